This is an optimization exercise on Yosys and OpenROAD, whose aim is small area, a short achievable clock period and few clock cycles, not a production implementation. Function was checked by simulation only, so behaviour that the tests miss may differ from the original. Runs are listed by start time; runs that overlapped did not see each other's results, and the first one shown may already differ from the original design. Not every run is shown, and edits may drop behaviour that the tests do not exercise. Power and IR drop assume default switching activity.

File: config.mk
export PLATFORM = sky130hd
export DESIGN_NAME = deadline_timer_queue
export DESIGN_NICKNAME = deadline_timer_queue
export VERILOG_FILES = /design/flow/design.v
export SDC_FILE = /design/flow/constraint.sdc
export NUM_CORES = 4
export LEC_CHECK = 0
export CAP_MARGIN = 20
export CORE_MARGIN = 2
export CORE_UTILIZATION = 40
export SLEW_MARGIN = 20
File: constraint.sdc
create_clock -name core_clock -period 6.0 [get_ports {clk}]
set_input_delay 1.2000 -clock core_clock [delete_from_list [all_inputs] [get_ports {clk}]]
set_output_delay 1.2000 -clock core_clock [all_outputs]
set_load 0.01 [all_outputs]
File: design.v
package dtq_pkg;
    localparam int DEPTH_DEFAULT = 32;
    localparam int DL_W   = 48;
    localparam int TAG_W  = 32;
    localparam int ORD_W  = 32;
    localparam int PER_W  = 16;
    localparam int CFG_W  = 32;
    localparam logic OPC_TICK = 1'b0;
    localparam logic OPC_ADD  = 1'b1;
    localparam logic CFG_MARKER = 1'b0;
    localparam logic CFG_PERIOD = 1'b1;
    localparam logic [1:0] KIND_ACCEPT = 2'd0;
    localparam logic [1:0] KIND_FULL   = 2'd1;
    localparam logic [1:0] KIND_EXPIRE = 2'd2;
    localparam logic [1:0] KIND_DONE   = 2'd3;
    typedef enum logic [3:0] {
        S_CLEAR,
        S_IDLE,
        S_ADD,
        S_ADD_RES,
        S_MARK,
        S_SRCH_INIT,
        S_SRCH,
        S_HANDLE,
        S_DONE
    } state_t;
    typedef enum logic [2:0] {
        OP_NONE,
        OP_CLEAR,
        OP_ADD,
        OP_MARK,
        OP_SRCH
    } scan_op_t;
    typedef struct packed {
        scan_op_t op;
        logic     start;
        logic     tick_inc;
        logic     latch;
        logic     emit_add;
        logic     handle;
        logic     emit_done;
    } cmd_t;
    typedef struct packed {
        logic cnt_done;
        logic scan_done;
        logic best_ok;
        logic out_free;
    } status_t;
    typedef struct packed {
        logic              valid;
        logic              pend;
        logic [DL_W-1:0]   dl;
        logic [TAG_W-1:0]  tag;
        logic [ORD_W-1:0]  ord;
    } slot_t;
endpackage
import dtq_pkg::*;
module dtq_ctrl (
    input  logic              clk,
    input  logic              rst_n,
    input  logic              in_valid,
    input  logic              in_opcode,
    output logic              in_ready,
    output dtq_pkg::cmd_t     cmd,
    input  dtq_pkg::status_t  sts
);
    dtq_pkg::state_t state_reg;
    dtq_pkg::state_t state_next;
    always_ff @(posedge clk or negedge rst_n)
    begin
        if (!rst_n)
        begin
            state_reg <= S_CLEAR;
        end
        else
        begin
            state_reg <= state_next;
        end
    end
    always_comb
    begin
        state_next = state_reg;
        unique case (state_reg)
            S_CLEAR:
            begin
                if (sts.cnt_done) state_next = S_IDLE;
            end
            S_IDLE:
            begin
                if (in_valid) state_next = (in_opcode == OPC_ADD) ? S_ADD : S_MARK;
            end
            S_ADD:
            begin
                if (sts.scan_done) state_next = S_ADD_RES;
            end
            S_ADD_RES:
            begin
                if (sts.out_free) state_next = S_IDLE;
            end
            S_MARK:
            begin
                if (sts.scan_done) state_next = S_SRCH_INIT;
            end
            S_SRCH_INIT:
            begin
                state_next = S_SRCH;
            end
            S_SRCH:
            begin
                if (sts.scan_done) state_next = sts.best_ok ? S_HANDLE : S_DONE;
            end
            S_HANDLE:
            begin
                if (sts.out_free) state_next = S_SRCH_INIT;
            end
            S_DONE:
            begin
                if (sts.out_free) state_next = S_IDLE;
            end
            default:
            begin
                state_next = S_IDLE;
            end
        endcase
    end
    always_comb
    begin
        cmd      = '0;
        cmd.op   = OP_NONE;
        in_ready = 1'b0;
        unique case (state_reg)
            S_CLEAR:     cmd.op = OP_CLEAR;
            S_IDLE:
            begin
                in_ready = 1'b1;
                if (in_valid)
                begin
                    cmd.start    = 1'b1;
                    cmd.latch    = 1'b1;
                    cmd.tick_inc = (in_opcode == OPC_TICK);
                end
            end
            S_ADD:       cmd.op = OP_ADD;
            S_ADD_RES:   cmd.emit_add = sts.out_free;
            S_MARK:      cmd.op = OP_MARK;
            S_SRCH_INIT: cmd.start = 1'b1;
            S_SRCH:      cmd.op = OP_SRCH;
            S_HANDLE:    cmd.handle = sts.out_free;
            S_DONE:      cmd.emit_done = sts.out_free;
            default:     cmd.op = OP_NONE;
        endcase
    end
endmodule
import dtq_pkg::*;
module dtq_datapath #(
    parameter int DEPTH = dtq_pkg::DEPTH_DEFAULT
) (
    input  logic                              clk,
    input  logic                              rst_n,
    input  dtq_pkg::cmd_t                     cmd,
    output dtq_pkg::status_t                  sts,
    input  logic [dtq_pkg::DL_W-1:0]          in_deadline,
    input  logic signed [dtq_pkg::TAG_W-1:0]  in_tag,
    input  logic                              cfg_we,
    input  logic                              cfg_index,
    input  logic [dtq_pkg::CFG_W-1:0]         cfg_wdata,
    output logic                              out_valid,
    input  logic                              out_ready,
    output logic [1:0]                        out_kind,
    output logic [dtq_pkg::DL_W-1:0]          out_deadline,
    output logic signed [dtq_pkg::TAG_W-1:0]  out_tag,
    output logic                              out_switch,
    output logic                              out_last
);
    localparam int AW = (DEPTH > 1) ? $clog2(DEPTH) : 1;
    localparam int CW = AW + 1;
    localparam int SW = 2 + dtq_pkg::DL_W + dtq_pkg::TAG_W + dtq_pkg::ORD_W;
    logic [SW-1:0] mem [DEPTH];
    logic [CW-1:0]      cnt_reg, cnt_next;
    logic               rd_ok_reg;
    logic [AW-1:0]      rd_idx_reg;
    dtq_pkg::slot_t              rd_word_reg;
    logic [DL_W-1:0]    tick_reg;
    logic [ORD_W-1:0]   seq_reg;
    logic [TAG_W-1:0]   marker_reg;
    logic [PER_W-1:0]   period_reg;
    logic               found_reg;
    logic               sw_reg;
    logic [DL_W-1:0]    hold_dl_reg;
    logic [TAG_W-1:0]   hold_tag_reg;
    logic               best_ok_reg;
    logic [AW-1:0]      best_idx_reg;
    logic [DL_W-1:0]    best_dl_reg;
    logic [TAG_W-1:0]   best_tag_reg;
    logic [ORD_W-1:0]   best_ord_reg;
    logic               out_valid_reg;
    logic               cnt_done;
    logic               step;
    logic               add_wr;
    logic               best_sw;
    logic               better;
    logic               out_free;
    logic               out_load;
    logic               wr_en;
    logic [AW-1:0]      wr_addr;
    dtq_pkg::slot_t              wr_data;
    logic [PER_W-1:0]   period_eff;
    assign cnt_done   = (cnt_reg == CW'(DEPTH));
    assign step       = !cnt_done && (cmd.op == OP_ADD || cmd.op == OP_MARK
                                      || cmd.op == OP_SRCH);
    assign add_wr     = (cmd.op == OP_ADD) && rd_ok_reg && !rd_word_reg.valid && !found_reg;
    assign best_sw    = (best_tag_reg == marker_reg);
    assign better     = !best_ok_reg || (rd_word_reg.dl < best_dl_reg)
                        || (rd_word_reg.dl == best_dl_reg && rd_word_reg.ord < best_ord_reg);
    assign out_free   = !out_valid_reg || out_ready;
    assign out_load   = cmd.emit_add || cmd.emit_done || (cmd.handle && !best_sw);
    assign period_eff = (period_reg == '0) ? PER_W'(1) : period_reg;
    assign sts.cnt_done  = cnt_done;
    assign sts.scan_done = cnt_done && !rd_ok_reg;
    assign sts.best_ok   = best_ok_reg;
    assign sts.out_free  = out_free;
    always_comb
    begin
        wr_en   = 1'b0;
        wr_addr = rd_idx_reg;
        wr_data = rd_word_reg;
        if (cmd.op == OP_CLEAR && !cnt_done)
        begin
            wr_en   = 1'b1;
            wr_addr = cnt_reg[AW-1:0];
            wr_data = '0;
        end
        else if (add_wr)
        begin
            wr_en         = 1'b1;
            wr_data.valid = 1'b1;
            wr_data.pend  = 1'b0;
            wr_data.dl    = hold_dl_reg;
            wr_data.tag   = hold_tag_reg;
            wr_data.ord   = seq_reg;
        end
        else if (cmd.op == OP_MARK && rd_ok_reg)
        begin
            wr_en        = 1'b1;
            wr_data.pend = rd_word_reg.valid && (rd_word_reg.dl <= tick_reg);
        end
        else if (cmd.handle)
        begin
            wr_en         = 1'b1;
            wr_addr       = best_idx_reg;
            wr_data.valid = best_sw;
            wr_data.pend  = 1'b0;
            wr_data.dl    = tick_reg + DL_W'(period_eff);
            wr_data.tag   = best_tag_reg;
            wr_data.ord   = seq_reg;
        end
    end
    always_ff @(posedge clk)
    begin
        if (wr_en) mem[wr_addr] <= wr_data;
        if (step) rd_word_reg <= mem[cnt_reg[AW-1:0]];
    end
    always_comb
    begin
        cnt_next = cnt_reg;
        if (cmd.start) cnt_next = '0;
        else if (step || (cmd.op == OP_CLEAR && !cnt_done)) cnt_next = cnt_reg + CW'(1);
    end
    always_ff @(posedge clk or negedge rst_n)
    begin
        if (!rst_n)
        begin
            cnt_reg       <= '0;
            rd_ok_reg     <= 1'b0;
            rd_idx_reg    <= '0;
            tick_reg      <= '0;
            seq_reg       <= '0;
            marker_reg    <= 32'h8000_0000;
            period_reg    <= PER_W'(2);
            found_reg     <= 1'b0;
            sw_reg        <= 1'b0;
            best_ok_reg   <= 1'b0;
            out_valid_reg <= 1'b0;
        end
        else
        begin
            cnt_reg    <= cnt_next;
            rd_ok_reg  <= step;
            rd_idx_reg <= cnt_reg[AW-1:0];
            if (cmd.tick_inc)
            begin
                tick_reg <= tick_reg + DL_W'(1);
                sw_reg   <= 1'b0;
            end
            if (add_wr || (cmd.handle && best_sw)) seq_reg <= seq_reg + ORD_W'(1);
            if (cmd.handle && best_sw) sw_reg <= 1'b1;
            if (cmd.start)
            begin
                found_reg   <= 1'b0;
                best_ok_reg <= 1'b0;
            end
            else
            begin
                if (add_wr) found_reg <= 1'b1;
                if (cmd.op == OP_SRCH && rd_ok_reg && rd_word_reg.pend && better)
                    best_ok_reg <= 1'b1;
            end
            if (cfg_we)
            begin
                case (cfg_index)
                    CFG_MARKER: marker_reg <= cfg_wdata;
                    CFG_PERIOD: period_reg <= cfg_wdata[PER_W-1:0];
                    default:    marker_reg <= marker_reg;
                endcase
            end
            if (out_load) out_valid_reg <= 1'b1;
            else if (out_ready) out_valid_reg <= 1'b0;
        end
    end
    always_ff @(posedge clk)
    begin
        if (cmd.latch)
        begin
            hold_dl_reg  <= in_deadline;
            hold_tag_reg <= in_tag;
        end
        if (cmd.op == OP_SRCH && rd_ok_reg && rd_word_reg.pend && better)
        begin
            best_idx_reg <= rd_idx_reg;
            best_dl_reg  <= rd_word_reg.dl;
            best_tag_reg <= rd_word_reg.tag;
            best_ord_reg <= rd_word_reg.ord;
        end
        if (cmd.emit_add)
        begin
            out_kind     <= found_reg ? KIND_ACCEPT : KIND_FULL;
            out_deadline <= '0;
            out_tag      <= '0;
            out_switch   <= 1'b0;
            out_last     <= 1'b1;
        end
        else if (cmd.emit_done)
        begin
            out_kind     <= KIND_DONE;
            out_deadline <= '0;
            out_tag      <= '0;
            out_switch   <= sw_reg;
            out_last     <= 1'b1;
        end
        else if (out_load)
        begin
            out_kind     <= KIND_EXPIRE;
            out_deadline <= best_dl_reg;
            out_tag      <= best_tag_reg;
            out_switch   <= 1'b0;
            out_last     <= 1'b0;
        end
    end
    assign out_valid = out_valid_reg;
endmodule
import dtq_pkg::*;
module deadline_timer_queue #(
    parameter int DEPTH = dtq_pkg::DEPTH_DEFAULT
) (
    input  logic                              clk,
    input  logic                              rst_n,
    input  logic                              req_valid,
    output logic                              req_ready,
    input  logic                              req_opcode,
    input  logic [dtq_pkg::DL_W-1:0]          req_deadline,
    input  logic signed [dtq_pkg::TAG_W-1:0]  req_tag,
    output logic                              rsp_valid,
    input  logic                              rsp_ready,
    output logic [1:0]                        rsp_kind,
    output logic [dtq_pkg::DL_W-1:0]          rsp_expired_deadline,
    output logic signed [dtq_pkg::TAG_W-1:0]  rsp_expired_tag,
    output logic                              rsp_switch_due,
    output logic                              rsp_last,
    input  logic                              cfg_we,
    input  logic                              cfg_index,
    input  logic [dtq_pkg::CFG_W-1:0]         cfg_wdata
);
    dtq_pkg::cmd_t    cmd;
    dtq_pkg::status_t sts;
    dtq_ctrl u_ctrl (
        .clk       (clk),
        .rst_n     (rst_n),
        .in_valid  (req_valid),
        .in_opcode (req_opcode),
        .in_ready  (req_ready),
        .cmd       (cmd),
        .sts       (sts)
    );
    dtq_datapath #(
        .DEPTH (DEPTH)
    ) u_dp (
        .clk          (clk),
        .rst_n        (rst_n),
        .cmd          (cmd),
        .sts          (sts),
        .in_deadline  (req_deadline),
        .in_tag       (req_tag),
        .cfg_we       (cfg_we),
        .cfg_index    (cfg_index),
        .cfg_wdata    (cfg_wdata),
        .out_valid    (rsp_valid),
        .out_ready    (rsp_ready),
        .out_kind     (rsp_kind),
        .out_deadline (rsp_expired_deadline),
        .out_tag      (rsp_expired_tag),
        .out_switch   (rsp_switch_due),
        .out_last     (rsp_last)
    );
endmodule
File: run.sh
#!/bin/bash
# synth_recipe.tcl (not shown) runs the flow's synth.tcl, then flattens the netlist and writes it again
# the make line also repeats each setting of config.mk as NAME=value (left out here)
make -C /OpenROAD-flow-scripts/flow DESIGN_CONFIG=/design/flow/config.mk WORK_HOME=/design/flow/orfs CLKGATE_MAP_FILE= SYNTH_SCRIPT=/design/flow/synth_recipe.tcl finish
==> impl_results.md, run 1 <==
* Max Cap Viol at 0
* Ys async rst share at 3.531%
* TritonCTS clock tree: done
* Share of the synthesized area in the top cell type at 72.78%
* CTS Root Cell: clkbuf_16
* GPL Wtd Cong at 0.8819
* Stages on worst setup path at 10
* Critical Path RT at 6.55 ns
* DRT antenna net count at 0
* Min Tclk post-route at 4.787 ns
* P&R area growth vs syn at 14.87%
* Lkg Pwr at 58.71 nW
* Drt wl/cell at 32.30 um
* CP Launch Type: input port
* Warnings, synthesis at 2
* Clk sinks at 4191
* Outcome: no timing/DRC/antenna violations
* Initial core utilization at 40.22%
* Mapped Cells at 7546
* Crit path max fanout at 71
* Pre-CTS setup slack at 0.2859 ns
* DRC at 0
* Initial drt markers at 10160
* Final Cycle Share at 79.78%
* Share of cells above drive strength 1 at 27.48%
* First-pass GRT wire length at 629800 um
* Finished Layout Cells at 13870
* Hold Path Class: input port to asynchronous set/reset pin
* Clk latency of the worst-skew pair at 0.98 ns
* Setup violators final at 0
* Final Hold Fails at 0
* Post-cts resize count at 0
* Die area at 413700 um2
* Vias in the first global route at 80420
* Via-per-instance ratio at 5.808
* CTS max path bufs at 4
* Post-synth EDFFs at 3961
* Buf/Inv on CP at 4
* Largest net degree at the start of global routing at 153
* Hold buffer count at CTS at 0
* Crit path top cell by count: nand2_1
* Sequential Power Share at 44.3%
* Comb power frac at 28.8%
* Final Max Tran Viols at 0
* Critical path's slowest cell: clkdlybuf4s50_1
* Rows at 234
* Syn_area_per_cell at 21.66 um2
* PD cells at 510.8 nW/um2
* Initial antenna violation count at 32
* Fin util at 46.20%
* DIE WIDTH at 643.2 um
* CP top delay family: buffers and inverters
* Sw Ratio at 31.57%
* Chip Height at 643.2 um
* Nets at 8335
* WL final at 447800 um
* TritonRoute pass-1 iters at 5
* Fin worst setup slack at 1.213 ns
* Slowest cell delay on critical path at 0.68 ns
* Reg clk slew, reported paths at 0.06 ns
* Largest area contributor in the netlist: edfxtp_1
* Net Sw Power at 30.28 mW
* R2R setup slack at 1.26 ns
* Worst rel slew slack at 23.58%
* Unrepaired setup endpoints after global routing: no
* H-tree depth at 5
* Worst reg-to-reg path cell count at 9
* # IOs at 205
* Worst slew pin tran at 1.146 ns
* Max reg flops at 3648
* Core area at 406400 um2
* Power Internal at 65.63 mW
* Post-synthesis cell type count at 78
* WS Path Type: input port to flop
* Peak supply drop at 461.2 uV
* Synth Flop Type: edfxtp_1
* Overall Global Routing Usage at 21.30%
* Syn Nets at 7813
* Seq cells post-synth at 4191
* Grt ovf at 0
* Seq/Total Area, Yosys at 76.05%
* Clock power share at 26.9%
* Detailed Place HPWL at 268300 um
* Fmax at 0.2089 GHz
* Final hold slack at 0.2918 ns
* Area contributors post-synth: edfxtp_1 (73%), mux4_2 (16%), dfrtp_1 (2.2%), ha_1 (1.1%), mux2_2 (1.1%)
* Post-CTS Setup Bufs at 0
* CP Capture Type: flop
* Buffers on Ports at 204
* Crit path DAT at 5.33 ns
* CTS Buf Count at 420
* Setup Skew at 0.07711 ns
* Dpl cells at 13070
* Pwr Total at 95.91 mW
* Vias at 80540
* Post-Syn Area at 163400 um2
* Critical-path cell list: clkdlybuf4s50_1 > nor2b_1 > nor4_4 > buf_4 > nand2_1 > a31oi_1 > nand2_1 > nor2_4 > buf_12 > buf_16
final timing paths:
kind / startpoint / endpoint
worst min register to register: u_dp.rd_idx_reg[3]$_DFF_PN0_ / u_dp.best_idx_reg[3]$_DFFE_PP_
worst max-delay path: rsp_ready / u_dp.mem[2][92]$_DFFE_PP_
min in group core_clock: u_dp.rd_idx_reg[3]$_DFF_PN0_ / u_dp.best_idx_reg[3]$_DFFE_PP_
worst max register to register: u_dp.cnt_reg[0]$_DFFE_PN0P_ / u_dp.mem[5][106]$_DFFE_PP_
max in group asynchronous: rst_n / u_dp.marker_reg[0]$_DFFE_PN0P_
worst min-delay path: rst_n / u_dp.seq_reg[8]$_DFFE_PN0P_
power groups by stage:
stage	clock (mW)	combinational, mW	sequential [mW]
6_report	25.8	27.7	42.5
5_1_grt	27.3	29.4	42.6
4_1_cts	26.2	28.0	42.5
3_5_place_dp	0	27.9	43.1
3_3_place_gp	0	27.3	43.0
2_1_floorplan	0	16.0	42.7
stage by stage:
| stage | setup TNS (ns) | area [um2] |
|---|---|---|
| finish | 0 | 187800 |
| global route | 0 | 187700 |
| CTS | 0 | 187600 |
| detailed placement | 0 | 174200 |
| global placement | -22.47 | 174100 |
| floorplan | -8355.56 | 163500 |
Yosys cell counts (6+ instances only):
cell,count
nor3b_1,7
o21ai_0,55
a21oi_1,252
nor4_1,32
nand2_1,359
xnor2_1,91
nand3_1,37
mux4_2,1140
nor2b_1,16
a21o_1,20
a211oi_1,17
a31oi_1,6
a22oi_1,32
nand4_1,57
o211ai_1,10
clkbuf_1,313
nand2b_1,7
dfrtp_1,146
nor2_1,112
a221oi_1,7
or3_1,11
or4_1,6
nor3_1,47
buf_1,40
mux2_2,163
or2_2,6
inv_1,144
and3_1,11
o221ai_1,33
o21a_1,7
mux2i_1,9
dfxtp_1,82
xor2_1,63
ha_1,147
buf_2,34
edfxtp_1,3961
metal layers:
layer,wire (um),vias to the layer above,track usage [%],share of wire [%]
li1,-,32520,-,-
met1,178400,43710,29.32,40
met2,217800,3682,34.70,49
met3,32210,615,2.913,7.2
met4,19360,12,8.057,4.3
met5,79,-,0,0.018
final cells by class:
| class | count | area [um2] |
|---|---|---|
| clock buffer | 538 | 11280 |
| inverter | 145 | 544.3 |
| fill | 33590 | 218600 |
| sequential | 4191 | 124300 |
| timing repair buffer | 487 | 4870 |
| antenna | 16 | 40.04 |
| tap | 5428 | 6792 |
| clock inverter | 239 | 2171 |
| multi-input combinational | 2823 | 37740 |
kinds of logic after synthesis:
kind of cell | Yosys count | share of synthesized area [%]
mux | 1312 | 16.89
compound gates | 474 | 1.752
simple gates | 735 | 2.102
buf+inv | 532 | 1.248
flops | 4191 | 76.05
fa+ha+maj | 148 | 1.138
xor+xnor | 154 | 0.8253
placed cells by master, fill, tap and decap left out, types with 28 or more instances in the layout:
master	count
clkbuf_16	429
nand2_1	358
nor3_1	43
o221ai_1	33
a22oi_1	32
a21oi_2	44
xor2_1	63
inv_1	144
clkdlybuf4s50_1	203
nor2_4	34
a21oi_1	205
bufinv_16	33
nor4_1	28
mux2_2	163
clkbuf_1	95
edfxtp_1	3961
buf_12	48
clkinv_2	75
clkinv_1	87
nor2_1	78
ha_1	147
o21ai_0	54
dfxtp_1	82
xnor2_1	91
buf_4	226
nand4_1	57
nand3_1	37
mux4_2	1140
dfrtp_1	141
worst reg2reg max path: stages (launching register included):
cell,delay (ns)
dfrtp_4,0.66
inv_1,0.14
ha_1,0.16
nand2_1,0.07
o41a_2,0.45
buf_4,0.31
o21ai_0,0.66
nand2_1,0.49
nor2_4,0.59
buf_12,0.64
Testbench counts, summed over its fixed seeds: cycles 519,530.
==> run 2, diff against run 1 <==
==> design.v (replaced) <==
package dtq_pkg;
    localparam int DEPTH_DEFAULT = 32;
    localparam int DL_W   = 48;
    localparam int TAG_W  = 32;
    localparam int PER_W  = 16;
    localparam int CFG_W  = 32;
    localparam logic OPC_TICK = 1'b0;
    localparam logic OPC_ADD  = 1'b1;
    localparam logic CFG_MARKER = 1'b0;
    localparam logic CFG_PERIOD = 1'b1;
    localparam logic [1:0] KIND_ACCEPT = 2'd0;
    localparam logic [1:0] KIND_FULL   = 2'd1;
    localparam logic [1:0] KIND_EXPIRE = 2'd2;
    localparam logic [1:0] KIND_DONE   = 2'd3;
endpackage
module dtq_ctrl #(
    parameter int N = 32
) (
    input  logic [N*N-1:0] older,
    input  logic [N-1:0]   set,
    output logic [N-1:0]   first
);
    always_comb
    begin
        for (int i = 0; i < N; i++)
        begin
            logic beaten;
            beaten = 1'b0;
            for (int j = 0; j < N; j++)
            begin
                if (j < i) beaten = beaten | (set[j] & older[j*N+i]);
                if (j > i) beaten = beaten | (set[j] & ~older[i*N+j]);
            end
            first[i] = set[i] & ~beaten;
        end
    end
endmodule
import dtq_pkg::*;
module dtq_datapath #(
    parameter int N = dtq_pkg::DEPTH_DEFAULT
) (
    input  logic                      clk,
    input  logic                      rst_n,
    input  logic                      req_valid,
    output logic                      req_ready,
    input  logic                      req_opcode,
    input  logic [DL_W-1:0]           req_deadline,
    input  logic [TAG_W-1:0]          req_tag,
    output logic                      rsp_valid,
    input  logic                      rsp_ready,
    output logic [1:0]                rsp_kind,
    output logic [DL_W-1:0]           rsp_expired_deadline,
    output logic [TAG_W-1:0]          rsp_expired_tag,
    output logic                      rsp_switch_due,
    output logic                      rsp_last,
    input  logic                      cfg_we,
    input  logic                      cfg_index,
    input  logic [CFG_W-1:0]          cfg_wdata
);
    localparam int AW = $clog2(N);
    logic [N-1:0]        valid_q;
    logic [N-1:0]        late_q;
    logic [N-1:0]        sw_q;
    logic [N*DL_W-1:0]   dl_q;
    logic [N*TAG_W-1:0]  tag_q;
    logic [N*N-1:0]      older_q;
    logic [DL_W-1:0]     nt_q;
    logic [DL_W-1:0]     ra_q;
    logic [DL_W-1:0]     ran_q;
    logic [TAG_W-1:0]    marker_q;
    logic                busy_q;
    logic [N-1:0]        rl_q;
    logic [N-1:0]        rg_q;
    logic [N-1:0]        tc_q;
    logic                bv_q;
    logic [N-1:0]        best_q;
    logic [DL_W-1:0]     bdl_q;
    logic                swf_q;
    logic                rc_busy_q;
    logic [AW-1:0]       rc_idx_q;
    logic                ov_q;
    logic                out_free;
    logic                acc, acc_add, acc_tick, go;
    logic [N-1:0]        eqv;
    logic [N-1:0]        c_rl, c_rg, c_tc;
    logic                c_bv, c_swf;
    logic [DL_W-1:0]     c_ra;
    logic                late_phase, rl_single, scan, proc_late;
    logic [N-1:0]        p, ge, gs, sel_in, first, rd_sel, rc_sel;
    logic                p_sw;
    logic [DL_W-1:0]     rd_dl;
    logic [TAG_W-1:0]    rd_tag;
    logic                late_rearm, late_emit, g_phase, g_emit, g_done;
    logic                full;
    logic [N-1:0]        free1h, add_set, rearm_set, arm_set, remove_set;
    logic [DL_W-1:0]     wr_dl;
    logic                late_new, sw_new, rc_match, scan_take;
    logic [PER_W-1:0]    pe;
    assign out_free  = !ov_q || rsp_ready;
    assign req_ready = !busy_q && out_free && (!rc_busy_q || req_opcode);
    assign acc       = req_valid && req_ready;
    assign acc_add   = acc && (req_opcode == OPC_ADD);
    assign acc_tick  = acc && (req_opcode == OPC_TICK);
    assign go        = acc_tick || (busy_q && out_free);
    always_comb
    begin
        for (int i = 0; i < N; i++)
            eqv[i] = valid_q[i] && !late_q[i] && (dl_q[i*DL_W +: DL_W] == nt_q);
    end
    assign c_rl  = acc_tick ? (valid_q & late_q) : rl_q;
    assign c_tc  = acc_tick ? (valid_q & late_q) : tc_q;
    assign c_rg  = acc_tick ? eqv : rg_q;
    assign c_bv  = acc_tick ? 1'b0 : bv_q;
    assign c_swf = acc_tick ? 1'b0 : swf_q;
    assign c_ra  = acc_tick ? ran_q : ra_q;
    assign late_phase = |c_rl;
    assign rl_single  = ((c_rl & (c_rl - N'(1))) == '0);
    assign scan       = late_phase && (|c_tc) && !(!c_bv && rl_single);
    assign proc_late  = late_phase && !scan;
    assign p          = c_bv ? best_q : c_rl;
    assign p_sw       = |(p & sw_q);
    assign ge     = c_rg & ~sw_q;
    assign gs     = c_rg & sw_q;
    assign sel_in = late_phase ? c_tc : ge;
    dtq_ctrl #(.N(N)) u_first (
        .older (older_q),
        .set   (sel_in),
        .first (first)
    );
    always_comb
    begin
        rc_sel = '0;
        rc_sel[rc_idx_q] = 1'b1;
    end
    assign rd_sel = rc_busy_q ? rc_sel : ((late_phase && !scan) ? p : first);
    always_comb
    begin
        rd_dl  = '0;
        rd_tag = '0;
        for (int i = 0; i < N; i++)
        begin
            rd_dl  = rd_dl  | ({DL_W{rd_sel[i]}}  & dl_q[i*DL_W +: DL_W]);
            rd_tag = rd_tag | ({TAG_W{rd_sel[i]}} & tag_q[i*TAG_W +: TAG_W]);
        end
    end
    assign late_rearm = go && proc_late && p_sw;
    assign late_emit  = go && proc_late && !p_sw;
    assign g_phase    = go && !late_phase;
    assign g_emit     = g_phase && (|ge);
    assign g_done     = g_phase && !(|ge);
    assign scan_take  = !c_bv || (rd_dl < bdl_q);
    assign full       = &valid_q;
    assign free1h     = ~valid_q & (valid_q + N'(1));
    assign add_set    = (acc_add && !full) ? free1h : '0;
    assign rearm_set  = late_rearm ? p : (g_phase ? gs : '0);
    assign arm_set    = add_set | rearm_set;
    assign remove_set = late_emit ? p : (g_emit ? first : '0);
    assign wr_dl      = acc_add ? req_deadline : c_ra;
    assign late_new   = (req_deadline < nt_q);
    assign sw_new     = (req_tag == marker_q);
    assign rc_match   = (rd_tag == marker_q);
    assign pe         = (cfg_wdata[PER_W-1:0] == '0) ? PER_W'(1) : cfg_wdata[PER_W-1:0];
    for (genvar i = 0; i < N; i++)
    begin : g_slot
        always_ff @(posedge clk)
        begin
            if (arm_set[i]) dl_q[i*DL_W +: DL_W] <= wr_dl;
            if (add_set[i]) tag_q[i*TAG_W +: TAG_W] <= req_tag;
            if (add_set[i]) late_q[i] <= late_new;
            else if (acc_tick) late_q[i] <= 1'b0;
            if (add_set[i]) sw_q[i] <= sw_new;
            else if (rc_busy_q && rc_sel[i]) sw_q[i] <= rc_match;
        end
        always_ff @(posedge clk or negedge rst_n)
        begin
            if (!rst_n) valid_q[i] <= 1'b0;
            else valid_q[i] <= (valid_q[i] && !remove_set[i]) || add_set[i];
        end
        for (genvar j = 0; j < N; j++)
        begin : g_age
            if (i < j)
            begin : g_pair
                always_ff @(posedge clk)
                begin
                    if (arm_set[i] ^ arm_set[j]) older_q[i*N+j] <= arm_set[j];
                end
            end
            else
            begin : g_none
                assign older_q[i*N+j] = 1'b0;
            end
        end
    end
    always_ff @(posedge clk or negedge rst_n)
    begin
        if (!rst_n)
        begin
            busy_q <= 1'b0;
            swf_q  <= 1'b0;
            bv_q   <= 1'b0;
        end
        else if (go)
        begin
            busy_q <= !g_done;
            swf_q  <= c_swf || late_rearm || (g_phase && (|gs));
            if (scan) bv_q <= c_bv || scan_take;
            else      bv_q <= 1'b0;
        end
    end
    always_ff @(posedge clk)
    begin
        if (go)
        begin
            if (late_phase)
            begin
                if (scan)
                begin
                    rl_q <= c_rl;
                    tc_q <= c_tc & ~first;
                    if (scan_take)
                    begin
                        best_q <= first;
                        bdl_q  <= rd_dl;
                    end
                end
                else
                begin
                    rl_q <= c_rl & ~p;
                    tc_q <= c_rl & ~p;
                end
                rg_q <= c_rg;
            end
            else
            begin
                rl_q <= '0;
                tc_q <= '0;
                rg_q <= ge & ~first;
            end
        end
    end
    always_ff @(posedge clk or negedge rst_n)
    begin
        if (!rst_n)
        begin
            nt_q      <= DL_W'(1);
            ra_q      <= DL_W'(2);
            ran_q     <= DL_W'(3);
            marker_q  <= 32'h8000_0000;
            rc_busy_q <= 1'b0;
            rc_idx_q  <= '0;
        end
        else
        begin
            if (acc_tick)
            begin
                nt_q  <= nt_q + DL_W'(1);
                ra_q  <= ran_q;
                ran_q <= ran_q + DL_W'(1);
            end
            if (rc_busy_q)
            begin
                rc_idx_q <= rc_idx_q + AW'(1);
                if (rc_idx_q == AW'(N - 1)) rc_busy_q <= 1'b0;
            end
            if (cfg_we)
            begin
                if (cfg_index == CFG_MARKER)
                begin
                    marker_q  <= cfg_wdata;
                    rc_busy_q <= 1'b1;
                    rc_idx_q  <= '0;
                end
                else
                begin
                    ran_q <= nt_q + DL_W'(pe);
                    ra_q  <= nt_q + DL_W'(pe) - DL_W'(1);
                end
            end
        end
    end
    logic emit;
    assign emit = acc_add || late_emit || g_emit || g_done;
    always_ff @(posedge clk or negedge rst_n)
    begin
        if (!rst_n) ov_q <= 1'b0;
        else if (emit) ov_q <= 1'b1;
        else if (rsp_ready) ov_q <= 1'b0;
    end
    always_ff @(posedge clk)
    begin
        if (emit)
        begin
            if (acc_add)
            begin
                rsp_kind             <= full ? KIND_FULL : KIND_ACCEPT;
                rsp_expired_deadline <= '0;
                rsp_expired_tag      <= '0;
                rsp_switch_due       <= 1'b0;
                rsp_last             <= 1'b1;
            end
            else if (g_done)
            begin
                rsp_kind             <= KIND_DONE;
                rsp_expired_deadline <= '0;
                rsp_expired_tag      <= '0;
                rsp_switch_due       <= c_swf || (|gs);
                rsp_last             <= 1'b1;
            end
            else
            begin
                rsp_kind             <= KIND_EXPIRE;
                rsp_expired_deadline <= rd_dl;
                rsp_expired_tag      <= rd_tag;
                rsp_switch_due       <= 1'b0;
                rsp_last             <= 1'b0;
            end
        end
    end
    assign rsp_valid = ov_q;
endmodule
import dtq_pkg::*;
module deadline_timer_queue #(
    parameter int DEPTH = dtq_pkg::DEPTH_DEFAULT
) (
    input  logic                              clk,
    input  logic                              rst_n,
    input  logic                              req_valid,
    output logic                              req_ready,
    input  logic                              req_opcode,
    input  logic [dtq_pkg::DL_W-1:0]          req_deadline,
    input  logic signed [dtq_pkg::TAG_W-1:0]  req_tag,
    output logic                              rsp_valid,
    input  logic                              rsp_ready,
    output logic [1:0]                        rsp_kind,
    output logic [dtq_pkg::DL_W-1:0]          rsp_expired_deadline,
    output logic signed [dtq_pkg::TAG_W-1:0]  rsp_expired_tag,
    output logic                              rsp_switch_due,
    output logic                              rsp_last,
    input  logic                              cfg_we,
    input  logic                              cfg_index,
    input  logic [dtq_pkg::CFG_W-1:0]         cfg_wdata
);
    dtq_datapath #(
        .N (DEPTH)
    ) u_dp (
        .clk                  (clk),
        .rst_n                (rst_n),
        .req_valid            (req_valid),
        .req_ready            (req_ready),
        .req_opcode           (req_opcode),
        .req_deadline         (req_deadline),
        .req_tag              (req_tag),
        .rsp_valid            (rsp_valid),
        .rsp_ready            (rsp_ready),
        .rsp_kind             (rsp_kind),
        .rsp_expired_deadline (rsp_expired_deadline),
        .rsp_expired_tag      (rsp_expired_tag),
        .rsp_switch_due       (rsp_switch_due),
        .rsp_last             (rsp_last),
        .cfg_we               (cfg_we),
        .cfg_index            (cfg_index),
        .cfg_wdata            (cfg_wdata)
    );
endmodule
==> impl_results.md, run 2 <==
* Outcome: aborted with a tool error
* Last stage: global routing
* First Err: [ERROR GRT-0116] Global routing finished with congestion. Check the congestion regions in the DRC Viewer.
* Rows at 256 (+9.4%)
* Warnings, synthesis at 529 (+527)
* Chip Height at 702.4 um (+9.2%)
* Post-Syn Area at 195100 um2 (+19%)
* Pre-CTS setup slack at -5.870 ns (-6.156 ns)
* Largest area contributor in the netlist: edfxtp_1
* Share of the synthesized area in the top cell type at 52.02% (-21 points)
* Syn Nets at 17070 (+120%)
* Buffers on Ports at 204 (unchanged)
* Ys async rst share at 6.059% (+2.5 points)
* First-pass GRT wire length at 3029000 um
* Syn_area_per_cell at 11.59 um2 (-46%)
* Vias in the first global route at 270400
* Synth Flop Type: edfxtp_1
* Overall Global Routing Usage at 89.60%
* Seq cells post-synth at 3598 (-14%)
* Area contributors post-synth: edfxtp_1 (52%), xnor2_1 (5.7%), a22oi_1 (4.0%), xor2_1 (3.2%), dfrtp_1 (2.7%)
* Post-synthesis cell type count at 98 (+26%)
* Initial core utilization at 40.15% (-0.064 points)
* Seq/Total Area, Yosys at 54.82% (-21 points)
* Count leader, synth: edfxtp_1
* Clk sinks at 3598 (-14%)
* GPL Wtd Cong at 1.416 (+61%)
* H-tree depth at 5 (unchanged)
* Grt ovf at 8490
* Dpl cell area at 272400 um2 (+56%)
* # IOs at 205 (unchanged)
* Top post-synthesis cells by count: edfxtp_1 (3380), xnor2_1 (1268), a22oi_1 (1038), clkbuf_1 (956), nand2_1 (822)
* DIE WIDTH at 702.4 um (+9.2%)
* Largest net degree at the start of global routing at 90
* Mapped Cells at 16830 (+120%)
* CTS Root Cell: clkbuf_16
* Detailed Place HPWL at 1532000 um (+470%)
* Dpl cells at 29650 (+130%)
* Post-synth EDFFs at 3380 (-15%)
* CTS max path bufs at 4 (unchanged)
* CTS Buf Count at 399 (-5.0%)
* Hold buffer count at CTS at 0 (unchanged)
run 2: cell types whose count changed after synthesis, sizes merged, moves of 518 or more:
cell,change
a221oi,+525
a22o,+518
a22oi,+1006
clkbuf,+643
edfxtp,-581
mux4,-1140
nand4,+621
xnor2,+1177
xor2,+658
run 2: kinds of logic after synthesis:
family | Yosys count | share of synthesized area (%)
xor+xnor | 1989 | 8.928
compound gates | 4862 | 19.09
simple gates | 4361 | 12.15
mux | 141 | 0.7426
buf+inv | 1757 | 3.485
fa+ha+maj | 124 | 0.7926
flops | 3598 | 54.82
run 2: how the worst max path moves through the flow:
stage / endpoint / slack (ns) / from
2_1_floorplan: u_dp.bdl_q[0]$_DFFE_PP_ / -3.16 / req_valid
3_3_place_gp: u_dp.best_q[22]$_DFFE_PP_ / -6.37 / req_opcode
3_5_place_dp: u_dp.best_q[22]$_DFFE_PP_ / -5.87 / req_opcode
4_1_cts: u_dp.bdl_q[27]$_DFFE_PP_ / -3.95 / u_dp.nt_q[13]$_DFFE_PN0N_
run 2: layer usage:
metal / track usage, % / GRT overflow
met5: 66.36 / 61
met2: 98.74 / 4968
met4: 87.76 / 2470
met3: 81.80 / 553
met1: 89.61 / 438
run 2: timing repair:
item,4_1_cts
gates cloned,3
resized for setup,204
endpoints found under the setup margin,2955
setup buffers,42
pin swaps,29
run 2: power by group through the flow:
stage / clock [mW] / sequential [mW] / combinational [mW]
floorplan: 0 / 30.3 / 11.4
global placement: 0 / 30.5 / 37.1
detailed placement: 0 / 30.5 / 37.0
CTS: 26.1 / 30.0 / 37.5
Testbench counts for the RTL of run 2, summed over its fixed seeds: cycles 6,457.
==> run 3, diff against run 2 <==
==> design.v (replaced) <==
package dtq_pkg;
    localparam int DEPTH_DEFAULT = 32;
    localparam int DL_W   = 48;
    localparam int TAG_W  = 32;
    localparam int PER_W  = 16;
    localparam int CFG_W  = 32;
    localparam logic OPC_TICK = 1'b0;
    localparam logic OPC_ADD  = 1'b1;
    localparam logic CFG_MARKER = 1'b0;
    localparam logic CFG_PERIOD = 1'b1;
    localparam logic [1:0] KIND_ACCEPT = 2'd0;
    localparam logic [1:0] KIND_FULL   = 2'd1;
    localparam logic [1:0] KIND_EXPIRE = 2'd2;
    localparam logic [1:0] KIND_DONE   = 2'd3;
endpackage
module dtq_ctrl #(
    parameter int N = 32
) (
    input  logic [N*N-1:0] older,
    input  logic [N-1:0]   set,
    output logic [N-1:0]   first
);
    always_comb
    begin
        for (int i = 0; i < N; i++)
        begin
            logic beaten;
            beaten = 1'b0;
            for (int j = 0; j < N; j++)
            begin
                if (j < i) beaten = beaten | (set[j] & older[j*N+i]);
                if (j > i) beaten = beaten | (set[j] & ~older[i*N+j]);
            end
            first[i] = set[i] & ~beaten;
        end
    end
endmodule
import dtq_pkg::*;
module dtq_datapath #(
    parameter int N = dtq_pkg::DEPTH_DEFAULT
) (
    input  logic                      clk,
    input  logic                      rst_n,
    input  logic                      req_valid,
    output logic                      req_ready,
    input  logic                      req_opcode,
    input  logic [DL_W-1:0]           req_deadline,
    input  logic [TAG_W-1:0]          req_tag,
    output logic                      rsp_valid,
    input  logic                      rsp_ready,
    output logic [1:0]                rsp_kind,
    output logic [DL_W-1:0]           rsp_expired_deadline,
    output logic [TAG_W-1:0]          rsp_expired_tag,
    output logic                      rsp_switch_due,
    output logic                      rsp_last,
    input  logic                      cfg_we,
    input  logic                      cfg_index,
    input  logic [CFG_W-1:0]          cfg_wdata
);
    localparam int LO = 6;
    localparam int HI = DL_W - LO;
    localparam int PB = 4;
    function automatic [N-1:0] lowest;
        input [N-1:0] x;
        reg   [N-1:0] below;
        integer       s;
        begin
            below = {x[N-2:0], 1'b0};
            for (s = 1; s < N; s = s * 2)
                below = below | (below << s);
            lowest = x & ~below;
        end
    endfunction
    logic [N-1:0]        valid_q;
    logic [N-1:0]        late_q;    
    logic [N-1:0]        g_q;       
    logic [N-1:0]        sw_q;      
    logic [N-1:0]        swk_q;     
    logic [N-1:0]        hq_q;      
    logic [N-1:0]        hn_q;      
    logic [N-1:0]        hns_q;     
    logic [N*DL_W-1:0]   dl_q;
    logic [N*TAG_W-1:0]  tag_q;
    logic [N*N-1:0]      older_q;
    logic [DL_W-1:0]     nt_q;
    logic [DL_W-1:0]     ra_q;
    logic [DL_W-1:0]     ran_q;
    logic [TAG_W-1:0]    marker_q;
    logic                busy_q;
    logic                anyl_q;    
    logic [N-1:0]        tc_q;      
    logic                bv_q;      
    logic [N-1:0]        best_q;
    logic [DL_W-1:0]     bdl_q;
    logic                swf_q;
    logic [N-1:0]        rs_q;      
    logic                rp_scan_q, rp_rc_q, rp_hs_q;
    logic                cv_q;      
    logic [N-1:0]        cs_q;
    logic [DL_W-1:0]     cdl_q;
    logic                cq_v_q;    
    logic [1:0]          cq_kind_q;
    logic                cq_sw_q;
    logic                ov_q;
    logic                out_free, cq_free, rs_hold, r_go;
    logic                acc, acc_add, acc_tick, s_go;
    logic [LO-1:0]       nt_lo1;
    logic [N-1:0]        eqv0, eqv1;
    logic                rl_single, scan_pend, proc_direct, proc_best, proc_late, scan_issue;
    logic [N-1:0]        p, ge, gs, sel_in, first, rl_rest;
    logic                p_sw, any_ge;
    logic                late_rearm, late_emit, g_phase, g_emit, g_done, s_beat_exp, eng_port;
    logic [N-1:0]        rc_need, rc_sel, hs_need, hs_sel;
    logic                allk, hs_any;
    logic [DL_W-1:0]     rd_dl;
    logic [TAG_W-1:0]    rd_tag;
    logic                full;
    logic [N-1:0]        free1h, add_set, rearm_set, arm_set, remove_set;
    logic [DL_W-1:0]     wr_dl;
    logic                late_new, sw_new, rc_match, hs_match, scan_take, add_best, mk_we;
    logic                wrap_now, wrap_block;
    logic [HI-1:0]       nt_hi, nt_hi1, nt_hi2;
    logic                e0, e1, e2, hq_w, hn_w, wr_eq;
    logic [PER_W-1:0]    pe;
    always_comb
    begin
        rd_dl  = '0;
        rd_tag = '0;
        for (int i = 0; i < N; i++)
        begin
            rd_dl  = rd_dl  | ({DL_W{rs_q[i]}}  & dl_q[i*DL_W +: DL_W]);
            rd_tag = rd_tag | ({TAG_W{rs_q[i]}} & tag_q[i*TAG_W +: TAG_W]);
        end
    end
    assign out_free  = !ov_q || rsp_ready;
    assign r_go      = cq_v_q && out_free;
    assign cq_free   = !cq_v_q || out_free;
    assign rs_hold   = cq_v_q && !out_free && (cq_kind_q == KIND_EXPIRE);
    assign scan_take = !bv_q || (cdl_q < bdl_q);
    assign rc_match  = (rd_tag == marker_q);
    assign hs_match  = (rd_dl[DL_W-1:LO] == nt_hi1);
    assign nt_hi      = nt_q[DL_W-1:LO];
    assign nt_hi1     = nt_hi + HI'(1);
    assign nt_hi2     = nt_hi + HI'(2);
    assign nt_lo1     = nt_q[LO-1:0] + LO'(1);
    assign rc_need    = valid_q & ~swk_q;
    assign allk       = !(|rc_need);
    assign hs_need    = valid_q & hns_q;
    assign hs_any     = |hs_need;
    assign wrap_block = (&nt_q[LO-1:0]) && hs_any;
    assign req_ready  = !busy_q && cq_free && allk && !wrap_block;
    assign acc        = req_valid && req_ready;
    assign acc_add    = acc && (req_opcode == OPC_ADD);
    assign acc_tick   = acc && (req_opcode == OPC_TICK);
    assign s_go       = acc_tick || (busy_q && cq_free);
    assign wrap_now   = acc_tick && (&nt_q[LO-1:0]);
    always_comb
    begin
        for (int i = 0; i < N; i++)
        begin
            eqv0[i] = valid_q[i] && !late_q[i] && hq_q[i]
                      && (dl_q[i*DL_W +: LO] == nt_q[LO-1:0]);
            eqv1[i] = valid_q[i] && (wrap_now ? hn_q[i] : hq_q[i])
                      && (dl_q[i*DL_W +: LO] == nt_lo1);
        end
    end
    assign rl_single   = !(|(late_q & ~lowest(late_q)));
    assign scan_pend   = rp_scan_q || cv_q;
    assign proc_direct = !scan_pend && !bv_q && rl_single;
    assign proc_best   = !scan_pend && bv_q && !(|tc_q);
    assign proc_late   = anyl_q && (proc_direct || proc_best);
    assign scan_issue  = anyl_q && (|tc_q) && !proc_direct;
    assign p           = bv_q ? best_q : late_q;
    assign p_sw        = |(p & sw_q);
    assign rl_rest     = late_q & ~p;
    assign ge     = g_q & ~sw_q;
    assign gs     = g_q & sw_q;
    assign any_ge = |ge;
    assign sel_in = anyl_q ? tc_q : ge;
    dtq_ctrl #(.N(N)) u_first (
        .older (older_q),
        .set   (sel_in),
        .first (first)
    );
    assign late_rearm = s_go && proc_late && p_sw;
    assign late_emit  = s_go && proc_late && !p_sw;
    assign g_phase    = s_go && !anyl_q;
    assign g_emit     = g_phase && any_ge;
    assign g_done     = g_phase && !any_ge;
    assign s_beat_exp = late_emit || g_emit;
    assign eng_port   = s_go && (proc_late || scan_issue || !anyl_q);
    assign full       = &valid_q;
    assign free1h     = lowest(~valid_q);
    assign add_set    = (acc_add && !full) ? free1h : '0;
    assign rearm_set  = late_rearm ? p : (g_phase ? gs : '0);
    assign arm_set    = add_set | rearm_set;
    assign remove_set = late_emit ? p : (g_emit ? first : '0);
    assign wr_dl      = acc_add ? req_deadline : (busy_q ? ra_q : ran_q);
    assign late_new   = (req_deadline < nt_q);
    assign add_best   = acc_add && !full && late_new && (!bv_q || (req_deadline < bdl_q));
    assign sw_new     = (req_tag == marker_q);
    assign mk_we      = cfg_we && (cfg_index == CFG_MARKER);
    assign e0         = (wr_dl[DL_W-1:LO] == nt_hi);
    assign e1         = (wr_dl[DL_W-1:LO] == nt_hi1);
    assign e2         = (wr_dl[DL_W-1:LO] == nt_hi2);
    assign hq_w       = wrap_now ? e1 : e0;
    assign hn_w       = wrap_now ? e2 : e1;
    assign wr_eq      = hq_w && (wr_dl[LO-1:0] == (acc_tick ? nt_lo1 : nt_q[LO-1:0]));
    assign pe         = (cfg_wdata[PER_W-1:0] == '0) ? PER_W'(1) : cfg_wdata[PER_W-1:0];
    assign rc_sel = lowest(rc_need);
    assign hs_sel = lowest(hs_need);
    always_ff @(posedge clk or negedge rst_n)
    begin
        if (!rst_n)
        begin
            rs_q      <= '0;
            rp_scan_q <= 1'b0;
            rp_rc_q   <= 1'b0;
            rp_hs_q   <= 1'b0;
        end
        else if (!rs_hold)
        begin
            rp_scan_q <= 1'b0;
            rp_rc_q   <= 1'b0;
            rp_hs_q   <= 1'b0;
            if (eng_port)
            begin
                rs_q      <= proc_late ? p : first;
                rp_scan_q <= scan_issue && !proc_late;
            end
            else if (!allk)
            begin
                rs_q    <= rc_sel;
                rp_rc_q <= 1'b1;
            end
            else
            begin
                rs_q    <= hs_sel;
                rp_hs_q <= hs_any;
            end
        end
    end
    for (genvar i = 0; i < N; i++)
    begin : g_slot
        always_ff @(posedge clk)
        begin
            if (arm_set[i]) dl_q[i*DL_W +: DL_W] <= wr_dl;
            if (add_set[i]) tag_q[i*TAG_W +: TAG_W] <= req_tag;
            if (arm_set[i])
            begin
                hq_q[i] <= hq_w;
                hn_q[i] <= hn_w;
            end
            else if (wrap_now)
            begin
                hq_q[i] <= hn_q[i];
            end
            else if (rp_hs_q && rs_q[i])
            begin
                hn_q[i] <= hs_match;
            end
            if (add_set[i]) sw_q[i] <= sw_new;
            else if (mk_we) sw_q[i] <= 1'b0;
            else if (rp_rc_q && rs_q[i]) sw_q[i] <= rc_match;
        end
        always_ff @(posedge clk or negedge rst_n)
        begin
            if (!rst_n)
            begin
                valid_q[i] <= 1'b0;
                late_q[i]  <= 1'b0;
                g_q[i]     <= 1'b0;
                swk_q[i]   <= 1'b1;
                hns_q[i]   <= 1'b0;
            end
            else
            begin
                valid_q[i] <= (valid_q[i] && !remove_set[i]) || add_set[i];
                if (add_set[i]) late_q[i] <= late_new;
                else if (s_go && proc_late && p[i]) late_q[i] <= 1'b0;
                if (g_done) g_q[i] <= arm_set[i] ? wr_eq : (acc_tick ? eqv1[i] : eqv0[i]);
                else if (g_emit) g_q[i] <= ge[i] && !first[i];
                else if (!busy_q && !acc_tick) g_q[i] <= arm_set[i] ? wr_eq : eqv0[i];
                if (mk_we) swk_q[i] <= (tag_q[i*TAG_W +: PB] != cfg_wdata[PB-1:0]);
                else if (add_set[i] || (rp_rc_q && rs_q[i])) swk_q[i] <= 1'b1;
                if (arm_set[i] || (rp_hs_q && rs_q[i])) hns_q[i] <= 1'b0;
                else if (wrap_now) hns_q[i] <= 1'b1;
            end
        end
        for (genvar j = 0; j < N; j++)
        begin : g_age
            if (i < j)
            begin : g_pair
                always_ff @(posedge clk)
                begin
                    older_q[i*N+j] <= (arm_set[j] & (~arm_set[i] | older_q[i*N+j]))
                                    | (~arm_set[i] & older_q[i*N+j]);
                end
            end
            else
            begin : g_none
                assign older_q[i*N+j] = 1'b0;
            end
        end
    end
    always_ff @(posedge clk or negedge rst_n)
    begin
        if (!rst_n)
        begin
            busy_q <= 1'b0;
            swf_q  <= 1'b0;
            bv_q   <= 1'b0;
            anyl_q <= 1'b0;
            cv_q   <= 1'b0;
            tc_q   <= '0;
        end
        else
        begin
            if (s_go)
            begin
                busy_q <= !g_done;
                swf_q  <= (busy_q && swf_q) || late_rearm || (g_phase && (|gs));
            end
            if (s_go && proc_late) bv_q <= 1'b0;
            else if ((cv_q && scan_take) || add_best) bv_q <= 1'b1;
            if (add_set != '0 && late_new) anyl_q <= 1'b1;
            else if (s_go && proc_late) anyl_q <= |rl_rest;
            if (s_go && proc_late) tc_q <= proc_direct ? '0 : rl_rest;
            else if (s_go && scan_issue) tc_q <= tc_q & ~first;
            cv_q <= rp_scan_q;
        end
    end
    always_ff @(posedge clk)
    begin
        cs_q  <= rs_q;
        cdl_q <= rd_dl;
        if (add_best)
        begin
            best_q <= free1h;
            bdl_q  <= req_deadline;
        end
        else if (cv_q && scan_take)
        begin
            best_q <= cs_q;
            bdl_q  <= cdl_q;
        end
    end
    always_ff @(posedge clk or negedge rst_n)
    begin
        if (!rst_n)
        begin
            nt_q     <= DL_W'(1);
            ra_q     <= DL_W'(2);
            ran_q    <= DL_W'(3);
            marker_q <= 32'h8000_0000;
        end
        else
        begin
            if (acc_tick)
            begin
                nt_q  <= nt_q + DL_W'(1);
                ra_q  <= ran_q;
                ran_q <= ran_q + DL_W'(1);
            end
            if (cfg_we)
            begin
                if (cfg_index == CFG_MARKER)
                begin
                    marker_q <= cfg_wdata;
                end
                else
                begin
                    ran_q <= nt_q + DL_W'(pe);
                    ra_q  <= nt_q + DL_W'(pe) - DL_W'(1);
                end
            end
        end
    end
    always_ff @(posedge clk or negedge rst_n)
    begin
        if (!rst_n)
        begin
            cq_v_q <= 1'b0;
            ov_q   <= 1'b0;
        end
        else
        begin
            if (acc_add || s_beat_exp || g_done) cq_v_q <= 1'b1;
            else if (r_go) cq_v_q <= 1'b0;
            if (r_go) ov_q <= 1'b1;
            else if (rsp_ready) ov_q <= 1'b0;
        end
    end
    always_ff @(posedge clk)
    begin
        if (acc_add)
        begin
            cq_kind_q <= full ? KIND_FULL : KIND_ACCEPT;
            cq_sw_q   <= 1'b0;
        end
        else if (g_done)
        begin
            cq_kind_q <= KIND_DONE;
            cq_sw_q   <= (busy_q && swf_q) || (|gs);
        end
        else if (s_beat_exp)
        begin
            cq_kind_q <= KIND_EXPIRE;
            cq_sw_q   <= 1'b0;
        end
        if (r_go)
        begin
            rsp_kind       <= cq_kind_q;
            rsp_switch_due <= cq_sw_q;
            rsp_last       <= (cq_kind_q != KIND_EXPIRE);
            if (cq_kind_q == KIND_EXPIRE)
            begin
                rsp_expired_deadline <= rd_dl;
                rsp_expired_tag      <= rd_tag;
            end
            else
            begin
                rsp_expired_deadline <= '0;
                rsp_expired_tag      <= '0;
            end
        end
    end
    assign rsp_valid = ov_q;
endmodule
import dtq_pkg::*;
module deadline_timer_queue #(
    parameter int DEPTH = dtq_pkg::DEPTH_DEFAULT
) (
    input  logic                              clk,
    input  logic                              rst_n,
    input  logic                              req_valid,
    output logic                              req_ready,
    input  logic                              req_opcode,
    input  logic [dtq_pkg::DL_W-1:0]          req_deadline,
    input  logic signed [dtq_pkg::TAG_W-1:0]  req_tag,
    output logic                              rsp_valid,
    input  logic                              rsp_ready,
    output logic [1:0]                        rsp_kind,
    output logic [dtq_pkg::DL_W-1:0]          rsp_expired_deadline,
    output logic signed [dtq_pkg::TAG_W-1:0]  rsp_expired_tag,
    output logic                              rsp_switch_due,
    output logic                              rsp_last,
    input  logic                              cfg_we,
    input  logic                              cfg_index,
    input  logic [dtq_pkg::CFG_W-1:0]         cfg_wdata
);
    dtq_datapath #(
        .N (DEPTH)
    ) u_dp (
        .clk                  (clk),
        .rst_n                (rst_n),
        .req_valid            (req_valid),
        .req_ready            (req_ready),
        .req_opcode           (req_opcode),
        .req_deadline         (req_deadline),
        .req_tag              (req_tag),
        .rsp_valid            (rsp_valid),
        .rsp_ready            (rsp_ready),
        .rsp_kind             (rsp_kind),
        .rsp_expired_deadline (rsp_expired_deadline),
        .rsp_expired_tag      (rsp_expired_tag),
        .rsp_switch_due       (rsp_switch_due),
        .rsp_last             (rsp_last),
        .cfg_we               (cfg_we),
        .cfg_index            (cfg_index),
        .cfg_wdata            (cfg_wdata)
    );
endmodule
--- a/config.mk
+++ b/config.mk
@@ -8,4 +8,4 @@
 export CAP_MARGIN = 20
 export CORE_MARGIN = 2
-export CORE_UTILIZATION = 40
+export CORE_UTILIZATION = 30
 export SLEW_MARGIN = 20
==> impl_results.md, run 3 <==
* Clock power share at 24.0%
* Post-Syn Area at 165100 um2 (-15%)
* Top post-synthesis cells by count: edfxtp_1 (2790), a21oi_1 (1254), a22oi_1 (1067), nand2_1 (794), clkbuf_1 (730)
* Outcome: failed layout checks
* Stages on worst setup path at 8
* Crit path top cell by count: and3_1
* Post-synthesis mux area share at 1.758% (+1.0 points)
* Final Cycle Share at 101.8%
* Nets at 14520
* Clk latency of the worst-skew pair at 1.15 ns
* Detailed Place HPWL at 653500 um (-57%)
* Seq cells post-synth at 3809 (+5.9%)
* CTS Buf Count at 401 (+0.50%)
* Power Internal at 62.12 mW
* Worst slew pin tran at 1.220 ns
* Fmax at 0.1637 GHz
* CP Launch Type: flop
* TritonRoute pass-1 iters at 10
* Initial antenna violation count at 115
* Count leader, synth: edfxtp_1
* Finished Layout Cells at 21910
* Share of the synthesized area in the top cell type at 50.74% (-1.3 points)
* Share of cells above drive strength 1 at 16.16%
* Vias in the first global route at 126500
* Critical Path RT at 4.80 ns
* Post-CTS Setup Bufs at 0 (-100%)
* CP top delay family: simple AND/OR/NAND/NOR gates
* WS Path Type: flop to output pin
* Syn_area_per_cell at 12.42 um2 (+7.1%)
* CP Capture Type: output pin
* Chip Height at 745.9 um (+6.2%)
* DIE WIDTH at 745.9 um (+6.2%)
* Slowest cell delay on critical path at 0.65 ns
* Seq/Total Area, Yosys at 64.36% (+9.5 points)
* H-tree depth at 5 (unchanged)
* FILL cells at 53240
* Compound-cell area share of the yosys netlist at 15.98% (-3.1 points)
* Largest area contributor in the netlist: edfxtp_1
* Comb power frac at 38.0%
* Area contributors post-synth: edfxtp_1 (51%), dfxtp_1 (7.4%), dfrtp_1 (5.7%), a22oi_1 (4.9%), a21oi_1 (3.8%)
* Crit path max fanout at 11
* Net Sw Power at 46.52 mW
* # IOs at 205 (unchanged)
* Min Tclk post-route at 6.109 ns
* Worst rel slew slack at 16.35%
* Xor and xnor area share after synthesis at 4.864% (-4.1 points)
* CTS Root Cell: clkbuf_16
* Post-synth EDFFs at 2790 (-17%)
* Via-per-instance ratio at 6.294
* Hold Path Class: input port to asynchronous set/reset pin
* Lkg Pwr at 69.41 nW
* Unrepaired setup endpoints after global routing: no
* Buf/Inv on CP at 3
* Final Max Tran Viols at 0
* Core area at 548600 um2
* Clk sinks at 3809 (+5.9%)
* Most frequent cells in the layout: edfxtp_1 (2790), a21oi_1 (1240), buf_4 (1069)
* Fin worst setup slack at -0.1087 ns
* Fin util at 36.43%
* Die area at 556400 um2
* GPL Wtd Cong at 1.047 (-26%)
* Adder-cell share of the synthesized area at 1.446% (+0.65 points)
* Drt wl/cell at 42.88 um
* Buffers on Ports at 204 (unchanged)
* Grt ovf at 0
* Reg clk slew, reported paths at 0.06 ns
* Most common cell after layout, fill and taps aside: edfxtp_1
* Ys async rst share at 10.76% (+4.7 points)
* Mapped Cells at 13300 (-21%)
* DRC at 0
* Simple-Gate Fraction of Synth Area at 8.725% (-3.4 points)
* P&R area growth vs syn at 21.04%
* Setup violators final at 4
* Max Cap Viol at 0
* WL final at 939500 um
* Vias at 137900
* Syn Nets at 13580 (-20%)
* Worst reg-to-reg path cell count at 19
* Final Hold Fails at 0
* Fail Reasons: negative setup slack
* Sequential Power Share at 37.9%
* Largest family of logic cells by synthesized area: compound AO/OA/AOI/OAI gates
* First-pass GRT wire length at 1223000 um
* Sw Ratio at 42.82%
* Overall Global Routing Usage at 32.31%
* CTS max path bufs at 4 (unchanged)
* Peak supply drop at 434.1 uV
* Initial core utilization at 30.10% (-10 points)
* Dpl cells at 21090 (-29%)
* Critical path's slowest cell: clkdlybuf4s50_1
* DRT antenna net count at 0
* TritonCTS clock tree: done
* Largest net degree at the start of global routing at 101
* Setup Skew at 0.1352 ns
* Max reg flops at 1536
* Warnings, synthesis at 529 (unchanged)
* Largest Register: u_dp.dl_q
* Initial drt markers at 25010
* PD cells at 543.5 nW/um2
* Rows at 272 (+6.3%)
* Synth Flop Type: edfxtp_1
* Post-cts resize count at 0 (-100%)
* Critical-path cell list: a222oi_1 > buf_4 > and3_1 > and3_1 > a41o_1 > buf_4 > and3_1 > clkdlybuf4s50_1
* Hold buffer count at CTS at 0 (unchanged)
* Post-synthesis cell type count at 95 (-3.1%)
* Crit path DAT at 4.91 ns
## run 3: cell types whose count changed after synthesis, moves of 160 or more
cell / delta
xor2_1: -370
dfrtp_1: +160
nand4_1: -315
nand2b_1: -210
edfxtp_1: -590
a22o_1: -353
dfxtp_1: +609
a222oi_1: -304
a21oi_1: +807
nor4_1: -239
xnor2_1: -709
clkbuf_1: -226
inv_1: -206
a221oi_1: -298
## run 3: layout make-up
class,instances,area [um2],area share (%)
Tap cell,7261,9085,4.545
Clock buffer,521,10930,5.469
Inverter,246,1064,0.5321
Timing Repair Buffer,1519,14900,7.457
Sequential cell,3809,106400,53.24
Multi-Input combinational cell,8260,54800,27.42
Antenna cell,73,182.7,0.09140
Clock inverter,220,2492,1.247
## run 3: metrics by stage
stage	hold slack [ns]	setup WS, ns	TNS, ns	area [um2]	power [mW]
finish	0.04845	-0.1087	-0.1246	199900	108.6
CTS	0.07767	0.05852	0	199700	106.5
floorplan	0.3840	0.03153	0	165200	56.11
global placement	0.4195	-0.6999	-15.84	186300	80.57
detailed placement	0.4394	-0.6101	-12.85	186300	80.68
global route	0.08787	0.06318	0	199700	110.1
## run 3: worst reg2reg max path, cell delays in order, from the launching register on
cell and delay (ns):
dfrtp_1 0.55, a222oi_1 0.50, buf_4 0.22, and3_1 0.23
and3_1 0.45, buf_4 0.27, a41oi_4 0.37, buf_4 0.33
nor3_2 0.18, buf_4 0.22, mux2_2 0.39, or3_1 0.36
nor4_1 0.27, nand4_1 0.23, nor4b_4 0.44, buf_12 0.17
buf_12 0.18, nor2_1 0.14, buf_4 0.23, a21oi_1 0.16
## run 3: path summary, 6_finish.rpt
path,endpoint,startpoint,slack [ns]
setup / recovery,req_ready,u_dp.valid_q[1]$_DFF_PN0_,-0.11
hold / removal,u_dp.hns_q[3]$_DFFE_PN0P_,rst_n,0.05
setup reg to reg,u_dp.hq_q[9]$_DFF_P_,u_dp.valid_q[1]$_DFF_PN0_,-0.01
hold reg to reg,u_dp.rsp_switch_due$_DFFE_PP_,u_dp.cq_sw_q$_SDFFE_PP0P_,0.46
max in group asynchronous,u_dp.nt_q[46]$_DFFE_PN0P_,rst_n,4.61
min in group core_clock,u_dp.rsp_switch_due$_DFFE_PP_,u_dp.cq_sw_q$_SDFFE_PP0P_,0.46
## run 3: logic make-up after synthesis
logic type | Yosys count
xor+xnor | 913
fa+ha+maj | 197
compound gates | 4019
buf+inv | 1230
flops | 3809
simple gates | 2862
mux | 269
## run 3: per-layer routing
metal,track usage (%),routed length (um),vias to the layer above
met5,0,686,-
met4,18.88,65800,54
met3,9.898,121300,2172
met2,46.19,388500,11500
met1,43.08,363300,70780
li1,-,-,53390
## run 3: power groups by stage
stage          Sequential [mW]  Combinational (mW)  Clock (mW)
3_3_place_gp              41.2                39.4           0
2_1_floorplan             38.0                18.1           0
6_report                  41.2                41.3        26.1
3_5_place_dp              41.2                39.5           0
4_1_cts                   40.7                39.6        26.1
5_1_grt                   41.2                41.8        27.1
Testbench counts for the RTL of run 3, summed over its fixed seeds: cycles 6,191.
==> run 4, diff against run 3 <==
--- a/design.v
+++ b/design.v
@@ -85,6 +85,8 @@
     logic [DL_W-1:0]     nt_q;
     logic [DL_W-1:0]     ra_q;
-    logic [DL_W-1:0]     ran_q;
+    logic [DL_W-1:0]     ra1;
     logic [TAG_W-1:0]    marker_q;
+    logic [PER_W-1:0]    pe_q;      
+    logic                ras_q;     
     logic                busy_q;
     logic                anyl_q;    
@@ -92,4 +94,8 @@
     logic                bv_q;      
     logic [N-1:0]        best_q;
+    logic                bsw_q;     
+    logic                one_q;     
+    logic                allk_q;    
+    logic                hsa_q;     
     logic [DL_W-1:0]     bdl_q;
     logic                swf_q;
@@ -148,6 +154,6 @@
     assign hs_need    = valid_q & hns_q;
     assign hs_any     = |hs_need;
-    assign wrap_block = (&nt_q[LO-1:0]) && hs_any;
-    assign req_ready  = !busy_q && cq_free && allk && !wrap_block;
+    assign wrap_block = (&nt_q[LO-1:0]) && hsa_q;
+    assign req_ready  = !busy_q && cq_free && allk_q && !wrap_block && !ras_q;
     assign acc        = req_valid && req_ready;
     assign acc_add    = acc && (req_opcode == OPC_ADD);
@@ -165,12 +171,11 @@
         end
     end
-    assign rl_single   = !(|(late_q & ~lowest(late_q)));
     assign scan_pend   = rp_scan_q || cv_q;
-    assign proc_direct = !scan_pend && !bv_q && rl_single;
+    assign proc_direct = !scan_pend && !bv_q && one_q;
     assign proc_best   = !scan_pend && bv_q && !(|tc_q);
     assign proc_late   = anyl_q && (proc_direct || proc_best);
     assign scan_issue  = anyl_q && (|tc_q) && !proc_direct;
     assign p           = bv_q ? best_q : late_q;
-    assign p_sw        = |(p & sw_q);
+    assign p_sw        = bv_q ? bsw_q : (|(late_q & sw_q));
     assign rl_rest     = late_q & ~p;
     assign ge     = g_q & ~sw_q;
@@ -196,5 +201,6 @@
     assign arm_set    = add_set | rearm_set;
     assign remove_set = late_emit ? p : (g_emit ? first : '0);
-    assign wr_dl      = acc_add ? req_deadline : (busy_q ? ra_q : ran_q);
+    assign ra1        = ra_q + DL_W'(1);
+    assign wr_dl      = busy_q ? ra_q : ((req_opcode == OPC_ADD) ? req_deadline : ra1);
     assign late_new   = (req_deadline < nt_q);
     assign add_best   = acc_add && !full && late_new && (!bv_q || (req_deadline < bdl_q));
@@ -229,5 +235,5 @@
                 rp_scan_q <= scan_issue && !proc_late;
             end
-            else if (!allk)
+            else if (!allk_q)
             begin
                 rs_q    <= rc_sel;
@@ -314,4 +320,7 @@
             cv_q   <= 1'b0;
             tc_q   <= '0;
+            one_q  <= 1'b0;
+            allk_q <= 1'b1;
+            hsa_q  <= 1'b0;
         end
         else
@@ -328,4 +337,7 @@
             if (s_go && proc_late) tc_q <= proc_direct ? '0 : rl_rest;
             else if (s_go && scan_issue) tc_q <= tc_q & ~first;
+            if (s_go && proc_late) one_q <= !(|(rl_rest & ~lowest(rl_rest)));
+            allk_q <= allk && !mk_we;
+            hsa_q  <= hs_any || wrap_now;
             cv_q <= rp_scan_q;
         end
@@ -339,4 +351,5 @@
             best_q <= free1h;
             bdl_q  <= req_deadline;
+            bsw_q  <= sw_new;
         end
         else if (cv_q && scan_take)
@@ -344,4 +357,13 @@
             best_q <= cs_q;
             bdl_q  <= cdl_q;
+            bsw_q  <= |(cs_q & sw_q);
+        end
+        else if (mk_we)
+        begin
+            bsw_q  <= 1'b0;
+        end
+        else if (rp_rc_q && (|(rs_q & best_q)))
+        begin
+            bsw_q  <= rc_match;
         end
     end
@@ -352,6 +374,7 @@
             nt_q     <= DL_W'(1);
             ra_q     <= DL_W'(2);
-            ran_q    <= DL_W'(3);
             marker_q <= 32'h8000_0000;
+            pe_q     <= PER_W'(2);
+            ras_q    <= 1'b0;
         end
         else
@@ -360,18 +383,12 @@
             begin
                 nt_q  <= nt_q + DL_W'(1);
-                ra_q  <= ran_q;
-                ran_q <= ran_q + DL_W'(1);
+                ra_q  <= ra1;
             end
+            if (ras_q) ra_q <= nt_q + DL_W'(pe_q - PER_W'(1));
+            ras_q <= cfg_we && (cfg_index == CFG_PERIOD);
             if (cfg_we)
             begin
-                if (cfg_index == CFG_MARKER)
-                begin
-                    marker_q <= cfg_wdata;
-                end
-                else
-                begin
-                    ran_q <= nt_q + DL_W'(pe);
-                    ra_q  <= nt_q + DL_W'(pe) - DL_W'(1);
-                end
+                if (cfg_index == CFG_MARKER) marker_q <= cfg_wdata;
+                else                         pe_q     <= pe;
             end
         end
--- a/config.mk
+++ b/config.mk
@@ -7,5 +7,8 @@
 export LEC_CHECK = 0
 export CAP_MARGIN = 20
+export CELL_PAD_IN_SITES_DETAIL_PLACEMENT = 1
 export CORE_MARGIN = 2
 export CORE_UTILIZATION = 30
+export PLACE_DENSITY = 0.4
+export SETUP_SLACK_MARGIN = 1.5
 export SLEW_MARGIN = 20
==> impl_results.md, run 4 <==
* Rows at 271 (-0.37%)
* Setup violators final at 0 (-4)
* Seq/Total Area, Yosys at 64.44% (+0.079 points)
* CP Capture Type: flop
* CP Launch Type: flop
* Synth Flop Type: edfxtp_1
* Syn Nets at 13390 (-1.4%)
* Final Hold Fails at 0 (unchanged)
* P&R area growth vs syn at 24.38%
* Buffers on Ports at 204 (unchanged)
* Largest area contributor in the netlist: edfxtp_1
* Worst slew pin tran at 1.283 ns (+0.06279 ns)
* Ys async rst share at 10.10% (-0.66 points)
* Largest Register: u_dp.dl_q
* Post-synth EDFFs at 2791 (+0.036%)
* Final Cycle Share at 81.82% (-20 points)
* H-tree depth at 5 (unchanged)
* Sw Ratio at 40.46% (-2.4 points)
* Setup TNS at 0 ns (+0.1246 ns)
* Clk sinks at 3782 (-0.71%)
* Core area at 544600 um2 (-0.74%)
* Nets at 14440 (-0.57%)
* Largest net degree at the start of global routing at 107 (+5.9%)
* Seq cells post-synth at 3782 (-0.71%)
* Most frequent cells in the layout: edfxtp_1 (2791), a22oi_1 (1157), a21oi_1 (1145)
* Max reg flops at 1536 (unchanged)
* Initial antenna violation count at 159 (+38%)
* Hold Path Class: input port to asynchronous set/reset pin
* Sequential Power Share at 38.5% (+0.6 points)
* Drt wl/cell at 49.14 um (+15%)
* Min Tclk post-route at 4.909 ns (-1.199 ns)
* Dpl cells at 20570 (-2.5%)
* Fin util at 37.43% (+1.0 points)
* Initial drt markers at 20630 (-18%)
* Detailed Place HPWL at 716600 um (+9.7%)
* Max Cap Viol at 0 (unchanged)
* Net Sw Power at 39.10 mW (-16%)
* CTS max path bufs at 4 (unchanged)
* Crit path max fanout at 8 (-3)
* Final Max Tran Viols at 0 (unchanged)
* DRT antenna net count at 0 (unchanged)
* Grt ovf at 0 (unchanged)
* CTS Root Cell: clkbuf_16
* Most common cell after layout, fill and taps aside: edfxtp_1
* Post-Syn Area at 163900 um2 (-0.75%)
* # IOs at 205 (unchanged)
* Die area at 552200 um2 (-0.75%)
* Reg clk slew, reported paths at 0.06 ns (about the same)
* Hold buffer count at CTS at 0 (unchanged)
* Syn_area_per_cell at 12.53 um2 (+0.95%)
* First-pass GRT wire length at 1378000 um (+13%)
* Post-synthesis cell type count at 100 (+5.3%)
* Share of the synthesized area in the top cell type at 51.14% (+0.40 points)
* Overall Global Routing Usage at 37.46% (+5.2 points)
* Power Internal at 57.54 mW (-7.4%)
* Critical Path RT at 6.96 ns (+2.16 ns)
* Vias at 138900 (+0.74%)
* Via-per-instance ratio at 6.379 (+1.3%)
* CTS Buf Count at 438 (+9.2%)
* Top post-synthesis cells by count: edfxtp_1 (2791), a21oi_1 (1216), a22oi_1 (1163), nand2_1 (749), clkbuf_1 (698)
* Clk latency of the worst-skew pair at 1.08 ns (-0.07 ns)
* Mapped Cells at 13080 (-1.7%)
* Count leader, synth: edfxtp_1
* Area contributors post-synth: edfxtp_1 (51%), dfxtp_1 (7.4%), a22oi_1 (5.3%), dfrtp_1 (5.3%), a21oi_1 (3.7%)
* Dpl cell area at 182800 um2 (-1.9%)
* PD cells at 474.1 nW/um2 (-13%)
* GPL Wtd Cong at 1.013 (-3.3%)
* Unrepaired setup endpoints after global routing: yes
* DRC at 0 (unchanged)
* TritonRoute pass-1 iters at 8 (-2)
* Outcome: no timing/DRC/antenna violations
* Worst rel slew slack at 14.49% (-1.9 points)
* Initial core utilization at 30.09% (about the same)
* WL final at 1070000 um (+14%)
* WS Path Type: flop to flop
* Peak supply drop at 397.2 uV (-8.5%)
* Final design instance area without fill at 203800 um2 (+2.0%)
* Vias in the first global route at 133600 (+5.6%)
* Setup Skew at 0.1075 ns (-0.02768 ns)
* Chip Height at 743.1 um (-0.38%)
* Fmax at 0.2037 GHz (+24%)
* Comb power frac at 32.6% (-5.4 points)
* Finished Layout Cells at 21780 (-0.60%)
* Warnings, synthesis at 529 (unchanged)
* TritonCTS clock tree: done
* Lkg Pwr at 70.03 nW (+0.89%)
* DIE WIDTH at 743.1 um (-0.38%)
* Clock power share at 28.9% (+4.9 points)
* Crit path DAT at 5.87 ns (+0.96 ns)
* Share of cells above drive strength 1 at 19.24% (+3.1 points)
## run 4: kinds of logic after synthesis
logic type                 synth area share (%)
adders and majority gates                 1.706
muxes                                     1.464
xor gates and xnor gates                  4.635
DFF                                       64.44
AOI/OAI and AO/OA                         16.00
and+or+nand+nor                           9.098
buffers and inverters                     2.652
## run 4: layout make-up
class | instances | area, um2
Clock inverter | 279 | 2930
Inverter | 236 | 1109
Clock buffer | 538 | 11570
Fill cell | 56860 | 340700
Sequential cell | 3782 | 105800
Multi-Input combinational cell | 8147 | 57530
Timing Repair Buffer | 1517 | 15700
Timing Repair inverter | 1 | 8.758
Antenna cell | 43 | 107.6
Tap cell | 7234 | 9051
## run 4: power by group through the flow
stage               Sequential, mW  Clock [mW]  Combinational [mW]
floorplan                     34.7           0                12.6
CTS                           37.0        28.1                30.2
finish                        37.2        27.9                31.5
global route                  37.2        29.0                32.1
detailed placement            38.5           0                27.2
global placement              38.5           0                26.9
## run 4: layer usage
metal / routed length (um) / share of wire, % / vias up / global-route usage, %
li1: - / - / 53120 / -
met1: 456900 / 43 / 75610 / 52.27
met2: 460000 / 43 / 8425 / 56.10
met3: 105000 / 9.8 / 1704 / 9.434
met4: 48030 / 4.5 / 54 / 13.70
met5: 351 / 0.033 / - / 0
## run 4: repair_timing
item                       4_1_cts  5_1_grt
cloned                          10        2
setup endpoints to repair     2950      304
resized for setup              406      229
setup buffers                  234       95
pin swaps                      117       98
## run 4: worst paths after layout
path                                       startpoint  cells after the start                       endpoint  slack [ns]
setup reg to reg             u_dp.ra_q[3]$_DFFE_PN0P_                     15       u_dp.g_q[13]$_DFFE_PN0P_        1.09
max in group asynchronous                       rst_n                      2        u_dp.anyl_q$_DFFE_PN0P_        4.40
hold / removal                                  rst_n                      1  u_dp.marker_q[23]$_DFFE_PN0P_        0.08
hold reg to reg            u_dp.rp_scan_q$_DFFE_PN0N_                      0            u_dp.cv_q$_DFF_PN0_        0.43
setup / recovery             u_dp.ra_q[3]$_DFFE_PN0P_                     15       u_dp.g_q[13]$_DFFE_PN0P_        1.09
min in group core_clock    u_dp.rp_scan_q$_DFFE_PN0N_                      0            u_dp.cv_q$_DFF_PN0_        0.43
## run 4: critical path, stage by stage, from the launching register on
cell      delay, ns
dfrtp_1        0.54
nand4_1        0.18
buf_4          0.25
or4_4          0.56
o41ai_1        0.31
o221ai_1       0.50
buf_4          0.38
xnor2_1        0.15
nand2b_1       0.23
or3_4          0.46
nor3_4         0.34
buf_12         0.23
o21ai_4        0.16
buf_6          0.18
buf_16         0.14
o311ai_4       0.22
## run 4: per-stage QoR
stage	hold slack [ns]	power [mW]	setup slack (ns)
2_1_floorplan	0.3743	47.28	0.7670
3_3_place_gp	0.3978	65.42	-0.1342
5_1_grt	0.08359	98.26	0.9305
6_report	0.08067	96.64	1.091
4_1_cts	0.05838	95.31	1.110
3_5_place_dp	0.4091	65.74	-0.1599
Testbench counts for the RTL of run 4, summed over its fixed seeds: cycles 6,199.
==> run 5, diff against run 4 <==
--- a/design.v
+++ b/design.v
@@ -72,4 +72,43 @@
         end
     endfunction
+    function automatic lt_dl;
+        input [DL_W-1:0] a;
+        input [DL_W-1:0] b;
+        reg   [DL_W-1:0] g, e, gn, en;
+        integer          s, k;
+        begin
+            g = ~a & b;
+            e = ~(a ^ b);
+            for (s = 1; s < DL_W; s = s * 2)
+            begin
+                gn = g;
+                en = e;
+                for (k = s; k < DL_W; k = k + 1)
+                begin
+                    gn[k] = g[k] | (e[k] & g[k-s]);
+                    en[k] = e[k] & e[k-s];
+                end
+                g = gn;
+                e = en;
+            end
+            lt_dl = g[DL_W-1];
+        end
+    endfunction
+    function automatic [HI-1:0] inc_hi;
+        input [HI-1:0] x;
+        reg   [HI-1:0] c, cn;
+        integer        s, k;
+        begin
+            c = {x[HI-2:0], 1'b1};
+            for (s = 1; s < HI; s = s * 2)
+            begin
+                cn = c;
+                for (k = s; k < HI; k = k + 1)
+                    cn[k] = c[k] & c[k-s];
+                c = cn;
+            end
+            inc_hi = x ^ c;
+        end
+    endfunction
     logic [N-1:0]        valid_q;
     logic [N-1:0]        late_q;    
@@ -85,8 +124,11 @@
     logic [DL_W-1:0]     nt_q;
     logic [DL_W-1:0]     ra_q;
-    logic [DL_W-1:0]     ra1;
+    logic [DL_W-1:0]     ran_q;
     logic [TAG_W-1:0]    marker_q;
-    logic [PER_W-1:0]    pe_q;      
-    logic                ras_q;     
+    logic [PER_W-1:0]    pm_q;      
+    logic [1:0]          ras_q;     
+    logic                rac_q;     
+    logic                ranc_q;
+    logic                rdy_q;     
     logic                busy_q;
     logic                anyl_q;    
@@ -96,13 +138,13 @@
     logic                bsw_q;     
     logic                one_q;     
-    logic                allk_q;    
-    logic                hsa_q;     
     logic [DL_W-1:0]     bdl_q;
     logic                swf_q;
     logic [N-1:0]        rs_q;      
     logic                rp_scan_q, rp_rc_q, rp_hs_q;
+    logic                rp_rc2_q, rp_hs2_q;    
     logic                cv_q;      
     logic [N-1:0]        cs_q;
     logic [DL_W-1:0]     cdl_q;
+    logic [TAG_W-1:0]    ctag_q;
     logic                cq_v_q;    
     logic [1:0]          cq_kind_q;
@@ -125,5 +167,5 @@
     logic [DL_W-1:0]     wr_dl;
     logic                late_new, sw_new, rc_match, hs_match, scan_take, add_best, mk_we;
-    logic                wrap_now, wrap_block;
+    logic                wrap_now, ones_next;
     logic [HI-1:0]       nt_hi, nt_hi1, nt_hi2;
     logic                e0, e1, e2, hq_w, hn_w, wr_eq;
@@ -143,10 +185,10 @@
     assign cq_free   = !cq_v_q || out_free;
     assign rs_hold   = cq_v_q && !out_free && (cq_kind_q == KIND_EXPIRE);
-    assign scan_take = !bv_q || (cdl_q < bdl_q);
-    assign rc_match  = (rd_tag == marker_q);
-    assign hs_match  = (rd_dl[DL_W-1:LO] == nt_hi1);
+    assign scan_take = !bv_q || lt_dl(cdl_q, bdl_q);
+    assign rc_match  = (ctag_q == marker_q);
+    assign hs_match  = (cdl_q[DL_W-1:LO] == nt_hi1);
     assign nt_hi      = nt_q[DL_W-1:LO];
-    assign nt_hi1     = nt_hi + HI'(1);
-    assign nt_hi2     = nt_hi + HI'(2);
+    assign nt_hi1     = inc_hi(nt_hi);
+    assign nt_hi2     = {inc_hi({1'b0, nt_hi[HI-1:1]}), nt_hi[0]};
     assign nt_lo1     = nt_q[LO-1:0] + LO'(1);
     assign rc_need    = valid_q & ~swk_q;
@@ -154,6 +196,6 @@
     assign hs_need    = valid_q & hns_q;
     assign hs_any     = |hs_need;
-    assign wrap_block = (&nt_q[LO-1:0]) && hsa_q;
-    assign req_ready  = !busy_q && cq_free && allk_q && !wrap_block && !ras_q;
+    assign ones_next  = acc_tick ? (nt_q[LO-1:0] == {{(LO-1){1'b1}}, 1'b0}) : (&nt_q[LO-1:0]);
+    assign req_ready  = !busy_q && cq_free && rdy_q;
     assign acc        = req_valid && req_ready;
     assign acc_add    = acc && (req_opcode == OPC_ADD);
@@ -201,8 +243,7 @@
     assign arm_set    = add_set | rearm_set;
     assign remove_set = late_emit ? p : (g_emit ? first : '0);
-    assign ra1        = ra_q + DL_W'(1);
-    assign wr_dl      = busy_q ? ra_q : ((req_opcode == OPC_ADD) ? req_deadline : ra1);
-    assign late_new   = (req_deadline < nt_q);
-    assign add_best   = acc_add && !full && late_new && (!bv_q || (req_deadline < bdl_q));
+    assign wr_dl      = busy_q ? ra_q : ((req_opcode == OPC_ADD) ? req_deadline : ran_q);
+    assign late_new   = lt_dl(req_deadline, nt_q);
+    assign add_best   = acc_add && !full && late_new && (!bv_q || lt_dl(req_deadline, bdl_q));
     assign sw_new     = (req_tag == marker_q);
     assign mk_we      = cfg_we && (cfg_index == CFG_MARKER);
@@ -213,7 +254,7 @@
     assign hn_w       = wrap_now ? e2 : e1;
     assign wr_eq      = hq_w && (wr_dl[LO-1:0] == (acc_tick ? nt_lo1 : nt_q[LO-1:0]));
-    assign pe         = (cfg_wdata[PER_W-1:0] == '0) ? PER_W'(1) : cfg_wdata[PER_W-1:0];
-    assign rc_sel = lowest(rc_need);
-    assign hs_sel = lowest(hs_need);
+    assign pe         = (cfg_wdata[PER_W-1:0] == '0) ? '0 : (cfg_wdata[PER_W-1:0] - PER_W'(1));
+    assign rc_sel = lowest(rc_need & ~(rp_rc_q ? rs_q : '0) & ~(rp_rc2_q ? cs_q : '0));
+    assign hs_sel = lowest(hs_need & ~(rp_hs_q ? rs_q : '0) & ~(rp_hs2_q ? cs_q : '0));
     always_ff @(posedge clk or negedge rst_n)
     begin
@@ -235,5 +276,5 @@
                 rp_scan_q <= scan_issue && !proc_late;
             end
-            else if (!allk_q)
+            else if (!allk)
             begin
                 rs_q    <= rc_sel;
@@ -262,5 +303,5 @@
                 hq_q[i] <= hn_q[i];
             end
-            else if (rp_hs_q && rs_q[i])
+            else if (rp_hs2_q && cs_q[i])
             begin
                 hn_q[i] <= hs_match;
@@ -268,5 +309,5 @@
             if (add_set[i]) sw_q[i] <= sw_new;
             else if (mk_we) sw_q[i] <= 1'b0;
-            else if (rp_rc_q && rs_q[i]) sw_q[i] <= rc_match;
+            else if (rp_rc2_q && cs_q[i]) sw_q[i] <= rc_match;
         end
         always_ff @(posedge clk or negedge rst_n)
@@ -289,6 +330,6 @@
                 else if (!busy_q && !acc_tick) g_q[i] <= arm_set[i] ? wr_eq : eqv0[i];
                 if (mk_we) swk_q[i] <= (tag_q[i*TAG_W +: PB] != cfg_wdata[PB-1:0]);
-                else if (add_set[i] || (rp_rc_q && rs_q[i])) swk_q[i] <= 1'b1;
-                if (arm_set[i] || (rp_hs_q && rs_q[i])) hns_q[i] <= 1'b0;
+                else if (add_set[i] || (rp_rc2_q && cs_q[i])) swk_q[i] <= 1'b1;
+                if (arm_set[i] || (rp_hs2_q && cs_q[i])) hns_q[i] <= 1'b0;
                 else if (wrap_now) hns_q[i] <= 1'b1;
             end
@@ -319,8 +360,8 @@
             anyl_q <= 1'b0;
             cv_q   <= 1'b0;
+            rp_rc2_q <= 1'b0;
+            rp_hs2_q <= 1'b0;
             tc_q   <= '0;
             one_q  <= 1'b0;
-            allk_q <= 1'b1;
-            hsa_q  <= 1'b0;
         end
         else
@@ -338,13 +379,14 @@
             else if (s_go && scan_issue) tc_q <= tc_q & ~first;
             if (s_go && proc_late) one_q <= !(|(rl_rest & ~lowest(rl_rest)));
-            allk_q <= allk && !mk_we;
-            hsa_q  <= hs_any || wrap_now;
             cv_q <= rp_scan_q;
+            rp_rc2_q <= rp_rc_q && !mk_we;
+            rp_hs2_q <= rp_hs_q && !(|(rs_q & arm_set));
         end
     end
     always_ff @(posedge clk)
     begin
-        cs_q  <= rs_q;
-        cdl_q <= rd_dl;
+        cs_q   <= rs_q;
+        cdl_q  <= rd_dl;
+        ctag_q <= rd_tag;
         if (add_best)
         begin
@@ -363,5 +405,5 @@
             bsw_q  <= 1'b0;
         end
-        else if (rp_rc_q && (|(rs_q & best_q)))
+        else if (rp_rc2_q && (|(cs_q & best_q)))
         begin
             bsw_q  <= rc_match;
@@ -374,7 +416,11 @@
             nt_q     <= DL_W'(1);
             ra_q     <= DL_W'(2);
+            ran_q    <= DL_W'(3);
             marker_q <= 32'h8000_0000;
-            pe_q     <= PER_W'(2);
-            ras_q    <= 1'b0;
+            pm_q     <= PER_W'(1);
+            ras_q    <= 2'd0;
+            rac_q    <= 1'b0;
+            ranc_q   <= 1'b0;
+            rdy_q    <= 1'b1;
         end
         else
@@ -383,12 +429,24 @@
             begin
                 nt_q  <= nt_q + DL_W'(1);
-                ra_q  <= ra1;
+                ra_q  <= ran_q;
+                ran_q <= ran_q + DL_W'(1);
+            end
+            if (ras_q[0])
+            begin
+                {rac_q,  ra_q[PER_W-1:0]}  <= {1'b0, nt_q[PER_W-1:0]} + {1'b0, pm_q};
+                {ranc_q, ran_q[PER_W-1:0]} <= {1'b0, nt_q[PER_W-1:0]} + {1'b0, pm_q} + (PER_W+1)'(1);
+            end
+            if (ras_q[1])
+            begin
+                ra_q[DL_W-1:PER_W]  <= nt_q[DL_W-1:PER_W] + (DL_W-PER_W)'(rac_q);
+                ran_q[DL_W-1:PER_W] <= nt_q[DL_W-1:PER_W] + (DL_W-PER_W)'(ranc_q);
             end
-            if (ras_q) ra_q <= nt_q + DL_W'(pe_q - PER_W'(1));
-            ras_q <= cfg_we && (cfg_index == CFG_PERIOD);
+            ras_q <= {ras_q[0], cfg_we && (cfg_index == CFG_PERIOD)};
+            rdy_q <= allk && !mk_we && !(cfg_we && (cfg_index == CFG_PERIOD)) && !ras_q[0]
+                     && !(ones_next && (hs_any || wrap_now));
             if (cfg_we)
             begin
                 if (cfg_index == CFG_MARKER) marker_q <= cfg_wdata;
-                else                         pe_q     <= pe;
+                else                         pm_q     <= pe;
             end
         end
--- a/config.mk
+++ b/config.mk
@@ -11,4 +11,4 @@
 export CORE_UTILIZATION = 30
 export PLACE_DENSITY = 0.4
-export SETUP_SLACK_MARGIN = 1.5
+export SETUP_SLACK_MARGIN = 2.2
 export SLEW_MARGIN = 20
==> impl_results.md, run 5 <==
* Worst reg-to-reg path cell count at 13 (-2)
* Final hold slack at 0.1530 ns (+0.07228 ns)
* Worst r2r src: u_dp.sw_q[18]$_DFFE_PP_
* Grt ovf at 0 (unchanged)
* Largest Register: u_dp.dl_q
* Reg clk slew, reported paths at 0.06 ns (about the same)
* Worst rel slew slack at 8.418% (-6.1 points)
* Worst Setup SP: u_dp.sw_q[18]$_DFFE_PP_
* Final design instance area without fill at 210500 um2 (+3.3%)
* Dpl cells at 21010 (+2.1%)
* Crit path DAT at 5.11 ns (-0.76 ns)
* Largest net degree at the start of global routing at 128 (+20%)
* Via-per-instance ratio at 6.418 (+0.62%)
* CP Launch Type: flop
* CTS Root Cell: clkbuf_16
* Fin worst setup slack at 1.874 ns (+0.7832 ns)
* P&R area growth vs syn at 26.08%
* Initial core utilization at 30.05% (-0.047 points)
* Final Max Tran Viols at 0 (unchanged)
* Die area at 562600 um2 (+1.9%)
* Mapped Cells at 13490 (+3.2%)
* CTS max path bufs at 4 (unchanged)
* Syn Nets at 13780 (+2.9%)
* Seq cells post-synth at 3866 (+2.2%)
* Dpl cell area at 183600 um2 (+0.46%)
* GPL Wtd Cong at 1.046 (+3.3%)
* Initial antenna violation count at 169 (+6.3%)
* Crit path max fanout at 13 (+5)
* Most frequent cells in the layout: edfxtp_1 (2791), a21oi_1 (1213), a22oi_1 (1074)
* Buffers on Ports at 204 (unchanged)
* DIE WIDTH at 750.1 um (+0.94%)
* PD cells at 475.5 nW/um2 (+0.29%)
* R2R setup slack at 1.87 ns (+0.78 ns)
* Clk latency of the worst-skew pair at 1.12 ns (+0.04 ns)
* TritonCTS clock tree: done
* Top post-synthesis cells by count: edfxtp_1 (2791), a21oi_1 (1280), a22oi_1 (1091), nand2_1 (885), clkbuf_1 (675)
* Synth Flop Type: edfxtp_1
* Sequential Area at 107800 um2 (+1.9%)
* Setup crit end: u_dp.rp_hs2_q$_DFF_PN0_
* DRC at 0 (unchanged)
* CP Capture Type: flop
* Post-Syn Area at 167000 um2 (+1.9%)
* H-tree depth at 5 (unchanged)
* WS Path Type: flop to flop
* DRT antenna net count at 0 (unchanged)
* WL final at 1119000 um (+4.6%)
* Critical Path RT at 6.99 ns (+0.03 ns)
* Pwr Total at 100.1 mW (+3.6%)
* Pre-CTS setup slack at -0.1229 ns (+0.03697 ns)
* Fmax at 0.2424 GHz (+19%)
* First-pass GRT wire length at 1426000 um (+3.5%)
* Chip Height at 750.1 um (+0.94%)
* Final Cycle Share at 68.77% (-13 points)
* Post-synth EDFFs at 2791 (unchanged)
* Vias in the first global route at 138100 (+3.4%)
* FILL cells at 57510 (+1.1%)
* Share of the synthesized area in the top cell type at 50.19% (-0.95 points)
* Count leader, synth: edfxtp_1
* Share of cells above drive strength 1 at 20.81% (+1.6 points)
* Post-synthesis cell type count at 104 (+4.0%)
* Final Hold Fails at 0 (unchanged)
* Hold buffer count at CTS at 0 (unchanged)
* Area contributors post-synth: edfxtp_1 (50%), dfxtp_1 (7.7%), dfrtp_1 (5.9%), a22oi_1 (4.9%), a21oi_1 (3.8%)
* Fin util at 37.88% (+0.45 points)
* Drt wl/cell at 49.72 um (+1.2%)
* Clk sinks at 3866 (+2.2%)
* Ys async rst share at 11.23% (+1.1 points)
* Lkg Pwr at 73.96 nW (+5.6%)
* Overall Global Routing Usage at 38.10% (+0.64 points)
* Setup TNS at 0 ns (unchanged)
* Largest area contributor in the netlist: edfxtp_1
* Nets at 14820 (+2.7%)
* Max reg flops at 1536 (unchanged)
* Rows at 274 (+1.1%)
* Setup Skew at 0.1056 ns (-0.001910 ns)
* Finished Layout Cells at 22510 (+3.4%)
* Unrepaired setup endpoints after global routing: yes
* Outcome: no timing/DRC/antenna violations
* Seq/Total Area, Yosys at 64.41% (about the same)
* Critical register-to-register path endpoint: u_dp.rp_hs2_q$_DFF_PN0_
* Multi-input logic area at 60180 um2 (+4.6%)
* Max Cap Viol at 0 (unchanged)
* Min Tclk post-route at 4.126 ns (-0.7832 ns)
* Core area at 555700 um2 (+2.1%)
* Initial drt markers at 21770 (+5.5%)
* Warnings, synthesis at 529 (unchanged)
* Vias at 144500 (+4.0%)
* Most common cell after layout, fill and taps aside: edfxtp_1
* Peak supply drop at 301.3 uV (-24%)
* Detailed Place HPWL at 714900 um (-0.23%)
* Hold Path Class: input port to asynchronous set/reset pin
* Syn_area_per_cell at 12.38 um2 (-1.3%)
* CTS Buf Count at 447 (+2.1%)
* Setup violators final at 0 (unchanged)
* TritonRoute pass-1 iters at 9 (+1)
* Worst slew pin tran at 1.355 ns (+0.07196 ns)
* # IOs at 205 (unchanged)
==> run 5: cell count changes in the layout (fill, tap and decap cells not counted), sizes merged, moves of 79 or more <==
cell,change
o21ai,+160
nand2,+136
clkbuf,+91
xnor2,-79
diode,+95
nand3,+113
xor2,+81
==> run 5: timing repair <==
| action | in CTS | in global routing |
|---|---|---|
| pin swaps | 128 | 114 |
| gates resized for setup | 848 | 551 |
| setup buffers | 327 | 113 |
| endpoints found under the setup margin | 3159 | 1050 |
| cloned | 57 | 31 |
==> run 5: area by class of cell <==
type	instances	area share (%)
flip-flops and latches	3866	51.22
multi-input cells	8431	28.59
repair buffers	1551	8.038
clock buffers	604	5.856
well taps	7452	4.429
clock inverters	230	1.085
inverters	234	0.6103
diodes	138	0.1640
repair inverters	3	0.01486
==> run 5: metal layers <==
layer	wire length, um	vias up	global-route usage, %
met5	752	-	0.01699
met1	460600	77580	52.11
met4	69440	74	19.02
met2	468200	9916	55.32
li1	-	54590	-
met3	120000	2298	10.41
==> run 5: cells by family (layout without fill, tap and decap cells) <==
kind of cell / Yosys count / count (layout) / synth area share, %
simple gates: 3052 / 3052 / 9.294
mux: 247 / 247 / 1.520
fa+ha+maj: 174 / 174 / 1.301
other cells: 0 / 138 / 0
flops: 3866 / 3866 / 64.41
buf+inv: 1207 / 2622 / 2.800
compound gates: 4084 / 4096 / 16.13
xor+xnor: 862 / 862 / 4.547
==> run 5: report_power, final <==
part | switching (mW) | leakage (nW) | internal [mW]
clock network | 12.2 | 7.15 | 15.9
logic | 23.7 | 30.5 | 9.33
registers | 5.29 | 36.3 | 33.6
total | 41.3 | 74.0 | 58.9
==> run 5: worst max-delay path, stage by stage (launching register included) <==
cell and delay, ns:
edfxtp_1 0.55, buf_4 0.24, a222oi_1 0.53, nand4_1 0.28, o22a_4 0.28, nand2_2 0.12
buf_8 0.15, buf_12 0.11, o211a_2 0.31, clkinv_8 0.24, a22oi_2 0.32, nand4_1 0.19
nor4_4 0.36, buf_4 0.16
==> run 5: worst min-delay path by stage <==
stage	start	end	slack, ns	cells past startpoint
after floorplan	u_dp.rp_scan_q$_DFFE_PN0N_	u_dp.cv_q$_DFF_PN0_	0.38	0
after global placement	u_dp.rp_scan_q$_DFFE_PN0N_	u_dp.cv_q$_DFF_PN0_	0.39	0
after detailed placement	u_dp.rp_scan_q$_DFFE_PN0N_	u_dp.cv_q$_DFF_PN0_	0.40	0
after CTS	rst_n	u_dp.valid_q[3]$_DFF_PN0_	0.16	1
after global routing	rst_n	u_dp.late_q[16]$_DFFE_PN0P_	0.21	1
final	rst_n	u_dp.late_q[16]$_DFFE_PN0P_	0.15	1
Testbench counts for the RTL of run 5, summed over its fixed seeds: cycles 6,206.
==> run 6, diff against run 5 <==
--- a/config.mk
+++ b/config.mk
@@ -10,4 +10,6 @@
 export CORE_MARGIN = 2
 export CORE_UTILIZATION = 30
+export CTS_CLUSTER_DIAMETER = 60
+export CTS_CLUSTER_SIZE = 20
 export PLACE_DENSITY = 0.4
 export SETUP_SLACK_MARGIN = 2.2
==> impl_results.md, run 6 <==
* Outcome: no timing/DRC/antenna violations
* TritonRoute pass-1 iters at 6 (-3)
* Initial drt markers at 22390 (+2.8%)
* CTS max path bufs at 4 (unchanged)
* CP Launch Type: flop
* Finished Layout Cells at 22460 (-0.22%)
* DRC at 0 (unchanged)
* Synth Flop Type: edfxtp_1
* Final hold slack at 0.1157 ns (-0.03729 ns)
* Vias at 144500 (+0.033%)
* Syn Nets at 13780 (unchanged)
* Critical register-to-register path endpoint: u_dp.g_q[31]$_DFFE_PN0P_
* Setup violators final at 0 (unchanged)
* CTS Root Cell: clkbuf_16
* Multi-input logic area at 59950 um2 (-0.38%)
* Largest Register: u_dp.dl_q
* Top post-synthesis cells by count: edfxtp_1 (2791), a21oi_1 (1280), a22oi_1 (1091), nand2_1 (885), clkbuf_1 (675)
* Reg clk slew, reported paths at 0.06 ns (about the same)
* Lkg Pwr at 74.03 nW (about the same)
* Buffers on Ports at 204 (unchanged)
* Detailed Place HPWL at 714900 um (unchanged)
* Met2 wire len at 469200 um (+0.22%)
* Unrepaired setup endpoints after global routing: yes
* Worst reg-to-reg path cell count at 10 (-3)
* Max reg flops at 1536 (unchanged)
* Final Hold Fails at 0 (unchanged)
* Worst slew pin tran at 1.320 ns (-0.03443 ns)
* Share of cells above drive strength 1 at 21.47% (+0.67 points)
* WL final at 1117000 um (-0.21%)
* # IOs at 205 (unchanged)
* Core area at 555700 um2 (unchanged)
* DIE WIDTH at 750.1 um (unchanged)
* Worst r2r src: u_dp.sw_q[13]$_DFFE_PP_
* Seq/Total Area, Yosys at 64.41% (unchanged)
* Post-Syn Area at 167000 um2 (unchanged)
* Sw Ratio at 41.76% (+0.55 points)
* Max Cap Viol at 0 (unchanged)
* Sequential Power Share at 38.4% (-0.5 points)
* Fmax at 0.2385 GHz (-1.6%)
* Vias in the first global route at 137500 (-0.46%)
* CP top delay family: compound AO/OA/AOI/OAI gates
* Share of the synthesized area in the top cell type at 50.19% (unchanged)
* Crit path max fanout at 18 (+5)
* H-tree depth at 5 (unchanged)
* Nets at 14800 (-0.17%)
* Overall Global Routing Usage at 38.07% (about the same)
* Die area at 562600 um2 (unchanged)
* Hold Path Class: input port to asynchronous set/reset pin
* Largest area contributor in the netlist: edfxtp_1
* Top sig layer: met5
* Ys async rst share at 11.23% (unchanged)
* Seq cells post-synth at 3866 (unchanged)
* Area contributors post-synth: edfxtp_1 (50%), dfxtp_1 (7.7%), dfrtp_1 (5.9%), a22oi_1 (4.9%), a21oi_1 (3.8%)
* Fin worst setup slack at 1.807 ns (-0.06661 ns)
* Post-synth EDFFs at 2791 (unchanged)
* Chip Height at 750.1 um (unchanged)
* Crit path DAT at 5.22 ns (+0.11 ns)
* Sequential Area at 107800 um2 (about the same)
* FILL cells at 57440 (-0.13%)
* Met3 routed WL at 121100 um (+0.91%)
* Clock power share at 29.0% (+0.9 points)
* M1 WL at 458600 um (-0.45%)
* Final Cycle Share at 69.88% (+1.1 points)
* Warnings, synthesis at 529 (unchanged)
* First-pass GRT wire length at 1424000 um (about the same)
* Grt ovf at 0 (unchanged)
* Clk sinks at 3866 (unchanged)
* Mapped Cells at 13490 (unchanged)
* CP Capture Type: flop
* R2R setup slack at 1.81 ns (-0.07 ns)
* Syn_area_per_cell at 12.38 um2 (unchanged)
* Most frequent cells in the layout: edfxtp_1 (2791), a21oi_1 (1203), a22oi_1 (1074)
* CTS Buf Count at 439 (-1.8%)
* Pwr Total at 101.3 mW (+1.2%)
* Critical path's slowest cell: a21bo_2
* Slowest cell delay on critical path at 1.03 ns (+0.48 ns)
* Buf/Inv on CP at 1 (-4)
* P&R area growth vs syn at 26.38%
* Post-synthesis cell type count at 104 (unchanged)
* Critical Path RT at 7.03 ns (+0.04 ns)
* Min Tclk post-route at 4.193 ns (+0.06661 ns)
* TritonCTS clock tree: done
* Initial antenna violation count at 171 (+1.2%)
* Count leader, synth: edfxtp_1
* Comb power frac at 32.6% (-0.4 points)
* Rows at 274 (unchanged)
* DRT antenna net count at 0 (unchanged)
* Initial core utilization at 30.05% (unchanged)
* Worst rel slew slack at 10.75% (+2.3 points)
* Peak supply drop at 306.7 uV (+1.8%)
* PD cells at 480.2 nW/um2 (+0.98%)
* Power Internal at 59.02 mW (+0.28%)
* Largest net degree at the start of global routing at 128 (unchanged)
* Critical-path cell list: nor2b_1 > a21bo_2 > a22oi_1 > nand2_1 > nor3_1 > nand4_1 > buf_4 > nor3b_1 > o21ai_0 > o21ai_1
* Final Max Tran Viols at 0 (unchanged)
* Pre-CTS setup slack at -0.1229 ns (unchanged)
* GPL Wtd Cong at 1.046 (unchanged)
* Dpl cells at 21010 (unchanged)
* Drt wl/cell at 49.72 um (about the same)
* WS Path Type: flop to flop
* Net Sw Power at 42.32 mW (+2.6%)
* Most common cell after layout, fill and taps aside: edfxtp_1
* Via-per-instance ratio at 6.434 (+0.26%)
* Setup Skew at 0.09926 ns (-0.006333 ns)
* Clk latency of the worst-skew pair at 1.11 ns (about the same)
==> run 6: cell counts after synthesis <==
Identical to the previous run, type by type.
==> run 6: how the worst max path moves through the flow <==
stage / from / end / slack [ns] / depth (start not counted)
floorplan: req_opcode / u_dp.hn_q[25]$_DFFE_PP_ / 1.81 / 13
global placement: u_dp.tc_q[2]$_DFFE_PN0P_ / u_dp.dl_q[251]$_DFFE_PP_ / -0.32 / 9
detailed placement: req_opcode / u_dp.g_q[10]$_DFFE_PN0P_ / -0.12 / 13
CTS: u_dp.cdl_q[31]$_DFF_P_ / u_dp.bdl_q[41]$_DFFE_PP_ / 1.99 / 13
global route: u_dp.valid_q[4]$_DFF_PN0_ / u_dp.rp_hs2_q$_DFF_PN0_ / 1.95 / 13
finish: u_dp.sw_q[13]$_DFFE_PP_ / u_dp.g_q[31]$_DFFE_PN0P_ / 1.81 / 10
==> run 6: stage by stage <==
step                cell area [um2]  setup TNS (ns)  utilization, %
detailed placement           183600         -0.2349           33.05
floorplan                    168300               0               -
CTS                          207000               0           37.24
finish                       211000               0           37.97
global route                 210900               0           37.95
global placement             183600          -51.39           33.03
==> run 6: layout make-up <==
class	count	area share (%)
Antenna cell	108	0.1281
Clock buffer	491	5.428
Clock inverter	340	1.914
Inverter	234	0.6071
Multi-Input combinational cell	8431	28.41
Sequential cell	3866	51.10
Tap cell	7452	4.418
Timing Repair Buffer	1536	7.996
Timing Repair inverter	1	0.004150
==> run 6: power by group through the flow <==
stage	clock, mW	sequential (mW)	combinational, mW
floorplan	0	35.8	13.0
global placement	0	39.1	28.2
detailed placement	0	39.1	28.4
CTS	29.6	38.4	30.8
global route	30.5	38.8	33.2
finish	29.4	38.9	33.0
==> run 6: per-layer routing <==
metal	track usage (%)	vias to the layer above
met5	0.008496	-
met4	18.64	64
met3	10.48	2242
met2	55.49	9830
met1	51.99	77770
li1	-	54610
==> run 6: worst reg2reg max path: cells and delay by family, from the launching register on <==
kind / cells / cell delay (ns)
compound gates: 4 / 1.77
simple gates: 5 / 1.48
flops: 1 / 0.62
buf+inv: 1 / 0.25
==> run 6: repair_timing <==
action,in CTS,in global routing
setup buffers,277,143
hold buffers,0,0
gates resized for setup,870,500
gates cloned,61,29
setup endpoints to repair,3151,867
pin swaps,122,116
==> run 6: cells by family after synthesis <==
| group | count (synthesis) | share of synthesized area [%] |
|---|---|---|
| compound gates | 4084 | 16.13 |
| flops | 3866 | 64.41 |
| simple gates | 3052 | 9.294 |
| buf+inv | 1207 | 2.800 |
| xor+xnor | 862 | 4.547 |
| mux | 247 | 1.520 |
| fa+ha+maj | 174 | 1.301 |

## port drivers added, routing unchanged
In the flow no input, the clock included, has a driving cell. The finished layouts below were timed again as built, in two steps.
Step 1: set_driving_cell puts a clkbuf_16 on clk and a buf_2 on each other input, an assumption about the parent block.
Step 2 times the ports against the registers' clock, not the clock port: input delays grow and output delays shrink by t, the midpoint of the rising clock arrivals with the driver on.
a / b / c = no drivers / after step 1 / after step 2; a / b = the first two.
run	t, ns	setup WS [ns]	slew at the worst register clock pin (ns)
run 1	1.041	1.213 / 1.256 / 0.244	0.07 / 0.07
run 3	1.194	-0.109 / -0.223 / -0.731	0.08 / 0.08
run 4	1.161	1.091 / 1.091 / 0.256	0.07 / 0.07
run 5	1.206	1.874 / 1.874 / 0.945	0.07 / 0.07
run 6	1.194	1.807 / 1.807 / 0.962	0.08 / 0.08
For run 1, which loses most, drivers alone change the setup slack by +0.043 ns; drivers and shift together by -0.969 ns.
